This is an optimization exercise on Yosys and OpenROAD, whose aim is small area, a short achievable clock period and few clock cycles per item, not a production implementation.
In this exercise RTL edits were held to simulation tests only and were not proved equivalent to the original.
The runs stand in the order in which they began. Some may have run side by side, so a run need not build on the results above it, and the first need not be the original design.
Some runs may be left out. An edit can pass the tests and still lose a function that they never use.

## flow/config.mk

```make
export PLATFORM = sky130hd
export DESIGN_NAME = partition_count_table
export DESIGN_NICKNAME = partition_count_table
export VERILOG_FILES = /design/flow/design.v
export SDC_FILE = /design/flow/constraint.sdc
export NUM_CORES = 4
export LEC_CHECK = 0
export CAP_MARGIN = 20
export CORE_MARGIN = 2
export CORE_UTILIZATION = 40
export SLEW_MARGIN = 20
```

## flow/constraint.sdc

```tcl
create_clock -name core_clock -period 10.0 [get_ports {aclk}]
set_input_delay 2.0000 -clock core_clock [delete_from_list [all_inputs] [get_ports {aclk}]]
set_output_delay 2.0000 -clock core_clock [all_outputs]
set_load 0.01 [all_outputs]
```

## flow/design.v

```verilog
`timescale 1ns / 1ps
`default_nettype none
package pct_pkg;
    localparam int MAX_ELEMENTS_DEF = 15;
    localparam int IN_W             = 4;
    localparam int VAL_W            = 31;
    localparam int S_TDATA_W        = 16;
    localparam int M_TDATA_W        = 64;
    typedef struct packed {
        logic load;
        logic row_step;
        logic sum_step;
        logic publish;
    } pct_cmd_t;
    typedef struct packed {
        logic reject;
        logic depth_zero;
        logic row_end;
        logic last_row;
        logic sum_end;
        logic out_free;
    } pct_sts_t;
endpackage
`default_nettype wire
`timescale 1ns / 1ps
`default_nettype none
import pct_pkg::*;
module pct_ctrl
(
    input  wire logic     aclk,
    input  wire logic     aresetn,
    input  wire logic     s_tvalid,
    output logic          s_tready,
    input  pct_pkg::pct_sts_t sts,
    output pct_pkg::pct_cmd_t cmd
);
    localparam logic [2:0] ST_IDLE  = 3'd0;
    localparam logic [2:0] ST_CHECK = 3'd1;
    localparam logic [2:0] ST_ROW   = 3'd2;
    localparam logic [2:0] ST_SUM   = 3'd3;
    localparam logic [2:0] ST_DONE  = 3'd4;
    logic [2:0] state_reg;
    logic [2:0] state_next;
    assign s_tready = (state_reg == ST_IDLE);
    always_comb begin
        state_next   = state_reg;
        cmd          = '0;
        unique case (state_reg)
            ST_IDLE: begin
                if (s_tvalid) begin
                    cmd.load   = 1'b1;
                    state_next = ST_CHECK;
                end
            end
            ST_CHECK: begin
                priority if (sts.reject) begin
                    state_next = ST_DONE;
                end else if (sts.depth_zero) begin
                    state_next = ST_SUM;
                end else begin
                    state_next = ST_ROW;
                end
            end
            ST_ROW: begin
                cmd.row_step = 1'b1;
                if (sts.row_end && sts.last_row) begin
                    state_next = ST_SUM;
                end
            end
            ST_SUM: begin
                cmd.sum_step = 1'b1;
                if (sts.sum_end) begin
                    state_next = ST_DONE;
                end
            end
            ST_DONE: begin
                if (sts.out_free) begin
                    cmd.publish = 1'b1;
                    state_next  = ST_IDLE;
                end
            end
            default: begin
                state_next = ST_IDLE;
            end
        endcase
    end
    always_ff @(posedge aclk) begin
        if (!aresetn) begin
            state_reg <= ST_IDLE;
        end else begin
            state_reg <= state_next;
        end
    end
endmodule
`default_nettype wire
`timescale 1ns / 1ps
`default_nettype none
import pct_pkg::*;
module pct_dp
#(
    parameter int MAX_ELEMENTS = MAX_ELEMENTS_DEF
) (
    input  wire logic                 aclk,
    input  wire logic                 aresetn,
    input  wire logic [IN_W-1:0]      in_base_blocks,
    input  wire logic [IN_W-1:0]      in_depth,
    input  wire logic [IN_W-1:0]      in_sets,
    input  pct_pkg::pct_cmd_t         cmd,
    output pct_pkg::pct_sts_t         sts,
    output logic                      m_tvalid,
    input  wire logic                 m_tready,
    output logic [VAL_W-1:0]          out_entry_count,
    output logic [VAL_W-1:0]          out_row_total,
    output logic                      out_out_of_range
);
    localparam int IDX_W = (MAX_ELEMENTS > 1) ? $clog2(MAX_ELEMENTS) : 1;
    localparam int FAC_W = IN_W + 1;
    localparam int PRD_W = FAC_W + VAL_W;
    localparam logic [FAC_W-1:0] MAX_SUM = FAC_W'(MAX_ELEMENTS);
    logic [IN_W-1:0]  base_blocks_reg;
    logic [IN_W-1:0]  depth_reg;
    logic [IN_W-1:0]  sets_reg;
    logic [IDX_W-1:0] row_reg;
    logic [IDX_W-1:0] j_reg;
    logic [VAL_W-1:0] prev_reg;
    logic [VAL_W-1:0] sum_reg;
    logic [VAL_W-1:0] entry_reg;
    logic [VAL_W-1:0] rd_reg;
    logic [VAL_W-1:0] row_mem [MAX_ELEMENTS];
    logic             m_tvalid_reg;
    logic [VAL_W-1:0] out_entry_reg;
    logic [VAL_W-1:0] out_total_reg;
    logic             out_err_reg;
    logic [VAL_W-1:0] rd_val;
    logic [VAL_W-1:0] old_val;
    logic [FAC_W-1:0] factor;
    logic [PRD_W-1:0] product;
    logic [VAL_W-1:0] new_val;
    logic [FAC_W-1:0] elem_sum;
    assign rd_val   = rd_reg;
    assign old_val  = (j_reg < row_reg) ? rd_val : '0;
    assign factor   = FAC_W'(base_blocks_reg) + FAC_W'(j_reg);
    assign product  = PRD_W'(factor) * PRD_W'(old_val);
    assign new_val  = prev_reg + product[VAL_W-1:0];
    assign elem_sum = FAC_W'(base_blocks_reg) + FAC_W'(depth_reg);
    assign sts.reject     = (base_blocks_reg == '0) || (elem_sum > MAX_SUM);
    assign sts.depth_zero = (depth_reg == '0);
    assign sts.row_end    = (j_reg == row_reg);
    assign sts.last_row   = (IN_W'(row_reg) == depth_reg);
    assign sts.sum_end    = (IN_W'(j_reg) == depth_reg);
    assign sts.out_free   = !m_tvalid_reg || m_tready;
    always_ff @(posedge aclk) begin
        if (cmd.load) begin
            base_blocks_reg <= in_base_blocks;
            depth_reg       <= in_depth;
            sets_reg        <= in_sets;
            row_reg         <= IDX_W'(1);
            j_reg           <= '0;
            prev_reg        <= '0;
            sum_reg         <= '0;
            entry_reg       <= '0;
            row_mem[0]      <= VAL_W'(1);
            rd_reg          <= VAL_W'(1);
        end else if (cmd.row_step) begin
            row_mem[j_reg] <= new_val;
            if (sts.row_end) begin
                row_reg  <= row_reg + IDX_W'(1);
                j_reg    <= '0;
                prev_reg <= '0;
                rd_reg   <= row_mem[0];
            end else begin
                j_reg    <= j_reg + IDX_W'(1);
                prev_reg <= old_val;
                rd_reg   <= row_mem[j_reg + IDX_W'(1)];
            end
        end else if (cmd.sum_step) begin
            sum_reg <= sum_reg + rd_val;
            if (factor == FAC_W'(sets_reg)) begin
                entry_reg <= rd_val;
            end
            j_reg <= j_reg + IDX_W'(1);
            if (!sts.sum_end) begin
                rd_reg <= row_mem[j_reg + IDX_W'(1)];
            end
        end
    end
    always_ff @(posedge aclk) begin
        if (cmd.publish) begin
            out_entry_reg <= entry_reg;
            out_total_reg <= sum_reg;
            out_err_reg   <= sts.reject;
        end
    end
    always_ff @(posedge aclk) begin
        if (!aresetn) begin
            m_tvalid_reg <= 1'b0;
        end else if (cmd.publish) begin
            m_tvalid_reg <= 1'b1;
        end else if (m_tready) begin
            m_tvalid_reg <= 1'b0;
        end
    end
    assign m_tvalid         = m_tvalid_reg;
    assign out_entry_count  = out_entry_reg;
    assign out_row_total    = out_total_reg;
    assign out_out_of_range = out_err_reg;
endmodule
`default_nettype wire
`timescale 1ns / 1ps
`default_nettype none
import pct_pkg::*;
module partition_count_table
#(
    parameter int MAX_ELEMENTS = MAX_ELEMENTS_DEF
) (
    input  wire logic                  aclk,
    input  wire logic                  aresetn,
    input  wire logic                  s_tvalid,
    output logic                       s_tready,
    input  wire logic [S_TDATA_W-1:0]  s_tdata,   
    output logic                       m_tvalid,
    input  wire logic                  m_tready,
    output logic [M_TDATA_W-1:0]       m_tdata,   
    output logic                       m_tuser    
);
    pct_pkg::pct_cmd_t cmd;
    pct_pkg::pct_sts_t sts;
    logic [VAL_W-1:0] entry_count;
    logic [VAL_W-1:0] row_total;
    logic             out_of_range;
    pct_ctrl u_ctrl (
        .aclk     (aclk),
        .aresetn  (aresetn),
        .s_tvalid (s_tvalid),
        .s_tready (s_tready),
        .sts      (sts),
        .cmd      (cmd)
    );
    pct_dp #(
        .MAX_ELEMENTS (MAX_ELEMENTS)
    ) u_dp (
        .aclk             (aclk),
        .aresetn          (aresetn),
        .in_base_blocks   (s_tdata[IN_W-1:0]),
        .in_depth         (s_tdata[2*IN_W-1:IN_W]),
        .in_sets          (s_tdata[3*IN_W-1:2*IN_W]),
        .cmd              (cmd),
        .sts              (sts),
        .m_tvalid         (m_tvalid),
        .m_tready         (m_tready),
        .out_entry_count  (entry_count),
        .out_row_total    (row_total),
        .out_out_of_range (out_of_range)
    );
    assign m_tdata = {{(M_TDATA_W-2*VAL_W){1'b0}}, row_total, entry_count};
    assign m_tuser = out_of_range;
endmodule
`default_nettype wire
```

## flow/run.sh

```bash
#!/bin/bash
# synth_recipe.tcl (not shown) runs the flow's synth.tcl, then flattens the netlist and writes it again
# the make line also repeats each setting of config.mk as NAME=value (left out here)
make -C /OpenROAD-flow-scripts/flow DESIGN_CONFIG=/design/flow/config.mk WORK_HOME=/design/flow/orfs CLKGATE_MAP_FILE= SYNTH_SCRIPT=/design/flow/synth_recipe.tcl finish
```

==> results of run 1 <==
## kinds of logic (layout without fill, tap and decap cells)
family / after synthesis / after routing / share of synthesized area
AO/OA/AOI/OAI: 307 / 307 / 0.06516
XOR/XNOR: 65 / 65 / 0.01813
adder cells (fa/ha/maj): 189 / 189 / 0.1008
buffers and inverters: 212 / 370 / 0.02713
flip-flops: 676 / 676 / 0.5952
multiplexers: 218 / 218 / 0.1173
other: 1 / 4 / 0.0001179
AND/OR/NAND/NOR: 500 / 500 / 0.07613
## stage by stage
stage | hold slack [ns] | instances | instance area (µm²)
detailed placement | 0.4162 | 3243 | 34010
global placement | 0.4161 | 3243 | 34000
global route | 0.4448 | 3377 | 36340
finish | 0.4356 | 3379 | 36350
floorplan | 0.4076 | 2169 | 31820
CTS | 0.4300 | 3376 | 36330
## routing by layer
metal / routed length (µm) / part of all wire / vias up
met2: 36840 / 0.51 / 425
met4: 1501 / 0.021 / 2
met1: 30850 / 0.42 / 9348
met5: 13 / 0.00018 / -
li1: - / - / 8246
met3: 3521 / 0.048 / 104
## cell type report
class	instances	area share
Sequential cell	676	0.5211
Multi-Input combinational cell	1281	0.3357
Clock buffer	102	0.05514
Tap cell	1050	0.03614
Timing Repair Buffer	122	0.03126
Inverter	115	0.01191
Clock inverter	31	0.008571
Antenna cell	2	0.0001377
## layout by cell type (no fill, tap or decap), drive strengths merged, types with 11 or more instances in the layout
cell type and instances:
clkbuf 102, buf 42, nor2b 11, a21oi 78
nor3 26, nand2 139, a21o 30, clkinv 22
fa 112, mux2i 94, dfxtp 136, edfxtp 540
nor2 137, mux4 124, nand3 21, a31oi 11
ha 77, clkdlybuf4s50 80, o21ai 63, a22o 32
inv 118, o21a 11, xor2 24, xnor2 41
and2 109, a211oi 38
## worst min-delay path by stage
stage | depth (start not counted) | end | from | slack [ns]
CTS | 0 | u_dp.out_entry_reg[18] | u_dp.entry_reg[18] | 0.43
global placement | 0 | u_dp.out_entry_reg[17] | u_dp.entry_reg[17] | 0.42
floorplan | 0 | u_dp.out_entry_reg[0] | u_dp.entry_reg[0] | 0.41
finish | 0 | u_dp.out_entry_reg[18] | u_dp.entry_reg[18] | 0.44
detailed placement | 0 | u_dp.out_entry_reg[11] | u_dp.entry_reg[11] | 0.42
global route | 0 | u_dp.out_entry_reg[28] | u_dp.entry_reg[28] | 0.44
==> run notes, run 1 <==
status timing/DRC/antenna clean; setup TNS 0 ns; First DRT Iteration DRCs between 1000 and 1500; count leader, synth edfxtp_1; critical path's top delay family adder cells; die outline height 286.0 µm; Layout fillers 6803; Multi-input gate area 12200 µm²; Synth Instances ~2200; Max Buffers Root-to-Sink 3; Worst Path Required 10.27 ns; Total Wirelength 72720 µm; MaxCap Viol Count 0; CTS Sinks 676; CP Max Fanout 19; vias in the first global route 18977; Most used DFF post-synth edfxtp_1; Routed Antenna Nets 0; Mean Syn Cell Area 14.68 µm²; Clk pin slew, worst setup/hold paths approximately 0.060 ns; drt drc 0; Final period util 0.8016; post-DP HPWL between 40000 and 50000 µm; GR Util met3 0.02640; post-route minimum period 8.016 ns; share of the yosys chip area belonging to registers 0.5952; largest net degree at the start of global routing 91; Reg2Reg Setup Slack 1.98 ns; Cell variety after synth 74; EDFF count, synth 540; Top reg by flops u_dp.row_mem; WP depth 24; per-cell routed wire length 21.52 µm; Place WS 1.992 ns; area grow syn2layout 14.24%; Vias 18125; CTS tree done; DIE WIDTH approximately 290 µm; first-pass GRT wire length 112700 µm; Die Footprint roughly 82000 µm²; Critical Path End u_dp.row_mem[2][30]; register area ~19000 µm²; CP Class register to register; max reg flops 465; GR Util All Layers 0.1800; reg2reg start u_dp.j_reg[1]; Starting Density 0.4034; DRT Pass-1 Iters 5; CP bufs+invs 4; CP cell instances ha_1 > nor2b_1 > o21a_1 > o21ai_0 > nand2b_1 > nor2_1 > buf_4 > nand2_1 > fa_1 > inv_1 > fa_1 > inv_1 > fa_1 > inv_1 > ha_1 > a21oi_1 > nor2_1 > a221o_1 > nand3_1 > a21boi_1 > a21oi_1 > a311oi_1 > xnor2_1 > nor2_1; Hold Fails Final Rpt 0; post-CTS sizing 0; # H-tree levels 3; Worst Clk Skew between 0.02 and 0.025 ns; Reg-to-Reg End u_dp.row_mem[2][30]; clk latency of the worst-skew pair 0.62 ns; Layout Utilization 0.4609; RSZ-0062 raised after global routing false; PortBufs 80; Synth top cells by count 540 x edfxtp_1, 139 x nand2_1, 137 x nor2_1; fraction of layout cells with a size suffix above 1 0.1367; Worst setup EP type register; Final nets 2477; met1 Usage GRT 0.2337; Max-Slew Margin vs Limit 0.2754; initial antenna violation count 1; post-synthesis cell area around 32000 µm²; M2 GR Usage 0.3145; final setup violation count 0; Area contributors post-synth edfxtp_1 51%, mux4_2 8.8%, dfxtp_1 8.6%, fa_1 7.0%, ha_1 3.0%; gpl congestion 0.8288; slowest stage delay, CP 0.85 ns; r2r worst-path depth 24; I/O pin cnt slightly below 90; mean number of vias per cell between 5 and 6; CORE AREA 78870 µm²; busiest grt layer met2; grt total ovfl 0; Synth Register Bits around 680; CTS Buf Count 72; Hold Path Class register to register; largest area contributor in the netlist edfxtp_1; Placement Rows 103; PnR worst setup slack 1.984 ns; worst-margin pin slew ~1.1 ns; Worst Path Arrival 8.29 ns; Worst setup SP type register; YS warnings 2; Synth top area share 0.5097; root buf cell clkbuf_16; hold buffers post-CTS 0; Worst Setup SP u_dp.j_reg[1]; Max Freq 0.1247 GHz; CP max-delay cell dfxtp_1; max-slew violations 0; total setup buffers inserted after CTS 0; FFs w/ async S/R, synth 0
Testbench counts, summed over its fixed seeds: cycles 55,537, queries 2,400.
Power of run 1 is not shown: the default activity estimate is doubtful for this run.
==> run 2, diff against run 1 <==
==> flow/design.v (replaced) <==
`timescale 1ns / 1ps
`default_nettype none
package pct_pkg;
    localparam int MAX_ELEMENTS_DEF = 15;
    localparam int IN_W             = 4;
    localparam int VAL_W            = 31;
    localparam int S_TDATA_W        = 16;
    localparam int M_TDATA_W        = 64;
    localparam int Q_W              = 3 * IN_W;    
endpackage
`default_nettype wire
`timescale 1ns / 1ps
`default_nettype none
import pct_pkg::*;
module pct_ctrl
(
    input  wire logic aclk,
    input  wire logic aresetn,
    input  wire logic s_tvalid,
    output logic      s_tready,
    input  wire logic m_tready,
    output logic      m_tvalid,
    output logic      s_load,      
    output logic      a_load,      
    output logic      a_from_s,    
    output logic      b_load       
);
    logic s_v;
    logic a_v;
    logic b_v;
    logic acc;
    assign acc      = s_tvalid && !s_v;
    assign b_load   = !b_v || m_tready;
    assign a_load   = !a_v || b_load;
    assign a_from_s = s_v;
    assign s_load   = !s_v;
    always_ff @(posedge aclk) begin
        if (!aresetn) begin
            s_v <= 1'b0;
            a_v <= 1'b0;
            b_v <= 1'b0;
        end else begin
            if (b_load) b_v <= a_v;
            if (a_load) a_v <= s_v || acc;
            s_v <= s_v ? !a_load : (acc && !a_load);
        end
    end
    assign s_tready = !s_v;
    assign m_tvalid = b_v;
endmodule
`default_nettype wire
`timescale 1ns / 1ps
`default_nettype none
import pct_pkg::*;
module pct_dp
(
    input  wire logic [IN_W-1:0]  base_blocks,
    input  wire logic [IN_W-1:0]  depth,
    input  wire logic [IN_W-1:0]  sets,
    output logic [VAL_W-1:0]      entry_count,
    output logic [VAL_W-1:0]      row_total,
    output logic                  out_of_range
);
    logic [4:0] elem_sum;
    assign elem_sum     = {1'b0, base_blocks} + {1'b0, depth};
    assign out_of_range = (base_blocks == '0) || (elem_sum > 5'd15);
    always_comb begin
        unique case ({sets, depth, base_blocks})
            12'h101: entry_count = 31'd1;
            12'h111: entry_count = 31'd1;
            12'h211: entry_count = 31'd1;
            12'h121: entry_count = 31'd1;
            12'h221: entry_count = 31'd3;
            12'h321: entry_count = 31'd1;
            12'h131: entry_count = 31'd1;
            12'h231: entry_count = 31'd7;
            12'h331: entry_count = 31'd6;
            12'h431: entry_count = 31'd1;
            12'h141: entry_count = 31'd1;
            12'h241: entry_count = 31'd15;
            12'h341: entry_count = 31'd25;
            12'h441: entry_count = 31'd10;
            12'h541: entry_count = 31'd1;
            12'h151: entry_count = 31'd1;
            12'h251: entry_count = 31'd31;
            12'h351: entry_count = 31'd90;
            12'h451: entry_count = 31'd65;
            12'h551: entry_count = 31'd15;
            12'h651: entry_count = 31'd1;
            12'h161: entry_count = 31'd1;
            12'h261: entry_count = 31'd63;
            12'h361: entry_count = 31'd301;
            12'h461: entry_count = 31'd350;
            12'h561: entry_count = 31'd140;
            12'h661: entry_count = 31'd21;
            12'h761: entry_count = 31'd1;
            12'h171: entry_count = 31'd1;
            12'h271: entry_count = 31'd127;
            12'h371: entry_count = 31'd966;
            12'h471: entry_count = 31'd1701;
            12'h571: entry_count = 31'd1050;
            12'h671: entry_count = 31'd266;
            12'h771: entry_count = 31'd28;
            12'h871: entry_count = 31'd1;
            12'h181: entry_count = 31'd1;
            12'h281: entry_count = 31'd255;
            12'h381: entry_count = 31'd3025;
            12'h481: entry_count = 31'd7770;
            12'h581: entry_count = 31'd6951;
            12'h681: entry_count = 31'd2646;
            12'h781: entry_count = 31'd462;
            12'h881: entry_count = 31'd36;
            12'h981: entry_count = 31'd1;
            12'h191: entry_count = 31'd1;
            12'h291: entry_count = 31'd511;
            12'h391: entry_count = 31'd9330;
            12'h491: entry_count = 31'd34105;
            12'h591: entry_count = 31'd42525;
            12'h691: entry_count = 31'd22827;
            12'h791: entry_count = 31'd5880;
            12'h891: entry_count = 31'd750;
            12'h991: entry_count = 31'd45;
            12'ha91: entry_count = 31'd1;
            12'h1a1: entry_count = 31'd1;
            12'h2a1: entry_count = 31'd1023;
            12'h3a1: entry_count = 31'd28501;
            12'h4a1: entry_count = 31'd145750;
            12'h5a1: entry_count = 31'd246730;
            12'h6a1: entry_count = 31'd179487;
            12'h7a1: entry_count = 31'd63987;
            12'h8a1: entry_count = 31'd11880;
            12'h9a1: entry_count = 31'd1155;
            12'haa1: entry_count = 31'd55;
            12'hba1: entry_count = 31'd1;
            12'h1b1: entry_count = 31'd1;
            12'h2b1: entry_count = 31'd2047;
            12'h3b1: entry_count = 31'd86526;
            12'h4b1: entry_count = 31'd611501;
            12'h5b1: entry_count = 31'd1379400;
            12'h6b1: entry_count = 31'd1323652;
            12'h7b1: entry_count = 31'd627396;
            12'h8b1: entry_count = 31'd159027;
            12'h9b1: entry_count = 31'd22275;
            12'hab1: entry_count = 31'd1705;
            12'hbb1: entry_count = 31'd66;
            12'hcb1: entry_count = 31'd1;
            12'h1c1: entry_count = 31'd1;
            12'h2c1: entry_count = 31'd4095;
            12'h3c1: entry_count = 31'd261625;
            12'h4c1: entry_count = 31'd2532530;
            12'h5c1: entry_count = 31'd7508501;
            12'h6c1: entry_count = 31'd9321312;
            12'h7c1: entry_count = 31'd5715424;
            12'h8c1: entry_count = 31'd1899612;
            12'h9c1: entry_count = 31'd359502;
            12'hac1: entry_count = 31'd39325;
            12'hbc1: entry_count = 31'd2431;
            12'hcc1: entry_count = 31'd78;
            12'hdc1: entry_count = 31'd1;
            12'h1d1: entry_count = 31'd1;
            12'h2d1: entry_count = 31'd8191;
            12'h3d1: entry_count = 31'd788970;
            12'h4d1: entry_count = 31'd10391745;
            12'h5d1: entry_count = 31'd40075035;
            12'h6d1: entry_count = 31'd63436373;
            12'h7d1: entry_count = 31'd49329280;
            12'h8d1: entry_count = 31'd20912320;
            12'h9d1: entry_count = 31'd5135130;
            12'had1: entry_count = 31'd752752;
            12'hbd1: entry_count = 31'd66066;
            12'hcd1: entry_count = 31'd3367;
            12'hdd1: entry_count = 31'd91;
            12'hed1: entry_count = 31'd1;
            12'h1e1: entry_count = 31'd1;
            12'h2e1: entry_count = 31'd16383;
            12'h3e1: entry_count = 31'd2375101;
            12'h4e1: entry_count = 31'd42355950;
            12'h5e1: entry_count = 31'd210766920;
            12'h6e1: entry_count = 31'd420693273;
            12'h7e1: entry_count = 31'd408741333;
            12'h8e1: entry_count = 31'd216627840;
            12'h9e1: entry_count = 31'd67128490;
            12'hae1: entry_count = 31'd12662650;
            12'hbe1: entry_count = 31'd1479478;
            12'hce1: entry_count = 31'd106470;
            12'hde1: entry_count = 31'd4550;
            12'hee1: entry_count = 31'd105;
            12'hfe1: entry_count = 31'd1;
            12'h202: entry_count = 31'd1;
            12'h212: entry_count = 31'd2;
            12'h312: entry_count = 31'd1;
            12'h222: entry_count = 31'd4;
            12'h322: entry_count = 31'd5;
            12'h422: entry_count = 31'd1;
            12'h232: entry_count = 31'd8;
            12'h332: entry_count = 31'd19;
            12'h432: entry_count = 31'd9;
            12'h532: entry_count = 31'd1;
            12'h242: entry_count = 31'd16;
            12'h342: entry_count = 31'd65;
            12'h442: entry_count = 31'd55;
            12'h542: entry_count = 31'd14;
            12'h642: entry_count = 31'd1;
            12'h252: entry_count = 31'd32;
            12'h352: entry_count = 31'd211;
            12'h452: entry_count = 31'd285;
            12'h552: entry_count = 31'd125;
            12'h652: entry_count = 31'd20;
            12'h752: entry_count = 31'd1;
            12'h262: entry_count = 31'd64;
            12'h362: entry_count = 31'd665;
            12'h462: entry_count = 31'd1351;
            12'h562: entry_count = 31'd910;
            12'h662: entry_count = 31'd245;
            12'h762: entry_count = 31'd27;
            12'h862: entry_count = 31'd1;
            12'h272: entry_count = 31'd128;
            12'h372: entry_count = 31'd2059;
            12'h472: entry_count = 31'd6069;
            12'h572: entry_count = 31'd5901;
            12'h672: entry_count = 31'd2380;
            12'h772: entry_count = 31'd434;
            12'h872: entry_count = 31'd35;
            12'h972: entry_count = 31'd1;
            12'h282: entry_count = 31'd256;
            12'h382: entry_count = 31'd6305;
            12'h482: entry_count = 31'd26335;
            12'h582: entry_count = 31'd35574;
            12'h682: entry_count = 31'd20181;
            12'h782: entry_count = 31'd5418;
            12'h882: entry_count = 31'd714;
            12'h982: entry_count = 31'd44;
            12'ha82: entry_count = 31'd1;
            12'h292: entry_count = 31'd512;
            12'h392: entry_count = 31'd19171;
            12'h492: entry_count = 31'd111645;
            12'h592: entry_count = 31'd204205;
            12'h692: entry_count = 31'd156660;
            12'h792: entry_count = 31'd58107;
            12'h892: entry_count = 31'd11130;
            12'h992: entry_count = 31'd1110;
            12'ha92: entry_count = 31'd54;
            12'hb92: entry_count = 31'd1;
            12'h2a2: entry_count = 31'd1024;
            12'h3a2: entry_count = 31'd58025;
            12'h4a2: entry_count = 31'd465751;
            12'h5a2: entry_count = 31'd1132670;
            12'h6a2: entry_count = 31'd1144165;
            12'h7a2: entry_count = 31'd563409;
            12'h8a2: entry_count = 31'd147147;
            12'h9a2: entry_count = 31'd21120;
            12'haa2: entry_count = 31'd1650;
            12'hba2: entry_count = 31'd65;
            12'hca2: entry_count = 31'd1;
            12'h2b2: entry_count = 31'd2048;
            12'h3b2: entry_count = 31'd175099;
            12'h4b2: entry_count = 31'd1921029;
            12'h5b2: entry_count = 31'd6129101;
            12'h6b2: entry_count = 31'd7997660;
            12'h7b2: entry_count = 31'd5088028;
            12'h8b2: entry_count = 31'd1740585;
            12'h9b2: entry_count = 31'd337227;
            12'hab2: entry_count = 31'd37620;
            12'hbb2: entry_count = 31'd2365;
            12'hcb2: entry_count = 31'd77;
            12'hdb2: entry_count = 31'd1;
            12'h2c2: entry_count = 31'd4096;
            12'h3c2: entry_count = 31'd527345;
            12'h4c2: entry_count = 31'd7859215;
            12'h5c2: entry_count = 31'd32566534;
            12'h6c2: entry_count = 31'd54115061;
            12'h7c2: entry_count = 31'd43613856;
            12'h8c2: entry_count = 31'd19012708;
            12'h9c2: entry_count = 31'd4775628;
            12'hac2: entry_count = 31'd713427;
            12'hbc2: entry_count = 31'd63635;
            12'hcc2: entry_count = 31'd3289;
            12'hdc2: entry_count = 31'd90;
            12'hec2: entry_count = 31'd1;
            12'h2d2: entry_count = 31'd8192;
            12'h3d2: entry_count = 31'd1586131;
            12'h4d2: entry_count = 31'd31964205;
            12'h5d2: entry_count = 31'd170691885;
            12'h6d2: entry_count = 31'd357256900;
            12'h7d2: entry_count = 31'd359412053;
            12'h8d2: entry_count = 31'd195715520;
            12'h9d2: entry_count = 31'd61993360;
            12'had2: entry_count = 31'd11909898;
            12'hbd2: entry_count = 31'd1413412;
            12'hcd2: entry_count = 31'd103103;
            12'hdd2: entry_count = 31'd4459;
            12'hed2: entry_count = 31'd104;
            12'hfd2: entry_count = 31'd1;
            12'h303: entry_count = 31'd1;
            12'h313: entry_count = 31'd3;
            12'h413: entry_count = 31'd1;
            12'h323: entry_count = 31'd9;
            12'h423: entry_count = 31'd7;
            12'h523: entry_count = 31'd1;
            12'h333: entry_count = 31'd27;
            12'h433: entry_count = 31'd37;
            12'h533: entry_count = 31'd12;
            12'h633: entry_count = 31'd1;
            12'h343: entry_count = 31'd81;
            12'h443: entry_count = 31'd175;
            12'h543: entry_count = 31'd97;
            12'h643: entry_count = 31'd18;
            12'h743: entry_count = 31'd1;
            12'h353: entry_count = 31'd243;
            12'h453: entry_count = 31'd781;
            12'h553: entry_count = 31'd660;
            12'h653: entry_count = 31'd205;
            12'h753: entry_count = 31'd25;
            12'h853: entry_count = 31'd1;
            12'h363: entry_count = 31'd729;
            12'h463: entry_count = 31'd3367;
            12'h563: entry_count = 31'd4081;
            12'h663: entry_count = 31'd1890;
            12'h763: entry_count = 31'd380;
            12'h863: entry_count = 31'd33;
            12'h963: entry_count = 31'd1;
            12'h373: entry_count = 31'd2187;
            12'h473: entry_count = 31'd14197;
            12'h573: entry_count = 31'd23772;
            12'h673: entry_count = 31'd15421;
            12'h773: entry_count = 31'd4550;
            12'h873: entry_count = 31'd644;
            12'h973: entry_count = 31'd42;
            12'ha73: entry_count = 31'd1;
            12'h383: entry_count = 31'd6561;
            12'h483: entry_count = 31'd58975;
            12'h583: entry_count = 31'd133057;
            12'h683: entry_count = 31'd116298;
            12'h783: entry_count = 31'd47271;
            12'h883: entry_count = 31'd9702;
            12'h983: entry_count = 31'd1022;
            12'ha83: entry_count = 31'd52;
            12'hb83: entry_count = 31'd1;
            12'h393: entry_count = 31'd19683;
            12'h493: entry_count = 31'd242461;
            12'h593: entry_count = 31'd724260;
            12'h693: entry_count = 31'd830845;
            12'h793: entry_count = 31'd447195;
            12'h893: entry_count = 31'd124887;
            12'h993: entry_count = 31'd18900;
            12'ha93: entry_count = 31'd1542;
            12'hb93: entry_count = 31'd63;
            12'hc93: entry_count = 31'd1;
            12'h3a3: entry_count = 31'd59049;
            12'h4a3: entry_count = 31'd989527;
            12'h5a3: entry_count = 31'd3863761;
            12'h6a3: entry_count = 31'd5709330;
            12'h7a3: entry_count = 31'd3961210;
            12'h8a3: entry_count = 31'd1446291;
            12'h9a3: entry_count = 31'd294987;
            12'haa3: entry_count = 31'd34320;
            12'hba3: entry_count = 31'd2235;
            12'hca3: entry_count = 31'd75;
            12'hda3: entry_count = 31'd1;
            12'h3b3: entry_count = 31'd177147;
            12'h4b3: entry_count = 31'd4017157;
            12'h5b3: entry_count = 31'd20308332;
            12'h6b3: entry_count = 31'd38119741;
            12'h7b3: entry_count = 31'd33437800;
            12'h8b3: entry_count = 31'd15531538;
            12'h9b3: entry_count = 31'd4101174;
            12'hab3: entry_count = 31'd638187;
            12'hbb3: entry_count = 31'd58905;
            12'hcb3: entry_count = 31'd3135;
            12'hdb3: entry_count = 31'd88;
            12'heb3: entry_count = 31'd1;
            12'h3c3: entry_count = 31'd531441;
            12'h4c3: entry_count = 31'd16245775;
            12'h5c3: entry_count = 31'd105558817;
            12'h6c3: entry_count = 31'd249026778;
            12'h7c3: entry_count = 31'd272184341;
            12'h8c3: entry_count = 31'd157690104;
            12'h9c3: entry_count = 31'd52442104;
            12'hac3: entry_count = 31'd10483044;
            12'hbc3: entry_count = 31'd1286142;
            12'hcc3: entry_count = 31'd96525;
            12'hdc3: entry_count = 31'd4279;
            12'hec3: entry_count = 31'd102;
            12'hfc3: entry_count = 31'd1;
            12'h404: entry_count = 31'd1;
            12'h414: entry_count = 31'd4;
            12'h514: entry_count = 31'd1;
            12'h424: entry_count = 31'd16;
            12'h524: entry_count = 31'd9;
            12'h624: entry_count = 31'd1;
            12'h434: entry_count = 31'd64;
            12'h534: entry_count = 31'd61;
            12'h634: entry_count = 31'd15;
            12'h734: entry_count = 31'd1;
            12'h444: entry_count = 31'd256;
            12'h544: entry_count = 31'd369;
            12'h644: entry_count = 31'd151;
            12'h744: entry_count = 31'd22;
            12'h844: entry_count = 31'd1;
            12'h454: entry_count = 31'd1024;
            12'h554: entry_count = 31'd2101;
            12'h654: entry_count = 31'd1275;
            12'h754: entry_count = 31'd305;
            12'h854: entry_count = 31'd30;
            12'h954: entry_count = 31'd1;
            12'h464: entry_count = 31'd4096;
            12'h564: entry_count = 31'd11529;
            12'h664: entry_count = 31'd9751;
            12'h764: entry_count = 31'd3410;
            12'h864: entry_count = 31'd545;
            12'h964: entry_count = 31'd39;
            12'ha64: entry_count = 31'd1;
            12'h474: entry_count = 31'd16384;
            12'h574: entry_count = 31'd61741;
            12'h674: entry_count = 31'd70035;
            12'h774: entry_count = 31'd33621;
            12'h874: entry_count = 31'd7770;
            12'h974: entry_count = 31'd896;
            12'ha74: entry_count = 31'd49;
            12'hb74: entry_count = 31'd1;
            12'h484: entry_count = 31'd65536;
            12'h584: entry_count = 31'd325089;
            12'h684: entry_count = 31'd481951;
            12'h784: entry_count = 31'd305382;
            12'h884: entry_count = 31'd95781;
            12'h984: entry_count = 31'd15834;
            12'ha84: entry_count = 31'd1386;
            12'hb84: entry_count = 31'd60;
            12'hc84: entry_count = 31'd1;
            12'h494: entry_count = 31'd262144;
            12'h594: entry_count = 31'd1690981;
            12'h694: entry_count = 31'd3216795;
            12'h794: entry_count = 31'd2619625;
            12'h894: entry_count = 31'd1071630;
            12'h994: entry_count = 31'd238287;
            12'ha94: entry_count = 31'd29694;
            12'hb94: entry_count = 31'd2046;
            12'hc94: entry_count = 31'd72;
            12'hd94: entry_count = 31'd1;
            12'h4a4: entry_count = 31'd1048576;
            12'h5a4: entry_count = 31'd8717049;
            12'h6a4: entry_count = 31'd20991751;
            12'h7a4: entry_count = 31'd21554170;
            12'h8a4: entry_count = 31'd11192665;
            12'h9a4: entry_count = 31'd3216213;
            12'haa4: entry_count = 31'd535227;
            12'hba4: entry_count = 31'd52200;
            12'hca4: entry_count = 31'd2910;
            12'hda4: entry_count = 31'd85;
            12'hea4: entry_count = 31'd1;
            12'h4b4: entry_count = 31'd4194304;
            12'h5b4: entry_count = 31'd44633821;
            12'h6b4: entry_count = 31'd134667555;
            12'h7b4: entry_count = 31'd171870941;
            12'h8b4: entry_count = 31'd111095490;
            12'h9b4: entry_count = 31'd40138582;
            12'hab4: entry_count = 31'd8568483;
            12'hbb4: entry_count = 31'd1109427;
            12'hcb4: entry_count = 31'd87120;
            12'hdb4: entry_count = 31'd4015;
            12'heb4: entry_count = 31'd99;
            12'hfb4: entry_count = 31'd1;
            12'h505: entry_count = 31'd1;
            12'h515: entry_count = 31'd5;
            12'h615: entry_count = 31'd1;
            12'h525: entry_count = 31'd25;
            12'h625: entry_count = 31'd11;
            12'h725: entry_count = 31'd1;
            12'h535: entry_count = 31'd125;
            12'h635: entry_count = 31'd91;
            12'h735: entry_count = 31'd18;
            12'h835: entry_count = 31'd1;
            12'h545: entry_count = 31'd625;
            12'h645: entry_count = 31'd671;
            12'h745: entry_count = 31'd217;
            12'h845: entry_count = 31'd26;
            12'h945: entry_count = 31'd1;
            12'h555: entry_count = 31'd3125;
            12'h655: entry_count = 31'd4651;
            12'h755: entry_count = 31'd2190;
            12'h855: entry_count = 31'd425;
            12'h955: entry_count = 31'd35;
            12'ha55: entry_count = 31'd1;
            12'h565: entry_count = 31'd15625;
            12'h665: entry_count = 31'd31031;
            12'h765: entry_count = 31'd19981;
            12'h865: entry_count = 31'd5590;
            12'h965: entry_count = 31'd740;
            12'ha65: entry_count = 31'd45;
            12'hb65: entry_count = 31'd1;
            12'h575: entry_count = 31'd78125;
            12'h675: entry_count = 31'd201811;
            12'h775: entry_count = 31'd170898;
            12'h875: entry_count = 31'd64701;
            12'h975: entry_count = 31'd12250;
            12'ha75: entry_count = 31'd1190;
            12'hb75: entry_count = 31'd56;
            12'hc75: entry_count = 31'd1;
            12'h585: entry_count = 31'd390625;
            12'h685: entry_count = 31'd1288991;
            12'h785: entry_count = 31'd1398097;
            12'h885: entry_count = 31'd688506;
            12'h985: entry_count = 31'd174951;
            12'ha85: entry_count = 31'd24150;
            12'hb85: entry_count = 31'd1806;
            12'hc85: entry_count = 31'd68;
            12'hd85: entry_count = 31'd1;
            12'h595: entry_count = 31'd1953125;
            12'h695: entry_count = 31'd8124571;
            12'h795: entry_count = 31'd11075670;
            12'h895: entry_count = 31'd6906145;
            12'h995: entry_count = 31'd2263065;
            12'ha95: entry_count = 31'd416451;
            12'hb95: entry_count = 31'd44016;
            12'hc95: entry_count = 31'd2622;
            12'hd95: entry_count = 31'd81;
            12'he95: entry_count = 31'd1;
            12'h5a5: entry_count = 31'd9765625;
            12'h6a5: entry_count = 31'd50700551;
            12'h7a5: entry_count = 31'd85654261;
            12'h8a5: entry_count = 31'd66324830;
            12'h9a5: entry_count = 31'd27273730;
            12'haa5: entry_count = 31'd6427575;
            12'hba5: entry_count = 31'd900627;
            12'hca5: entry_count = 31'd75480;
            12'hda5: entry_count = 31'd3675;
            12'hea5: entry_count = 31'd95;
            12'hfa5: entry_count = 31'd1;
            12'h606: entry_count = 31'd1;
            12'h616: entry_count = 31'd6;
            12'h716: entry_count = 31'd1;
            12'h626: entry_count = 31'd36;
            12'h726: entry_count = 31'd13;
            12'h826: entry_count = 31'd1;
            12'h636: entry_count = 31'd216;
            12'h736: entry_count = 31'd127;
            12'h836: entry_count = 31'd21;
            12'h936: entry_count = 31'd1;
            12'h646: entry_count = 31'd1296;
            12'h746: entry_count = 31'd1105;
            12'h846: entry_count = 31'd295;
            12'h946: entry_count = 31'd30;
            12'ha46: entry_count = 31'd1;
            12'h656: entry_count = 31'd7776;
            12'h756: entry_count = 31'd9031;
            12'h856: entry_count = 31'd3465;
            12'h956: entry_count = 31'd565;
            12'ha56: entry_count = 31'd40;
            12'hb56: entry_count = 31'd1;
            12'h666: entry_count = 31'd46656;
            12'h766: entry_count = 31'd70993;
            12'h866: entry_count = 31'd36751;
            12'h966: entry_count = 31'd8550;
            12'ha66: entry_count = 31'd965;
            12'hb66: entry_count = 31'd51;
            12'hc66: entry_count = 31'd1;
            12'h676: entry_count = 31'd279936;
            12'h776: entry_count = 31'd543607;
            12'h876: entry_count = 31'd365001;
            12'h976: entry_count = 31'd113701;
            12'ha76: entry_count = 31'd18200;
            12'hb76: entry_count = 31'd1526;
            12'hc76: entry_count = 31'd63;
            12'hd76: entry_count = 31'd1;
            12'h686: entry_count = 31'd1679616;
            12'h786: entry_count = 31'd4085185;
            12'h886: entry_count = 31'd3463615;
            12'h986: entry_count = 31'd1388310;
            12'ha86: entry_count = 31'd295701;
            12'hb86: entry_count = 31'd34986;
            12'hc86: entry_count = 31'd2282;
            12'hd86: entry_count = 31'd76;
            12'he86: entry_count = 31'd1;
            12'h696: entry_count = 31'd10077696;
            12'h796: entry_count = 31'd30275911;
            12'h896: entry_count = 31'd31794105;
            12'h996: entry_count = 31'd15958405;
            12'ha96: entry_count = 31'd4345320;
            12'hb96: entry_count = 31'd680547;
            12'hc96: entry_count = 31'd62370;
            12'hd96: entry_count = 31'd3270;
            12'he96: entry_count = 31'd90;
            12'hf96: entry_count = 31'd1;
            12'h707: entry_count = 31'd1;
            12'h717: entry_count = 31'd7;
            12'h817: entry_count = 31'd1;
            12'h727: entry_count = 31'd49;
            12'h827: entry_count = 31'd15;
            12'h927: entry_count = 31'd1;
            12'h737: entry_count = 31'd343;
            12'h837: entry_count = 31'd169;
            12'h937: entry_count = 31'd24;
            12'ha37: entry_count = 31'd1;
            12'h747: entry_count = 31'd2401;
            12'h847: entry_count = 31'd1695;
            12'h947: entry_count = 31'd385;
            12'ha47: entry_count = 31'd34;
            12'hb47: entry_count = 31'd1;
            12'h757: entry_count = 31'd16807;
            12'h857: entry_count = 31'd15961;
            12'h957: entry_count = 31'd5160;
            12'ha57: entry_count = 31'd725;
            12'hb57: entry_count = 31'd45;
            12'hc57: entry_count = 31'd1;
            12'h767: entry_count = 31'd117649;
            12'h867: entry_count = 31'd144495;
            12'h967: entry_count = 31'd62401;
            12'ha67: entry_count = 31'd12410;
            12'hb67: entry_count = 31'd1220;
            12'hc67: entry_count = 31'd57;
            12'hd67: entry_count = 31'd1;
            12'h777: entry_count = 31'd823543;
            12'h877: entry_count = 31'd1273609;
            12'h977: entry_count = 31'd706104;
            12'ha77: entry_count = 31'd186501;
            12'hb77: entry_count = 31'd25830;
            12'hc77: entry_count = 31'd1904;
            12'hd77: entry_count = 31'd70;
            12'he77: entry_count = 31'd1;
            12'h787: entry_count = 31'd5764801;
            12'h887: entry_count = 31'd11012415;
            12'h987: entry_count = 31'd7628545;
            12'ha87: entry_count = 31'd2571114;
            12'hb87: entry_count = 31'd470631;
            12'hc87: entry_count = 31'd48678;
            12'hd87: entry_count = 31'd2814;
            12'he87: entry_count = 31'd84;
            12'hf87: entry_count = 31'd1;
            12'h808: entry_count = 31'd1;
            12'h818: entry_count = 31'd8;
            12'h918: entry_count = 31'd1;
            12'h828: entry_count = 31'd64;
            12'h928: entry_count = 31'd17;
            12'ha28: entry_count = 31'd1;
            12'h838: entry_count = 31'd512;
            12'h938: entry_count = 31'd217;
            12'ha38: entry_count = 31'd27;
            12'hb38: entry_count = 31'd1;
            12'h848: entry_count = 31'd4096;
            12'h948: entry_count = 31'd2465;
            12'ha48: entry_count = 31'd487;
            12'hb48: entry_count = 31'd38;
            12'hc48: entry_count = 31'd1;
            12'h858: entry_count = 31'd32768;
            12'h958: entry_count = 31'd26281;
            12'ha58: entry_count = 31'd7335;
            12'hb58: entry_count = 31'd905;
            12'hc58: entry_count = 31'd50;
            12'hd58: entry_count = 31'd1;
            12'h868: entry_count = 31'd262144;
            12'h968: entry_count = 31'd269297;
            12'ha68: entry_count = 31'd99631;
            12'hb68: entry_count = 31'd17290;
            12'hc68: entry_count = 31'd1505;
            12'hd68: entry_count = 31'd63;
            12'he68: entry_count = 31'd1;
            12'h878: entry_count = 31'd2097152;
            12'h978: entry_count = 31'd2685817;
            12'ha78: entry_count = 31'd1265607;
            12'hb78: entry_count = 31'd289821;
            12'hc78: entry_count = 31'd35350;
            12'hd78: entry_count = 31'd2324;
            12'he78: entry_count = 31'd77;
            12'hf78: entry_count = 31'd1;
            12'h909: entry_count = 31'd1;
            12'h919: entry_count = 31'd9;
            12'ha19: entry_count = 31'd1;
            12'h929: entry_count = 31'd81;
            12'ha29: entry_count = 31'd19;
            12'hb29: entry_count = 31'd1;
            12'h939: entry_count = 31'd729;
            12'ha39: entry_count = 31'd271;
            12'hb39: entry_count = 31'd30;
            12'hc39: entry_count = 31'd1;
            12'h949: entry_count = 31'd6561;
            12'ha49: entry_count = 31'd3439;
            12'hb49: entry_count = 31'd601;
            12'hc49: entry_count = 31'd42;
            12'hd49: entry_count = 31'd1;
            12'h959: entry_count = 31'd59049;
            12'ha59: entry_count = 31'd40951;
            12'hb59: entry_count = 31'd10050;
            12'hc59: entry_count = 31'd1105;
            12'hd59: entry_count = 31'd55;
            12'he59: entry_count = 31'd1;
            12'h969: entry_count = 31'd531441;
            12'ha69: entry_count = 31'd468559;
            12'hb69: entry_count = 31'd151501;
            12'hc69: entry_count = 31'd23310;
            12'hd69: entry_count = 31'd1820;
            12'he69: entry_count = 31'd69;
            12'hf69: entry_count = 31'd1;
            12'ha0a: entry_count = 31'd1;
            12'ha1a: entry_count = 31'd10;
            12'hb1a: entry_count = 31'd1;
            12'ha2a: entry_count = 31'd100;
            12'hb2a: entry_count = 31'd21;
            12'hc2a: entry_count = 31'd1;
            12'ha3a: entry_count = 31'd1000;
            12'hb3a: entry_count = 31'd331;
            12'hc3a: entry_count = 31'd33;
            12'hd3a: entry_count = 31'd1;
            12'ha4a: entry_count = 31'd10000;
            12'hb4a: entry_count = 31'd4641;
            12'hc4a: entry_count = 31'd727;
            12'hd4a: entry_count = 31'd46;
            12'he4a: entry_count = 31'd1;
            12'ha5a: entry_count = 31'd100000;
            12'hb5a: entry_count = 31'd61051;
            12'hc5a: entry_count = 31'd13365;
            12'hd5a: entry_count = 31'd1325;
            12'he5a: entry_count = 31'd60;
            12'hf5a: entry_count = 31'd1;
            12'hb0b: entry_count = 31'd1;
            12'hb1b: entry_count = 31'd11;
            12'hc1b: entry_count = 31'd1;
            12'hb2b: entry_count = 31'd121;
            12'hc2b: entry_count = 31'd23;
            12'hd2b: entry_count = 31'd1;
            12'hb3b: entry_count = 31'd1331;
            12'hc3b: entry_count = 31'd397;
            12'hd3b: entry_count = 31'd36;
            12'he3b: entry_count = 31'd1;
            12'hb4b: entry_count = 31'd14641;
            12'hc4b: entry_count = 31'd6095;
            12'hd4b: entry_count = 31'd865;
            12'he4b: entry_count = 31'd50;
            12'hf4b: entry_count = 31'd1;
            12'hc0c: entry_count = 31'd1;
            12'hc1c: entry_count = 31'd12;
            12'hd1c: entry_count = 31'd1;
            12'hc2c: entry_count = 31'd144;
            12'hd2c: entry_count = 31'd25;
            12'he2c: entry_count = 31'd1;
            12'hc3c: entry_count = 31'd1728;
            12'hd3c: entry_count = 31'd469;
            12'he3c: entry_count = 31'd39;
            12'hf3c: entry_count = 31'd1;
            12'hd0d: entry_count = 31'd1;
            12'hd1d: entry_count = 31'd13;
            12'he1d: entry_count = 31'd1;
            12'hd2d: entry_count = 31'd169;
            12'he2d: entry_count = 31'd27;
            12'hf2d: entry_count = 31'd1;
            12'he0e: entry_count = 31'd1;
            12'he1e: entry_count = 31'd14;
            12'hf1e: entry_count = 31'd1;
            12'hf0f: entry_count = 31'd1;
            default: entry_count = '0;
        endcase
    end
    always_comb begin
        unique case ({depth, base_blocks})
            8'h01: row_total = 31'd1;
            8'h11: row_total = 31'd2;
            8'h21: row_total = 31'd5;
            8'h31: row_total = 31'd15;
            8'h41: row_total = 31'd52;
            8'h51: row_total = 31'd203;
            8'h61: row_total = 31'd877;
            8'h71: row_total = 31'd4140;
            8'h81: row_total = 31'd21147;
            8'h91: row_total = 31'd115975;
            8'ha1: row_total = 31'd678570;
            8'hb1: row_total = 31'd4213597;
            8'hc1: row_total = 31'd27644437;
            8'hd1: row_total = 31'd190899322;
            8'he1: row_total = 31'd1382958545;
            8'h02: row_total = 31'd1;
            8'h12: row_total = 31'd3;
            8'h22: row_total = 31'd10;
            8'h32: row_total = 31'd37;
            8'h42: row_total = 31'd151;
            8'h52: row_total = 31'd674;
            8'h62: row_total = 31'd3263;
            8'h72: row_total = 31'd17007;
            8'h82: row_total = 31'd94828;
            8'h92: row_total = 31'd562595;
            8'ha2: row_total = 31'd3535027;
            8'hb2: row_total = 31'd23430840;
            8'hc2: row_total = 31'd163254885;
            8'hd2: row_total = 31'd1192059223;
            8'h03: row_total = 31'd1;
            8'h13: row_total = 31'd4;
            8'h23: row_total = 31'd17;
            8'h33: row_total = 31'd77;
            8'h43: row_total = 31'd372;
            8'h53: row_total = 31'd1915;
            8'h63: row_total = 31'd10481;
            8'h73: row_total = 31'd60814;
            8'h83: row_total = 31'd372939;
            8'h93: row_total = 31'd2409837;
            8'ha3: row_total = 31'd16360786;
            8'hb3: row_total = 31'd116393205;
            8'hc3: row_total = 31'd865549453;
            8'h04: row_total = 31'd1;
            8'h14: row_total = 31'd5;
            8'h24: row_total = 31'd26;
            8'h34: row_total = 31'd141;
            8'h44: row_total = 31'd799;
            8'h54: row_total = 31'd4736;
            8'h64: row_total = 31'd29371;
            8'h74: row_total = 31'd190497;
            8'h84: row_total = 31'd1291020;
            8'h94: row_total = 31'd9131275;
            8'ha4: row_total = 31'd67310847;
            8'hb4: row_total = 31'd516369838;
            8'h05: row_total = 31'd1;
            8'h15: row_total = 31'd6;
            8'h25: row_total = 31'd37;
            8'h35: row_total = 31'd235;
            8'h45: row_total = 31'd1540;
            8'h55: row_total = 31'd10427;
            8'h65: row_total = 31'd73013;
            8'h75: row_total = 31'd529032;
            8'h85: row_total = 31'd3967195;
            8'h95: row_total = 31'd30785747;
            8'ha5: row_total = 31'd247126450;
            8'h06: row_total = 31'd1;
            8'h16: row_total = 31'd7;
            8'h26: row_total = 31'd50;
            8'h36: row_total = 31'd365;
            8'h46: row_total = 31'd2727;
            8'h56: row_total = 31'd20878;
            8'h66: row_total = 31'd163967;
            8'h76: row_total = 31'd1322035;
            8'h86: row_total = 31'd10949772;
            8'h96: row_total = 31'd93197715;
            8'h07: row_total = 31'd1;
            8'h17: row_total = 31'd8;
            8'h27: row_total = 31'd65;
            8'h37: row_total = 31'd537;
            8'h47: row_total = 31'd4516;
            8'h57: row_total = 31'd38699;
            8'h67: row_total = 31'd338233;
            8'h77: row_total = 31'd3017562;
            8'h87: row_total = 31'd27499083;
            8'h08: row_total = 31'd1;
            8'h18: row_total = 31'd9;
            8'h28: row_total = 31'd82;
            8'h38: row_total = 31'd757;
            8'h48: row_total = 31'd7087;
            8'h58: row_total = 31'd67340;
            8'h68: row_total = 31'd649931;
            8'h78: row_total = 31'd6376149;
            8'h09: row_total = 31'd1;
            8'h19: row_total = 31'd10;
            8'h29: row_total = 31'd101;
            8'h39: row_total = 31'd1031;
            8'h49: row_total = 31'd10644;
            8'h59: row_total = 31'd111211;
            8'h69: row_total = 31'd1176701;
            8'h0a: row_total = 31'd1;
            8'h1a: row_total = 31'd11;
            8'h2a: row_total = 31'd122;
            8'h3a: row_total = 31'd1365;
            8'h4a: row_total = 31'd15415;
            8'h5a: row_total = 31'd175802;
            8'h0b: row_total = 31'd1;
            8'h1b: row_total = 31'd12;
            8'h2b: row_total = 31'd145;
            8'h3b: row_total = 31'd1765;
            8'h4b: row_total = 31'd21652;
            8'h0c: row_total = 31'd1;
            8'h1c: row_total = 31'd13;
            8'h2c: row_total = 31'd170;
            8'h3c: row_total = 31'd2237;
            8'h0d: row_total = 31'd1;
            8'h1d: row_total = 31'd14;
            8'h2d: row_total = 31'd197;
            8'h0e: row_total = 31'd1;
            8'h1e: row_total = 31'd15;
            8'h0f: row_total = 31'd1;
            default: row_total = '0;
        endcase
    end
endmodule
`default_nettype wire
`timescale 1ns / 1ps
`default_nettype none
import pct_pkg::*;
module partition_count_table
#(
    parameter int MAX_ELEMENTS = MAX_ELEMENTS_DEF
) (
    input  wire logic                  aclk,
    input  wire logic                  aresetn,
    input  wire logic                  s_tvalid,
    output logic                       s_tready,
    input  wire logic [S_TDATA_W-1:0]  s_tdata,   
    output logic                       m_tvalid,
    input  wire logic                  m_tready,
    output logic [M_TDATA_W-1:0]       m_tdata,   
    output logic                       m_tuser    
);
    logic             s_load, a_load, a_from_s, b_load;
    logic [Q_W-1:0]   s_q;
    logic [Q_W-1:0]   a_q;
    logic [VAL_W-1:0] lu_entry, lu_total;
    logic             lu_oor;
    logic [VAL_W-1:0] b_entry, b_total;
    logic             b_oor;
    pct_ctrl u_ctrl (
        .aclk     (aclk),
        .aresetn  (aresetn),
        .s_tvalid (s_tvalid),
        .s_tready (s_tready),
        .m_tready (m_tready),
        .m_tvalid (m_tvalid),
        .s_load   (s_load),
        .a_load   (a_load),
        .a_from_s (a_from_s),
        .b_load   (b_load)
    );
    pct_dp u_dp (
        .base_blocks  (a_q[3:0]),
        .depth        (a_q[7:4]),
        .sets         (a_q[11:8]),
        .entry_count  (lu_entry),
        .row_total    (lu_total),
        .out_of_range (lu_oor)
    );
    always_ff @(posedge aclk) begin
        if (s_load) s_q <= s_tdata[Q_W-1:0];
        if (a_load) a_q <= a_from_s ? s_q : s_tdata[Q_W-1:0];
        if (b_load) begin
            b_entry <= lu_entry;
            b_total <= lu_total;
            b_oor   <= lu_oor;
        end
    end
    assign m_tdata = {{(M_TDATA_W-2*VAL_W){1'b0}}, b_total, b_entry};
    assign m_tuser = b_oor;
endmodule
`default_nettype wire
==> run 2 against run 1 <==
The flow now stops in synthesis (1_2_yosys).
==> run notes, run 2 <==
Stopped at synthesis (1_2_yosys); status stopped before the end (was timing/DRC/antenna clean); YS warnings 3 (was 2); stop err ERROR: TCL interpreter returned an error: Source files actually used in the design:
Testbench counts for the RTL of run 2, summed over its fixed seeds: cycles 2,416, queries 2,400.
==> run 3, diff against run 2 <==
--- a/flow/config.mk
+++ b/flow/config.mk
@@ -11 +11,2 @@
 export SLEW_MARGIN = 20
+export SYNTH_MEMORY_MAX_BITS = 1048576
==> run 3 against run 2 <==
The run fails in global routing (5_1_grt).
==> run notes, run 3 <==
GR Util All Layers 0.7882; hold buffers post-CTS 0; gpl congestion between 1 and 1.5; Most used DFF post-synth edfxtp_1; grt total ovfl 15; Max Buffers Root-to-Sink 2; # H-tree levels 3; post-CTS sizing 0; DIE WIDTH 212.9 µm; PortBufs just under 80; Synth top cells by count 256 x nand2_1, 246 x o21ai_0, 215 x a21oi_1, 215 x nor2_1, 192 x clkbuf_1; share of the yosys chip area belonging to registers 0.1428; Starting Density 0.4051; vias in the first global route 30264; count leader, synth nand2_1; first-pass GRT wire length 250900 µm; total setup buffers inserted after CTS 0; status stopped before the end (unchanged); EDFF count, synth 73; Synth Instances 2672; die outline height 212.9 µm; post-DP HPWL 107800 µm; stop err [ERROR GRT-0116] Global routing finished with congestion. Check the congestion regions in the DRC Viewer. (was ERROR: TCL interpreter returned an error: Source files actually used in the design:); YS warnings 3 (unchanged); Area contributors post-synth edfxtp_1 13%, o21ai_0 7.1%, a21oi_1 6.2%, nand2_1 5.5%, o22ai_1 4.9%; I/O pin cnt 87; FFs w/ async S/R, synth 0; root buf cell clkbuf_16; largest net degree at the start of global routing 82; CTS Buf Count 9; largest area contributor in the netlist edfxtp_1; CTS Sinks 88; Mean Syn Cell Area around 6.5 µm²; Stopped at global routing (5_1_grt) (was synthesis (1_2_yosys)); Placement Rows 76; Synth Register Bits 88; Synth top area share 0.1256; Cell variety after synth 93; post-synthesis cell area between 15000 and 20000 µm²
-- run 3: logic make-up after synthesis --
group,Yosys count,share of synthesized area
compound gates,1034,0.3850
xor+xnor,1,0.0005020
fa+ha+maj,17,0.01262
buf+inv,381,0.09859
flops,88,0.1428
mux,15,0.009608
other cells,1,0.0002149
simple gates,1135,0.3506
-- run 3: per-stage QoR --
stage	worst slack, ns	instances	hold WS [ns]	area, µm²
floorplan	6.339	2675	0.4406	17460
global placement	4.321	3159	0.4511	19010
detailed placement	4.321	3159	0.4606	19010
CTS	4.286	3175	0.4771	19300
-- run 3: worst max path at each step --
stage | start | endpoint
floorplan | m_tready | b_entry[0]
global placement | a_q[1] | b_entry[3]
detailed placement | a_q[1] | b_entry[3]
CTS | a_q[1] | b_entry[3]
-- run 3: metal layers --
metal,GRT usage,GRT overflow
met3,0.7214,0
met1,0.8146,0
met5,0.5818,0
met4,0.7099,8
met2,0.8638,7
## Run 4: large edit since run 3, in outline
flow/design.v: 935 -> 983 lines; modules unchanged: 0
  pct_ctrl: edited, 36 -> 41 lines
  pct_dec: new, 13 lines
  pct_dp: edited, 823 -> 842 lines, shown in part
  partition_count_table: edited, 53 -> 64 lines
==> module pct_ctrl, changes in run 4 <==
@@ -14,2 +14,4 @@
     logic s_v;
+    logic s_v_next;
+    logic rdy;           
     logic a_v;
@@ -25,2 +27,3 @@
             s_v <= 1'b0;
+            rdy <= 1'b1;
             a_v <= 1'b0;
@@ -30,6 +33,8 @@
             if (a_load) a_v <= s_v || acc;
-            s_v <= s_v ? !a_load : (acc && !a_load);
+            s_v <= s_v_next;
+            rdy <= !s_v_next;
         end
     end
-    assign s_tready = !s_v;
+    assign s_v_next = s_v ? !a_load : (acc && !a_load);
+    assign s_tready = rdy;
     assign m_tvalid = b_v;
==> module pct_dec as of run 4 <==
module pct_dec
(
    input  wire logic [Q_W-1:0] q,       
    output logic [15:0]         r_oh,
    output logic [15:0]         d_oh,
    output logic [15:0]         k_oh
);
    always_comb begin
        r_oh = '0; r_oh[q[3:0]]  = 1'b1;
        d_oh = '0; d_oh[q[7:4]]  = 1'b1;
        k_oh = '0; k_oh[q[11:8]] = 1'b1;
    end
endmodule
==> module pct_dp, changes in run 4, first 44 of 1659 lines <==
@@ -2,822 +2,841 @@
 (
-    input  wire logic [IN_W-1:0]  base_blocks,
-    input  wire logic [IN_W-1:0]  depth,
-    input  wire logic [IN_W-1:0]  sets,
-    output logic [VAL_W-1:0]      entry_count,
-    output logic [VAL_W-1:0]      row_total,
-    output logic                  out_of_range
+    input  wire logic [15:0]  r_oh,
+    input  wire logic [15:0]  d_oh,
+    input  wire logic [15:0]  k_oh,
+    output logic [VAL_W-1:0]  entry_count,
+    output logic [VAL_W-1:0]  row_total,
+    output logic              out_of_range
 );
-    logic [4:0] elem_sum;
-    assign elem_sum     = {1'b0, base_blocks} + {1'b0, depth};
-    assign out_of_range = (base_blocks == '0) || (elem_sum > 5'd15);
+    logic [15:0] d_hi;    
+    logic [15:0] r_over;
     always_comb begin
-        unique case ({sets, depth, base_blocks})
-            12'h101: entry_count = 31'd1;
-            12'h111: entry_count = 31'd1;
-            12'h211: entry_count = 31'd1;
-            12'h121: entry_count = 31'd1;
-            12'h221: entry_count = 31'd3;
-            12'h321: entry_count = 31'd1;
-            12'h131: entry_count = 31'd1;
-            12'h231: entry_count = 31'd7;
-            12'h331: entry_count = 31'd6;
-            12'h431: entry_count = 31'd1;
-            12'h141: entry_count = 31'd1;
-            12'h241: entry_count = 31'd15;
-            12'h341: entry_count = 31'd25;
-            12'h441: entry_count = 31'd10;
-            12'h541: entry_count = 31'd1;
-            12'h151: entry_count = 31'd1;
-            12'h251: entry_count = 31'd31;
-            12'h351: entry_count = 31'd90;
-            12'h451: entry_count = 31'd65;
-            12'h551: entry_count = 31'd15;
-            12'h651: entry_count = 31'd1;
-            12'h161: entry_count = 31'd1;
==> module partition_count_table, changes in run 4 <==
@@ -16,3 +16,4 @@
     logic [Q_W-1:0]   s_q;
-    logic [Q_W-1:0]   a_q;
+    logic [15:0]      dec_r, dec_d, dec_k;
+    logic [15:0]      a_r, a_d, a_k;
     logic [VAL_W-1:0] lu_entry, lu_total;
@@ -33,9 +34,15 @@
     );
+    pct_dec u_dec (
+        .q            (a_from_s ? s_q : s_tdata[Q_W-1:0]),
+        .r_oh         (dec_r),
+        .d_oh         (dec_d),
+        .k_oh         (dec_k)
+    );
     pct_dp u_dp (
-        .base_blocks  (a_q[3:0]),
-        .depth        (a_q[7:4]),
-        .sets         (a_q[11:8]),
-        .entry_count  (lu_entry),
-        .row_total    (lu_total),
-        .out_of_range (lu_oor)
+        .r_oh        (a_r),
+        .d_oh        (a_d),
+        .k_oh        (a_k),
+        .entry_count (lu_entry),
+        .row_total   (lu_total),
+        .out_of_range(lu_oor)
     );
@@ -43,3 +50,7 @@
         if (s_load) s_q <= s_tdata[Q_W-1:0];
-        if (a_load) a_q <= a_from_s ? s_q : s_tdata[Q_W-1:0];
+        if (a_load) begin
+            a_r   <= dec_r;
+            a_d   <= dec_d;
+            a_k   <= dec_k;
+        end
         if (b_load) begin
removed: flow/run.sh
==> flow/flow/run.sh (new file) <==
#!/bin/bash
# Own flow: the standard layout (standard.sh, all steps, unchanged scripts), with the
# timing repair at floorplan, CTS and global route aiming for SETUP_SLACK_MARGIN ns of setup
# slack instead of 0, so that gates on the table's paths get sized for a shorter period.
# The make output goes to standard_flow.log here; ORFS's own logs are under orfs/logs/.
set -euo pipefail
export SETUP_SLACK_MARGIN=6.2
bash standard.sh > standard_flow.log 2>&1
==> flow/standard.sh (new file) <==
#!/bin/bash
# synth_recipe.tcl (not shown) runs the flow's synth.tcl, then flattens the netlist and writes it again
# the make line also repeats each setting of config.mk as NAME=value (left out here)
make -C /OpenROAD-flow-scripts/flow DESIGN_CONFIG=/design/flow/config.mk WORK_HOME=/design/flow/orfs CLKGATE_MAP_FILE= SYNTH_SCRIPT=/design/flow/synth_recipe.tcl "${@:-finish}"
--- a/flow/config.mk
+++ b/flow/config.mk
@@ -8,5 +8,7 @@
 export CAP_MARGIN = 20
+export CELL_PAD_IN_SITES_DETAIL_PLACEMENT = 1
+export CELL_PAD_IN_SITES_GLOBAL_PLACEMENT = 2
 export CORE_MARGIN = 2
-export CORE_UTILIZATION = 40
+export CORE_UTILIZATION = 20
+export PLACE_DENSITY = 0.4
 export SLEW_MARGIN = 20
-export SYNTH_MEMORY_MAX_BITS = 1048576
==> run 4 against run 3 <==
The run now finishes clean. Synthesized cell count fell by 21%. Area after synthesis fell by 16%.
==> run notes, run 4 <==
r2r worst-path depth 6; final setup violation count 0; PnR worst setup slack between 5 and 6 ns; area grow syn2layout 20.75%; initial antenna violation count 21; worst-margin pin slew 1.217 ns; first-pass GRT wire length between 200000 and 250000 µm; largest area contributor in the netlist edfxtp_1 (unchanged); fin area 17630 µm²; post-route minimum period 4.065 ns; Worst Path Required a little over 10 ns; Top reg by flops b_total; Routed Antenna Nets 0; reg2reg start a_d[5]; Critical Path End b_entry[0]; Place WS 5.629 ns (was 4.321 ns); PortBufs 78 (unchanged); leading registers by flop count b_total: 31 flops, b_entry: 29 flops; GR Util All Layers 0.4030; Worst Setup SP a_d[5]; die outline height 274.2 µm (was 212.9 µm); placed insts 3016 (was 3159); Reg-to-Reg End b_entry[0]; count leader, synth nand2_1 (unchanged); Area contributors post-synth edfxtp_1 22%, o21ai_0 9.0%, nand2_1 7.8%, nand4_1 6.9%, nand3_1 6.3% (was edfxtp_1 13%, o21ai_0 7.1%, a21oi_1 6.2%, nand2_1 5.5%, o22ai_1 4.9%); Reg2Reg Setup Slack 5.94 ns; drt drc 0; clk latency of the worst-skew pair 0.51 ns; share of the yosys chip area belonging to registers 0.2441 (was 0.1428); Worst setup SP type register; most common cell after layout, fill and taps aside nand2_1; DIE WIDTH 274.2 µm (was 212.9 µm); YS warnings 4 (was 3); Synth top area share 0.2222 (was 0.1256); most frequent cells in the layout 295 x nand2_1, 240 x o21ai_0, 183 x nand3_1; max-slew violations 0; CP Max Fanout 75; Most used DFF post-synth edfxtp_1 (unchanged); per-cell routed wire length just over 50 µm; Synth top cells by count 302 x nand2_1, 262 x o21ai_0, 233 x clkbuf_1 (was 256 x nand2_1, 246 x o21ai_0, 215 x a21oi_1, 215 x nor2_1, 192 x clkbuf_1); Worst Path Arrival 4.27 ns; EDFF count, synth 108 (was 73); gpl congestion 1.040 (was 1.371); Clk pin slew, worst setup/hold paths 0.08 ns; Worst Clk Skew 0.02195 ns; FFs w/ async S/R, synth 0 (unchanged); Max Buffers Root-to-Sink 2 (unchanged); setup TNS 0 ns; MaxCap Viol Count 0; RSZ-0062 raised after global routing true; hold buffers post-CTS 0 (unchanged); max reg flops 31; CTS Sinks 124 (was 88); post-DP HPWL 103800 µm (was 107800 µm); Placement Rows 99 (was 76); DRT Pass-1 Iters 6; Non-Filler Instances 3056; placed cell areas 16720 µm² (was 19010 µm²); vias in the first global route 20436; Total Wirelength between 150000 and 200000 µm; Hold Path Class register to register; root buf cell clkbuf_16 (unchanged); Starting Density 0.2011 (was 0.4051); mean number of vias per cell 6.920; status timing/DRC/antenna clean (was stopped before the end); Vias 21148; fraction of layout cells with a size suffix above 1 0.1264; post-synthesis cell area 14600 µm² (was 17450 µm²); Final period util 0.4065; Synth Register Bits 124 (was 88); CP Class register to register; Max Freq ~0.25 GHz; Cell variety after synth 78 (was 93); Synth Instances 2113 (was 2672); grt total ovfl 0; Max-Slew Margin vs Limit 0.1781; CTS Buf Count 17 (was 9); Mean Syn Cell Area 6.909 µm² (was 6.531 µm²); I/O pin cnt 87 (unchanged); Die Footprint 75170 µm²; Worst setup EP type register; CORE AREA 72590 µm²; Layout fillers 8773; First DRT Iteration DRCs 3357; largest net degree at the start of global routing 85; Final nets around 2100; CTS tree done; # H-tree levels 4 (was 3); Hold Fails Final Rpt 0
## run 4: changes by cell type after synthesis, sizes merged, moves of 63 or more
cell / delta
o31ai: +67
nor2: -133
nor4: -64
nand3: +75
o41ai: +63
a21oi: -160
o22ai: -124
buf: -140
nand4: +67
nor3: -113
## run 4: metal layers
metal  vias to the layer above  global-route usage  share of wire
met5                         -                   0        0.00036
met4                         8              0.2629          0.077
met3                       479              0.1385           0.12
met2                      1731              0.5729           0.40
met1                     10777              0.5138           0.40
li1                       8153                   -              -
## run 4: per-stage QoR
stage,hold slack (ns),util
detailed placement,0.4748,0.2303
global placement,0.4652,0.2302
floorplan,0.4406,-
finish,0.4874,0.2428
global route,0.5228,0.2426
CTS,0.4932,0.2403
## run 4: cell type report
cell class,instances,area [µm²],area share
multi-input cells,1706,10280,0.5833
flip-flops and latches,124,3563,0.2022
repair buffers,206,1883,0.1068
well taps,959,1200,0.06807
clock buffers,17,425.4,0.02413
clock inverters,15,171.4,0.009725
inverters,21,81.33,0.004614
diodes,8,20.02,0.001136
## run 4: critical path, cell delays in order (launching register included)
cell and delay, ns:
edfxtp_1 0.41, buf_12 0.22, o21ai_0 1.06, nand2_1 0.51
o41ai_1 0.56, nand4_1 0.27, or4_1 0.55
## run 4: logic make-up (layout without fill, tap and decap cells)
kind of cell	count (synthesis)	count (layout)	synth area share
xor+xnor	5	5	0.003000
other cells	1	12	0.0002569
fa+ha+maj	3	3	0.002572
buf+inv	286	259	0.07534
mux	15	15	0.01037
compound gates	701	701	0.3212
flops	124	124	0.2441
simple gates	978	978	0.3432
## run 4: repair_timing
| item | in CTS | in global routing |
|---|---|---|
| endpoints found under the setup margin | 13 | 13 |
| setup buffers | 0 | 0 |
| resized for setup | 32 | 32 |
| pin swaps | 0 | 5 |
## run 4: worst min path at each step
stage,from,endpoint,slack (ns),cells past startpoint
after floorplan,u_ctrl.a_v,u_ctrl.b_v,0.44,1
after global placement,u_ctrl.a_v,u_ctrl.s_v,0.47,2
after detailed placement,u_ctrl.a_v,u_ctrl.s_v,0.47,2
after CTS,u_ctrl.a_v,u_ctrl.s_v,0.49,2
after global routing,u_ctrl.a_v,u_ctrl.s_v,0.52,2
final,u_ctrl.a_v,u_ctrl.s_v,0.49,2
Testbench counts for the RTL of run 4, summed over its fixed seeds: cycles 2,416, queries 2,400.
Power of run 4 is not shown: the default activity estimate is doubtful for this run.
==> run 5, diff against run 4 <==
--- a/flow/flow/run.sh
+++ b/flow/flow/run.sh
@@ -6,3 +6,3 @@
 set -euo pipefail
-export SETUP_SLACK_MARGIN=6.2
+export SETUP_SLACK_MARGIN=7.0
 bash standard.sh > standard_flow.log 2>&1
==> run 5 against run 4 <==
Design area is 21% higher. Non-clock buffer count is 185 higher. First-iteration DRC count is 20% higher. Core utilization is 5.1 points higher. Highest routed layer unchanged.
==> run notes, run 5 <==
status timing/DRC/antenna clean (unchanged); met1 Usage GRT 0.5487 (was 0.5138); Worst Path Arrival 3.62 ns (was 4.27 ns); r2r worst-path depth 8 (was 6); per-cell routed wire length 54.70 µm (was 50.49 µm); Max-Slew Margin vs Limit 0.2250 (was 0.1781); Starting Density 0.2011 (unchanged); XOR/XNOR share of the synthesized area 0.003000 (unchanged); Synth Register Bits 124 (unchanged); Synth top area share 0.2222 (unchanged); grt total ovfl 0 (unchanged); most common cell after layout, fill and taps aside nand2_1 (unchanged); Worst Clk Skew 0.01967 ns (was 0.02195 ns); mean number of vias per cell 7.327 (was 6.920); First DRT Iteration DRCs 4036 (was 3357); gpl congestion 1.013 (was 1.040); CTS Sinks 124 (unchanged); Worst setup EP type register (unchanged); Worst setup SP type register (unchanged); Cell variety after synth 78 (unchanged); Worst Path Required 10.11 ns (was 10.21 ns); Final nets 2285 (was 2099); clk latency of the worst-skew pair 0.50 ns (was 0.51 ns); Routed Antenna Nets 0 (unchanged); EDFF count, synth 108 (unchanged); FFs w/ async S/R, synth 0 (unchanged); drt drc 0 (unchanged); Hold Path Class register to register (unchanged); Reg2Reg Setup Slack 6.49 ns (was 5.94 ns); hold slack 0.5044 ns (was 0.4874 ns); max-slew violations 0 (unchanged); Layout Utilization 0.2934 (was 0.2428); fraction of layout cells with a size suffix above 1 0.3213 (was 0.1264); Hold Fails Final Rpt 0 (unchanged); Top reg by flops b_total (unchanged); CTS tree done (unchanged); mux contribution to synthesized area 0.01037 (unchanged); max reg flops 31 (unchanged); die outline height 274.2 µm (unchanged); Die Footprint 75170 µm² (unchanged); first-pass GRT wire length 221800 µm (was 202500 µm); Area contributors post-synth edfxtp_1 22%, o21ai_0 9.0%, nand2_1 7.8%, nand4_1 6.9%, nand3_1 6.3% (unchanged); Worst Setup SP a_r[4] (was a_d[5]); post-route minimum period 3.514 ns (was 4.065 ns); # H-tree levels 4 (unchanged); simple-gate share of the synthesized area 0.3432 (unchanged); largest net degree at the start of global routing 75 (was 85); setup TNS 0 ns (unchanged); CORE AREA 72590 µm² (unchanged); vias in the first global route 21901 (was 20436); GR Util met3 0.1737 (was 0.1385); Max Buffers Root-to-Sink 2 (unchanged); compound-cell area share of the yosys netlist 0.3212 (unchanged); share of the yosys chip area belonging to registers 0.2441 (unchanged); largest family of logic cells by synthesized area simple AND/OR/NAND/NOR gates (unchanged); Synth Instances 2113 (unchanged); final setup violation count 0 (unchanged); CP Class register to register (unchanged); Max Freq 0.2846 GHz (was 0.2460 GHz); YS warnings 4 (unchanged); largest area contributor in the netlist edfxtp_1 (unchanged); GR Util All Layers 0.4450 (was 0.4030); count leader, synth nand2_1 (unchanged); Hold Path Depth 1 (was 2); Placement Rows 99 (unchanged); RSZ-0062 raised after global routing true (unchanged); worst-margin pin slew 1.162 ns (was 1.217 ns); DIE WIDTH 274.2 µm (unchanged); Clk pin slew, worst setup/hold paths 0.08 ns (about the same); DRT Pass-1 Iters 8 (was 6); CP Max Fanout 32 (was 75); initial antenna violation count 18 (was 21); Reg-to-Reg End b_entry[4] (was b_entry[0]); PortBufs 78 (unchanged); Vias 23768 (was 21148); Total Wirelength 177500 µm (was 154300 µm); post-synthesis cell area 14600 µm² (unchanged); reg2reg start a_r[4] (was a_d[5]); adder-cell share of the synthesized area 0.002571 (unchanged); M2 GR Usage 0.6312 (was 0.5729); MaxCap Viol Count 0 (unchanged); hold buffers post-CTS 0 (unchanged); Critical Path End b_entry[4] (was b_entry[0]); CTS Buf Count 17 (unchanged); Final period util 0.3514 (was 0.4065); most frequent cells in the layout 260 x nand2_1, 216 x buf_4, 192 x o21ai_0 (was 295 x nand2_1, 240 x o21ai_0, 183 x nand3_1); Synth top cells by count 302 x nand2_1, 262 x o21ai_0, 233 x clkbuf_1 (unchanged); busiest grt layer met2 (unchanged); post-DP HPWL 106600 µm (was 103800 µm); Mean Syn Cell Area 6.909 µm² (unchanged); root buf cell clkbuf_16 (unchanged); area grow syn2layout 45.87% (was 20.75%); I/O pin cnt 87 (unchanged); Most used DFF post-synth edfxtp_1 (unchanged); leading registers by flop count b_total: 31 flops, b_entry: 29 flops (unchanged)
run 5: cell counts after synthesis:
No cell type changed its count.
run 5: metrics by stage:
step,instance area (µm²),cells,setup WS (ns)
6_report,21290,3244,6.486
5_1_grt,21280,3237,6.573
3_5_place_dp,16980,3023,5.323
3_3_place_gp,16970,3022,5.233
4_1_cts,19940,3166,6.644
2_1_floorplan,14870,2116,6.583
run 5: kinds of logic (layout without fill, tap and decap cells):
family | Yosys count | count (layout)
compound gates | 701 | 701
xor+xnor | 5 | 5
fa+ha+maj | 3 | 3
buf+inv | 286 | 444
flops | 124 | 124
mux | 15 | 15
other cells | 1 | 14
simple gates | 978 | 979
run 5: critical path, stage by stage, from the launching register on:
cell and delay [ns]:
edfxtp_1 0.38, buf_6 0.24, buf_6 0.30, nand2_2 0.40
nand2_1 0.33, nor2_1 0.44, nand3_1 0.27, o21ai_0 0.32
nand4_1 0.39
run 5: cell type report:
| type | instances | area (µm²) |
|---|---|---|
| flip-flops and latches | 124 | 3565 |
| diodes | 10 | 25.02 |
| repair buffers | 391 | 3971 |
| clock inverters | 15 | 171.4 |
| clock buffers | 17 | 425.4 |
| multi-input cells | 1707 | 11840 |
| fillers | 8575 | 51290 |
| well taps | 959 | 1200 |
| inverters | 21 | 101.3 |
run 5: metal layers:
| metal | wire, µm | up-vias |
|---|---|---|
| met5 | 193 | - |
| met4 | 17250 | 14 |
| met3 | 25070 | 797 |
| met2 | 69150 | 2441 |
| met1 | 65790 | 11943 |
| li1 | - | 8573 |
run 5: worst min-delay path by stage:
stage,from,to
3_5_place_dp,u_ctrl.a_v,u_ctrl.b_v
5_1_grt,u_ctrl.a_v,u_ctrl.b_v
2_1_floorplan,u_ctrl.a_v,u_ctrl.b_v
3_3_place_gp,u_ctrl.a_v,u_ctrl.s_v
4_1_cts,u_ctrl.a_v,u_ctrl.b_v
6_report,u_ctrl.a_v,u_ctrl.b_v
run 5: repair_timing:
| item | CTS | global route |
|---|---|---|
| endpoints found under the setup margin | 246 | 167 |
| gates cloned | 15 | 12 |
| endpoints found under the hold margin | 0 | 0 |
| pin swaps | 73 | 63 |
| resized for setup | 608 | 141 |
| setup buffers | 96 | 54 |
Power of run 5 is not shown: the default activity estimate is doubtful for this run.
==> run 6, diff against run 5 <==
--- a/flow/flow/run.sh
+++ b/flow/flow/run.sh
@@ -6,3 +6,3 @@
 set -euo pipefail
-export SETUP_SLACK_MARGIN=7.0
+export SETUP_SLACK_MARGIN=6.6
 bash standard.sh > standard_flow.log 2>&1
--- a/flow/config.mk
+++ b/flow/config.mk
@@ -11,4 +11,4 @@
 export CORE_MARGIN = 2
-export CORE_UTILIZATION = 20
-export PLACE_DENSITY = 0.4
+export CORE_UTILIZATION = 26
+export PLACE_DENSITY = 0.45
 export SLEW_MARGIN = 20
==> run 6 against run 5 <==
Area after synthesis unchanged. Hold slack improved by 0.010 ns. Final cell count is 12% lower. Fmax down 3.8%. Sequential cell count is the same. Largest cell class unchanged. Highest routed layer unchanged.
==> run notes, run 6 <==
share of the yosys chip area belonging to registers 0.2441 (unchanged); mean number of vias per cell 7.774 (was 7.327); CP Class register to register (unchanged); CP max-delay cell o21ai_0 (was nor2_1); Worst setup EP type register (unchanged); gpl congestion 1.098 (was 1.013); Starting Density 0.2639 (was 0.2011); post-synthesis cell area 14600 µm² (unchanged); Hold Path Class register to register (unchanged); largest area contributor in the netlist edfxtp_1 (unchanged); max reg flops 31 (unchanged); clk latency of the worst-skew pair 0.49 ns (was 0.50 ns); RSZ-0062 raised after global routing true (unchanged); setup TNS 0 ns (unchanged); Vias 22248 (was 23768); root buf cell clkbuf_16 (unchanged); die outline height 241.0 µm (was 274.2 µm); First DRT Iteration DRCs 4403 (was 4036); most frequent cells in the layout 281 x nand2_1, 229 x o21ai_0, 179 x nand3_1 (was 260 x nand2_1, 216 x buf_4, 192 x o21ai_0); Cell variety after synth 78 (unchanged); drt drc 0 (unchanged); hold buffers post-CTS 0 (unchanged); most common cell after layout, fill and taps aside nand2_1 (unchanged); post-route minimum period 3.653 ns (was 3.514 ns); Clk pin slew, worst setup/hold paths 0.07 ns (was 0.08 ns); slowest stage delay, CP 0.96 ns (was 0.44 ns); post-DP HPWL 96880 µm (was 106600 µm); Area contributors post-synth edfxtp_1 22%, o21ai_0 9.0%, nand2_1 7.8%, nand4_1 6.9%, nand3_1 6.3% (unchanged); first-pass GRT wire length 192100 µm (was 221800 µm); per-cell routed wire length 50.61 µm (was 54.70 µm); grt total ovfl 0 (unchanged); Worst Setup SP a_d[7] (was a_r[4]); Reg-to-Reg End b_entry[1] (was b_entry[4]); Max-Slew Margin vs Limit 0.1275 (was 0.2250); vias in the first global route 21045 (was 21901); count leader, synth nand2_1 (unchanged); CP Max Fanout 35 (was 32); leading registers by flop count b_total: 31 flops, b_entry: 29 flops (unchanged); Synth top area share 0.2222 (unchanged); EDFF count, synth 108 (unchanged); CTS Buf Count 17 (unchanged); CTS tree done (unchanged); Routed Antenna Nets 0 (unchanged); Synth Instances 2113 (unchanged); initial antenna violation count 20 (was 18); CP cell instances buf_6 > o21ai_0 > nand3_1 > o41ai_2 > nand4_1 > or4_1 (was buf_6 > buf_6 > nand2_2 > nand2_1 > nor2_1 > nand3_1 > o21ai_0 > nand4_1); Die Footprint 58060 µm² (was 75170 µm²); Worst Path Arrival 3.86 ns (was 3.62 ns); worst-margin pin slew 1.300 ns (was 1.162 ns); fraction of layout cells with a size suffix above 1 0.1672 (was 0.3213); Reg2Reg Setup Slack 6.35 ns (was 6.49 ns); max-slew violations 0 (unchanged); DIE WIDTH 241.0 µm (was 274.2 µm); Worst Clk Skew 0.01388 ns (was 0.01967 ns); DRT Pass-1 Iters 8 (unchanged); Hold Fails Final Rpt 0 (unchanged); CTS Sinks 124 (unchanged); Total Wirelength 144800 µm (was 177500 µm); Mean Syn Cell Area 6.909 µm² (unchanged); MaxCap Viol Count 0 (unchanged); status timing/DRC/antenna clean (unchanged); Top reg by flops b_total (unchanged); FFs w/ async S/R, synth 0 (unchanged); CORE AREA 55310 µm² (was 72590 µm²); I/O pin cnt 87 (unchanged); GR Util All Layers 0.4920 (was 0.4450); Synth Register Bits 124 (unchanged); Worst setup SP type register (unchanged); # H-tree levels 4 (unchanged); Placement Rows 86 (was 99); YS warnings 4 (unchanged); Most used DFF post-synth edfxtp_1 (unchanged); PortBufs 78 (unchanged); largest net degree at the start of global routing 104 (was 75); hold slack 0.5146 ns (was 0.5044 ns); Critical Path End b_entry[1] (was b_entry[4]); area grow syn2layout 24.21% (was 45.87%); Worst Path Required 10.21 ns (was 10.11 ns); reg2reg start a_d[7] (was a_r[4]); Final nets 2115 (was 2285); Max Buffers Root-to-Sink 2 (unchanged); r2r worst-path depth 6 (was 8); final setup violation count 0 (unchanged); Synth top cells by count 302 x nand2_1, 262 x o21ai_0, 233 x clkbuf_1 (unchanged); Final period util 0.3653 (was 0.3514); Max Freq 0.2737 GHz (was 0.2846 GHz)
[run 6: final cells by class]
class                   instances  area (µm²)
diodes                          9       22.52
clock buffers                  17       425.4
clock inverters                15       122.6
fillers                      6722       37180
inverters                      21       83.83
multi-input cells            1706       10800
flip-flops and latches        124        3563
well taps                     748       935.9
repair buffers                222        2180
[run 6: worst min-delay path by stage]
| stage | start | end | slack (ns) | cells past startpoint |
|---|---|---|---|---|
| final | s_q[1] | s_q[1] | 0.51 | 2 |
| after global routing | s_q[1] | s_q[1] | 0.53 | 2 |
| after CTS | u_ctrl.a_v | u_ctrl.b_v | 0.54 | 1 |
| after detailed placement | u_ctrl.a_v | u_ctrl.b_v | 0.48 | 1 |
| after global placement | u_ctrl.a_v | u_ctrl.b_v | 0.47 | 1 |
| after floorplan | u_ctrl.a_v | u_ctrl.b_v | 0.46 | 1 |
[run 6: per-layer routing]
metal,share of wire,track usage,vias up,wire (µm)
met5,0.0015,0.01263,-,213
met4,0.10,0.3756,16,14720
met3,0.16,0.2491,764,22680
met2,0.38,0.6627,2346,54580
met1,0.36,0.5873,10918,52650
li1,-,-,8204,-
[run 6: logic make-up after synthesis]
group	after synthesis	synth area share
buffers and inverters	286	0.07534
AOI/OAI and AO/OA	701	0.3212
xor gates and xnor gates	5	0.003000
muxes	15	0.01037
other	1	0.0002569
DFF	124	0.2441
and+or+nand+nor	978	0.3432
adders and majority gates	3	0.002572
[run 6: critical path, delay by kind of cell, from the launching register on]
family	cells	cell delay, ns
AOI/OAI and AO/OA	2	1.73
and+or+nand+nor	3	0.98
DFF	1	0.38
buffers and inverters	1	0.24
[run 6: through the flow]
step / util / setup slack [ns] / std cells / instance area, µm²
floorplan: - / 6.583 / 2116 / 14620
global placement: 0.2951 / 5.554 / 2802 / 16320
detailed placement: 0.2951 / 5.594 / 2802 / 16320
CTS: 0.3214 / 6.448 / 2848 / 17780
global route: 0.3275 / 6.457 / 2854 / 18110
finish: 0.3278 / 6.347 / 2862 / 18130
[run 6: timing repair]
item                                    in CTS  in global routing
pin swaps                                   11                  7
gates cloned                                 4                  1
gates resized for setup                    170                 68
endpoints found under the setup margin     107                 42
setup buffers                               10                  3
Power of run 6 is not shown: the default activity estimate is doubtful for this run.
==> run 7: too many edits to list; what changed since run 6 <==
flow/design.v: 983 -> 3042 lines; modules unchanged: 3
  pct_dp: edited, 842 -> 2901 lines, shown in part
==> module pct_dp as of run 7, first 44 of 2901 lines <==
module pct_dp
(
    input  wire logic [15:0]  r_oh,
    input  wire logic [15:0]  d_oh,
    input  wire logic [15:0]  k_oh,
    output logic [VAL_W-1:0]  entry_count,
    output logic [VAL_W-1:0]  row_total,
    output logic              out_of_range
);
    logic [15:0] d_hi;    
    logic [15:0] r_over;
    always_comb begin
        d_hi[15] = d_oh[15];
        for (int i = 14; i >= 0; i--) d_hi[i] = d_hi[i+1] | d_oh[i];
        r_over[0] = r_oh[0];
        for (int i = 1; i < 16; i++) r_over[i] = r_oh[i] & d_hi[16-i];
    end
    assign out_of_range = |r_over;
    wire n112, n113, n114, n115, n116, n117, n118,
    n119, n120, n121, n122, n123, n124, n125,
    n126, n127, n128, n129, n130, n131, n132,
    n133, n134, n135, n136, n137, n138, n139,
    n140, n141, n142, n143, n144, n145, n146,
    n147, n148, n149, n150, n151, n152, n153,
    n154, n155, n156, n157, n158, n160, n161,
    n162, n163, n164, n165, n166, n167, n168,
    n169, n170, n171, n172, n173, n174, n175,
    n176, n177, n178, n179, n180, n181, n183,
    n184, n185, n186, n187, n188, n189, n190,
    n191, n192, n193, n194, n195, n196, n197,
    n198, n199, n200, n201, n202, n203, n204,
    n205, n206, n207, n208, n209, n210, n211,
    n212, n213, n214, n215, n216, n217, n218,
    n219, n220, n221, n222, n223, n224, n225,
    n226, n227, n228, n229, n230, n231, n232,
    n233, n234, n235, n236, n237, n238, n239,
    n240, n241, n242, n243, n244, n245, n246,
    n247, n248, n249, n250, n251, n252, n253,
    n254, n255, n256, n257, n258, n259, n260,
    n261, n262, n263, n264, n265, n266, n267,
    n268, n269, n270, n271, n272, n273, n274,
    n275, n276, n277, n278, n279, n280, n281,
    n282, n283, n284, n285, n286, n287, n288,
    n289, n290, n291, n292, n293, n294, n295,
--- a/flow/config.mk
+++ b/flow/config.mk
@@ -11,4 +11,4 @@
 export CORE_MARGIN = 2
-export CORE_UTILIZATION = 26
-export PLACE_DENSITY = 0.45
+export CORE_UTILIZATION = 22
+export PLACE_DENSITY = 0.4
 export SLEW_MARGIN = 20
==> run 7 against run 6 <==
Critical path depth rose by 2. Sequential share of layout area about the same. Non-clock buffer count up 32. Design area shrank 0.15%. Clock skew up 0.014 ns. Worst setup slack improved by 0.036 ns. First-iteration DRC count decreased by 11%. Hold slack worse by 0.0065 ns. Core utilization fell by 3.6 points.
==> run notes, run 7 <==
Max Buffers Root-to-Sink 2 (unchanged); wire length on met1 56250 µm (was 52650 µm); FFs w/ async S/R, synth 0 (unchanged); largest area contributor in the netlist edfxtp_1 (unchanged); max reg flops 31 (unchanged); Reg2Reg Setup Slack 6.38 ns (was 6.35 ns); HP Start u_ctrl.a_v (was s_q[1]); CTS tree done (unchanged); worst-margin pin slew 1.267 ns (was 1.300 ns); Vias 21603 (was 22248); Synth Register Bits 124 (unchanged); final setup violation count 0 (unchanged); EDFF count, synth 108 (unchanged); Area contributors post-synth edfxtp_1 23%, nand2_1 7.6%, o21ai_0 7.2%, nand4_1 6.9%, nand3_1 6.1% (was edfxtp_1 22%, o21ai_0 9.0%, nand2_1 7.8%, nand4_1 6.9%, nand3_1 6.3%); I/O pin cnt 87 (unchanged); hold buffers post-CTS 0 (unchanged); met3 wire length 21290 µm (was 22680 µm); drt drc 0 (unchanged); GR Util All Layers 0.4592 (was 0.4920); Synth top area share 0.2342 (was 0.2222); MaxCap Viol Count 0 (unchanged); post-synthesis cell area 13850 µm² (was 14600 µm²); Final nets 2073 (was 2115); Total Wirelength 151400 µm (was 144800 µm); RSZ-0062 raised after global routing true (unchanged); Hold Fails Final Rpt 0 (unchanged); Final period util 0.3617 (was 0.3653); clk latency of the worst-skew pair 0.53 ns (was 0.49 ns); root buf cell clkbuf_16 (unchanged); post-DP HPWL 103600 µm (was 96880 µm); status timing/DRC/antenna clean (unchanged); mean number of vias per cell 7.421 (was 7.774); CORE AREA 61940 µm² (was 55310 µm²); share of the yosys chip area belonging to registers 0.2573 (was 0.2441); PortBufs 78 (unchanged); Synth top cells by count 282 x nand2_1, 198 x o21ai_0, 183 x clkbuf_1 (was 302 x nand2_1, 262 x o21ai_0, 233 x clkbuf_1); area grow syn2layout 30.75% (was 24.21%); critical path's top delay family simple AND/OR/NAND/NOR gates (was compound AO/OA/AOI/OAI gates); Starting Density 0.2236 (was 0.2639); # H-tree levels 4 (unchanged); count leader, synth nand2_1 (unchanged); die outline height 254.9 µm (was 241.0 µm); largest net degree at the start of global routing 80 (was 104); Cell variety after synth 69 (was 78); vias in the first global route 20280 (was 21045); Clk pin slew, worst setup/hold paths 0.10 ns (was 0.07 ns); DIE WIDTH 254.9 µm (was 241.0 µm); Mean Syn Cell Area 6.930 µm² (was 6.909 µm²); r2r worst-path depth 8 (was 6); top sig layer met5 (unchanged); CTS Sinks 124 (unchanged); Reg-to-Reg End b_entry[0] (was b_entry[1]); reg2reg start a_r[11] (was a_d[7]); Max Freq 0.2764 GHz (was 0.2737 GHz); Worst Path Arrival 3.89 ns (was 3.86 ns); Worst setup SP type register (unchanged); first-pass GRT wire length 197500 µm (was 192100 µm); grt total ovfl 0 (unchanged); gpl congestion 1.083 (was 1.098); Hold Path Depth 1 (was 2); fraction of layout cells with a size suffix above 1 0.1857 (was 0.1672); setup TNS 0 ns (unchanged); Die Footprint 64960 µm² (was 58060 µm²); Most used DFF post-synth edfxtp_1 (unchanged); most common cell after layout, fill and taps aside nand2_1 (unchanged); CP bufs+invs 2 (was 1); Worst Path Required 10.27 ns (was 10.21 ns); Synth Instances 1998 (was 2113); Max-Slew Margin vs Limit 0.1465 (was 0.1275); Hold EP u_ctrl.b_v (was s_q[1]); DRT Pass-1 Iters 7 (was 8); CP max-delay cell or4_1 (was o21ai_0); post-route minimum period 3.617 ns (was 3.653 ns); Met2 Routed Length 59320 µm (was 54580 µm); YS warnings 4 (unchanged); per-cell routed wire length 52.01 µm (was 50.61 µm); CP Class register to register (unchanged); Routed Antenna Nets 0 (unchanged); CTS Buf Count 17 (unchanged); leading registers by flop count b_total: 31 flops, b_entry: 29 flops (unchanged); most frequent cells in the layout 258 x nand2_1, 176 x o21ai_0, 162 x nand3_1 (was 281 x nand2_1, 229 x o21ai_0, 179 x nand3_1); Placement Rows 91 (was 86); Hold Path Class register to register (unchanged); crit-path most repeated cell buf_4; initial antenna violation count 26 (was 20); Worst setup EP type register (unchanged); Worst Clk Skew 0.02786 ns (was 0.01388 ns); First DRT Iteration DRCs 3917 (was 4403); Top reg by flops b_total (unchanged); max-slew violations 0 (unchanged); CP Max Fanout 21 (was 35); CP cell instances buf_4 > nand2_1 > buf_4 > nand3_1 > or3_1 > o41ai_4 > o2111ai_2 > or4_1 (was buf_6 > o21ai_0 > nand3_1 > o41ai_2 > nand4_1 > or4_1); slowest stage delay, CP 0.59 ns (was 0.96 ns)
run 7: cell types whose count changed in the layout (fill, tap and decap cells not counted), moves of 13 or more:
| cell | previous run | this run |
|---|---|---|
| a21oi_1 | 53 | 68 |
| dlygate4sd2_1 | 8 | 23 |
| nand2_1 | 281 | 258 |
| clkdlybuf4s50_1 | 64 | 36 |
| or2_2 | 33 | 11 |
| nor2_1 | 78 | 128 |
| o41ai_1 | 44 | 31 |
| nand3_1 | 179 | 162 |
| dlymetal6s2s_1 | 6 | 19 |
| o31ai_1 | 66 | 50 |
| o21ai_0 | 229 | 176 |
| buf_4 | 117 | 138 |
run 7: stage by stage:
| step | cells | util | instance area (µm²) | hold WS, ns | setup slack, ns |
|---|---|---|---|---|---|
| after global placement | 2830 | 0.2575 | 15950 | 0.4799 | 5.330 |
| after CTS | 2875 | 0.2791 | 17290 | 0.5060 | 6.448 |
| after global routing | 2901 | 0.2919 | 18080 | 0.5356 | 6.493 |
| final | 2911 | 0.2923 | 18100 | 0.5082 | 6.383 |
| after detailed placement | 2831 | 0.2578 | 15970 | 0.4889 | 5.468 |
| after floorplan | 2001 | - | 13870 | 0.4603 | 6.583 |
run 7: layout make-up:
cell class                      instances  area [µm²]
Clock buffer                           17       425.4
Clock inverter                         15       176.4
Sequential cell                       124        3563
Fill cell                            7481       43830
Timing Repair Buffer                  254        2427
Antenna cell                           11       27.53
Inverter                               28       117.6
Tap cell                              837        1047
Multi-Input combinational cell       1625       10320
run 7: what timing repair did:
| item | CTS | global route |
|---|---|---|
| setup buffers | 12 | 23 |
| endpoints found under the setup margin | 110 | 55 |
| pin swaps | 13 | 23 |
| cloned | 0 | 2 |
| gates resized for setup | 155 | 141 |
run 7: cells by family (layout without fill, tap and decap cells):
kind of cell,after synthesis,in the layout,synth area share
AO/OA/AOI/OAI,656,656,0.3182
XOR/XNOR,6,6,0.003795
adder cells (fa/ha/maj),3,3,0.002711
buffers and inverters,252,314,0.07066
flip-flops,124,124,0.2573
multiplexers,12,12,0.008675
other,1,15,0.0002708
AND/OR/NAND/NOR,944,944,0.3383
run 7: layer usage:
layer | track usage | up-vias
li1 | - | 7891
met1 | 0.5583 | 10808
met2 | 0.6411 | 2153
met3 | 0.2004 | 721
met4 | 0.3300 | 30
met5 | 0 | -
run 7: worst max-delay path by stage:
stage / start / to / slack (ns) / cells after the start
5_1_grt: a_r[11] / b_entry[0] / 6.49 / 8
3_5_place_dp: a_d[6] / b_entry[0] / 5.47 / 8
4_1_cts: a_r[4] / b_entry[4] / 6.45 / 9
3_3_place_gp: a_d[6] / b_entry[7] / 5.33 / 8
6_report: a_r[11] / b_entry[0] / 6.38 / 8
2_1_floorplan: m_tready / b_entry[0] / 6.58 / 2
Testbench counts for the RTL of run 7, summed over its fixed seeds: cycles 2,416, queries 2,400.
Power of run 7 is not shown: the default activity estimate is doubtful for this run.
==> run 8, diff against run 7 <==
==> flow/design.v: back to that of run 4 <==
==> flow/flow/run.sh (replaced) <==
#!/bin/bash
set -euo pipefail
export SETUP_SLACK_MARGIN=6.6
export BUFFER_PORTS_ARGS="-buffer_cell sky130_fd_sc_hd__buf_2"
bash standard.sh > standard_flow.log 2>&1
--- a/flow/config.mk
+++ b/flow/config.mk
@@ -11,4 +11,5 @@
 export CORE_MARGIN = 2
-export CORE_UTILIZATION = 22
-export PLACE_DENSITY = 0.4
+export CORE_UTILIZATION = 24
+export CTS_BUF_LIST = sky130_fd_sc_hd__clkbuf_4 sky130_fd_sc_hd__clkbuf_8
+export PLACE_DENSITY = 0.45
 export SLEW_MARGIN = 20
==> run 8 against run 7 <==
Register-to-register slack lost 0.15 ns. Sequential share of layout area grew 0.46 points. Final cell count unchanged. First-iteration DRC count grew 0.79%. Critical path depth unchanged. Sequential cell count unchanged. Wire length is 2.2% lower. Synthesized cell count grew 5.8%. Hold slack better by 0.0034 ns. Area after synthesis rose by 5.4%. Core utilization increased by 0.13 points.
==> run notes, run 8 <==
status timing/DRC/antenna clean (unchanged); Reg2Reg Setup Slack 6.24 ns (was 6.38 ns); Final nets 2127 (was 2073); CP cell instances buf_12 > o21ai_1 > buf_4 > nand2_1 > nor2_1 > nand3_1 > o21ai_0 > nand4_1 (was buf_4 > nand2_1 > buf_4 > nand3_1 > or3_1 > o41ai_4 > o2111ai_2 > or4_1); CORE AREA 60250 µm² (was 61940 µm²); setup TNS 0 ns (unchanged); Area contributors post-synth edfxtp_1 22%, o21ai_0 9.0%, nand2_1 7.8%, nand4_1 6.9%, nand3_1 6.3% (was edfxtp_1 23%, nand2_1 7.6%, o21ai_0 7.2%, nand4_1 6.9%, nand3_1 6.1%); slowest stage delay, CP 0.48 ns (was 0.59 ns); die outline height 250.6 µm (was 254.9 µm); Clk pin slew, worst setup/hold paths 0.10 ns (about the same); grt total ovfl 0 (unchanged); Die Footprint 62810 µm² (was 64960 µm²); final setup violation count 0 (unchanged); Max Freq 0.2657 GHz (was 0.2764 GHz); share of the yosys chip area belonging to registers 0.2441 (was 0.2573); YS warnings 4 (unchanged); Synth Register Bits 124 (unchanged); FFs w/ async S/R, synth 0 (unchanged); Total Wirelength 148000 µm (was 151400 µm); max-slew violations 0 (unchanged); worst-margin pin slew 1.268 ns (was 1.267 ns); CTS Sinks 124 (unchanged); Synth top area share 0.2222 (was 0.2342); Max Buffers Root-to-Sink 2 (unchanged); drt drc 0 (unchanged); area grow syn2layout 21.17% (was 30.75%); clk latency of the worst-skew pair 0.58 ns (was 0.53 ns); Top reg by flops b_total (unchanged); hold buffers post-CTS 0 (unchanged); Multi-input gate area 10670 µm² (was 10320 µm²); RSZ-0062 raised after global routing true (unchanged); most frequent cells in the layout 283 x nand2_1, 221 x o21ai_0, 180 x nand3_1 (was 258 x nand2_1, 176 x o21ai_0, 162 x nand3_1); initial antenna violation count 19 (was 26); DRT Pass-1 Iters 12 (was 7); DIE WIDTH 250.6 µm (was 254.9 µm); first-pass GRT wire length 194800 µm (was 197500 µm); Hold Path Class register to register (unchanged); Cell variety after synth 78 (was 69); post-DP HPWL 98430 µm (was 103600 µm); register area 3563 µm² (unchanged); leading registers by flop count b_total: 31 flops, b_entry: 29 flops (unchanged); Most used DFF post-synth edfxtp_1 (unchanged); EDFF count, synth 108 (unchanged); Final period util 0.3764 (was 0.3617); Layout fillers 7249 (was 7481); CP Max Fanout 90 (was 21); CP Class register to register (unchanged); max reg flops 31 (unchanged); largest area contributor in the netlist edfxtp_1 (unchanged); Worst Clk Skew 0.03058 ns (was 0.02786 ns); per-cell routed wire length 50.85 µm (was 52.01 µm); root buf cell clkbuf_8 (was clkbuf_16); Synth top cells by count 302 x nand2_1, 262 x o21ai_0, 233 x clkbuf_1 (was 282 x nand2_1, 198 x o21ai_0, 183 x clkbuf_1); Hold Fails Final Rpt 0 (unchanged); post-synthesis cell area 14600 µm² (was 13850 µm²); most common cell after layout, fill and taps aside nand2_1 (unchanged); # H-tree levels 4 (unchanged); Placement Rows 90 (was 91); Synth Instances 2113 (was 1998); Worst Path Arrival 3.93 ns (was 3.89 ns); MaxCap Viol Count 0 (unchanged); Starting Density 0.2423 (was 0.2236); Mean Syn Cell Area 6.909 µm² (was 6.930 µm²); count leader, synth nand2_1 (unchanged); vias in the first global route 21114 (was 20280); CTS Buf Count 17 (unchanged); largest net degree at the start of global routing 104 (was 80); gpl congestion 1.042 (was 1.083); Worst setup EP type register (unchanged); CTS tree done (unchanged); Vias 22249 (was 21603); GR Util All Layers 0.4548 (was 0.4592); Worst setup SP type register (unchanged); Routed Antenna Nets 0 (unchanged); I/O pin cnt 87 (unchanged); fraction of layout cells with a size suffix above 1 0.2022 (was 0.1857); mean number of vias per cell 7.643 (was 7.421); Worst Path Required 10.16 ns (was 10.27 ns); PortBufs 78 (unchanged); First DRT Iteration DRCs 3948 (was 3917); Max-Slew Margin vs Limit 0.1456 (was 0.1465); CP max-delay cell o21ai_0 (was or4_1); post-route minimum period 3.764 ns (was 3.617 ns)
-- run 8: cell types whose count changed after synthesis, sizes merged, moves of 9 or more --
cell,before,now
buf,41,32
nand4,153,162
nand3,170,183
a21oi,72,55
or2,22,44
o21ai,240,280
o2111ai,21,11
or4,21,33
clkbuf,183,233
and3,12,22
o21a,16,28
nand2,282,302
nor2,138,82
o31ai,59,75
-- run 8: logic make-up (layout without fill, tap and decap cells) --
group / count (synthesis) / count (layout) / synth area share
and+or+nand+nor: 978 / 978 / 0.3432
AOI/OAI and AO/OA: 701 / 701 / 0.3212
buffers and inverters: 286 / 287 / 0.07534
DFF: 124 / 124 / 0.2441
muxes: 15 / 15 / 0.01037
xor gates and xnor gates: 5 / 5 / 0.003000
adders and majority gates: 3 / 3 / 0.002572
other: 1 / 16 / 0.0002569
-- run 8: cell type report --
class                           count  share of cell area
Sequential cell                   124              0.2015
Antenna cell                       12            0.001698
Tap cell                          782             0.05532
Clock inverter                     15            0.009479
Clock buffer                       17             0.01323
Timing Repair Buffer              234              0.1108
Inverter                           21            0.004739
Multi-Input combinational cell   1706              0.6033
-- run 8: critical path, delay by kind of cell (launching register included) --
kind / cells / cell delay, ns
DFF: 1 / 0.42
and+or+nand+nor: 4 / 1.40
AOI/OAI and AO/OA: 2 / 0.84
buffers and inverters: 2 / 0.57
-- run 8: timing repair --
action	in CTS	in global routing
pin swaps	5	15
setup endpoints to repair	22	18
resized for setup	132	73
setup buffers	7	19
cloned	3	4
-- run 8: path summary, 6_finish.rpt --
| path | from | end | cells past startpoint |
|---|---|---|---|
| max reg2reg | a_d[9] | b_entry[4] | 8 |
| min | u_ctrl.a_v | u_ctrl.b_v | 1 |
| max | a_d[9] | b_entry[4] | 8 |
| min reg2reg | u_ctrl.a_v | u_ctrl.b_v | 1 |
-- run 8: routing by layer --
| layer | GRT usage | wire, µm | part of all wire |
|---|---|---|---|
| met5 | 0 | 55 | 0.00037 |
| met4 | 0.3172 | 12960 | 0.088 |
| met3 | 0.1813 | 20950 | 0.14 |
| met2 | 0.6398 | 58240 | 0.39 |
| met1 | 0.5632 | 55810 | 0.38 |
-- run 8: through the flow --
step	area, µm²	hold slack [ns]	setup WS, ns	util	cells
floorplan	14620	0.4603	6.583	-	2116
global placement	15970	0.4713	5.572	0.2652	2831
detailed placement	16010	0.4918	5.596	0.2657	2834
CTS	17110	0.5167	6.525	0.2840	2876
global route	17670	0.5384	6.467	0.2932	2902
finish	17690	0.5116	6.236	0.2936	2911
Testbench counts for the RTL of run 8, summed over its fixed seeds: cycles 2,416, queries 2,400.
Power of run 8 is not shown: the default activity estimate is doubtful for this run.
## Run 9: large edit since run 8, in outline
flow/design.v: 983 -> 2966 lines; modules unchanged: 3
  pct_dp: edited, 842 -> 2825 lines, shown in part
==> module pct_dp as of run 9, first 44 of 2825 lines <==
module pct_dp
(
    input  wire logic [15:0]  r_oh,
    input  wire logic [15:0]  d_oh,
    input  wire logic [15:0]  k_oh,
    output logic [VAL_W-1:0]  entry_count,
    output logic [VAL_W-1:0]  row_total,
    output logic              out_of_range
);
    logic [15:0] d_hi;    
    logic [15:0] r_over;
    always_comb begin
        d_hi[15] = d_oh[15];
        for (int i = 14; i >= 0; i--) d_hi[i] = d_hi[i+1] | d_oh[i];
        r_over[0] = r_oh[0];
        for (int i = 1; i < 16; i++) r_over[i] = r_oh[i] & d_hi[16-i];
    end
    assign out_of_range = |r_over;
    wire n112, n113, n114, n115, n116, n117, n118,
    n119, n120, n121, n122, n123, n124, n125,
    n126, n127, n128, n129, n130, n131, n132,
    n133, n134, n135, n136, n137, n138, n139,
    n140, n141, n142, n143, n144, n145, n146,
    n147, n148, n149, n150, n151, n152, n153,
    n154, n155, n156, n157, n158, n159, n160,
    n161, n162, n163, n164, n165, n166, n167,
    n168, n169, n170, n171, n172, n173, n174,
    n175, n176, n177, n178, n179, n180, n181,
    n182, n183, n184, n185, n186, n187, n188,
    n189, n190, n191, n192, n193, n194, n195,
    n196, n197, n198, n199, n200, n201, n202,
    n203, n204, n205, n206, n207, n208, n209,
    n210, n211, n212, n213, n214, n215, n216,
    n217, n218, n219, n220, n221, n222, n223,
    n224, n225, n226, n227, n228, n229, n230,
    n231, n232, n233, n234, n235, n236, n237,
    n238, n239, n240, n241, n242, n243, n244,
    n245, n246, n247, n248, n249, n250, n251,
    n252, n253, n254, n255, n256, n257, n258,
    n259, n260, n261, n262, n263, n264, n265,
    n266, n267, n268, n269, n270, n271, n272,
    n274, n275, n276, n277, n278, n279, n280,
    n281, n282, n283, n284, n285, n286, n287,
    n288, n289, n290, n291, n292, n293, n294,
--- a/flow/config.mk
+++ b/flow/config.mk
@@ -11,5 +11,4 @@
 export CORE_MARGIN = 2
-export CORE_UTILIZATION = 24
-export CTS_BUF_LIST = sky130_fd_sc_hd__clkbuf_4 sky130_fd_sc_hd__clkbuf_8
-export PLACE_DENSITY = 0.45
+export CORE_UTILIZATION = 22
+export PLACE_DENSITY = 0.4
 export SLEW_MARGIN = 20
==> run 9 against run 8 <==
Global-route usage up 0.47 points. Register-to-register slack improved by 0.097 ns. Worst setup slack better by 0.097 ns. Hold slack improved by 0.015 ns. Via count shrank 4.2%. Sequential share of layout area grew 0.087 points. Final cell count is essentially flat. Die area increased by 3.9%. Critical path type unchanged.
==> run notes, run 9 <==
Synth Instances 1968 (was 2113); mux contribution to synthesized area 0.008634 (was 0.01037); drt drc 0 (unchanged); most frequent cells in the layout 259 x nand2_1, 165 x o21ai_0, 154 x buf_4 (was 283 x nand2_1, 221 x o21ai_0, 180 x nand3_1); max reg flops 31 (unchanged); Max Freq 0.2726 GHz (was 0.2657 GHz); Synth top cells by count 280 x nand2_1, 189 x o21ai_0, 143 x nand4_1 (was 302 x nand2_1, 262 x o21ai_0, 233 x clkbuf_1); Worst setup EP type register (unchanged); Final period util 0.3668 (was 0.3764); first-pass GRT wire length 201600 µm (was 194800 µm); largest net degree at the start of global routing 77 (was 104); Starting Density 0.2214 (was 0.2423); Die Footprint 65260 µm² (was 62810 µm²); leading registers by flop count b_total: 31 flops, b_entry: 29 flops (unchanged); Placement Rows 92 (was 90); initial antenna violation count 18 (was 19); simple-gate share of the synthesized area 0.3253 (was 0.3432); share of the yosys chip area belonging to registers 0.2561 (was 0.2441); PortBufs 78 (unchanged); CTS tree done (unchanged); CORE AREA 62850 µm² (was 60250 µm²); count leader, synth nand2_1 (unchanged); DIE WIDTH 255.5 µm (was 250.6 µm); First DRT Iteration DRCs 3441 (was 3948); RSZ-0062 raised after global routing true (unchanged); CTS Buf Count 17 (unchanged); hold buffers post-CTS 0 (unchanged); Total Wirelength 156400 µm (was 148000 µm); Max Buffers Root-to-Sink 2 (unchanged); root buf cell clkbuf_16 (was clkbuf_8); Most used DFF post-synth edfxtp_1 (unchanged); EDFF count, synth 108 (unchanged); I/O pin cnt 87 (unchanged); Cell variety after synth 88 (was 78); Routed Antenna Nets 0 (unchanged); Synth top area share 0.2331 (was 0.2222); GR Util All Layers 0.4596 (was 0.4548); worst-margin pin slew 1.181 ns (was 1.268 ns); mean number of vias per cell 7.325 (was 7.643); Worst Path Arrival 3.89 ns (was 3.93 ns); per-cell routed wire length 53.74 µm (was 50.85 µm); FFs w/ async S/R, synth 0 (unchanged); most common cell after layout, fill and taps aside nand2_1 (unchanged); area grow syn2layout 26.59% (was 21.17%); CP Max Fanout 56 (was 90); MaxCap Viol Count 0 (unchanged); YS warnings 4 (unchanged); # H-tree levels 4 (unchanged); Mean Syn Cell Area 7.069 µm² (was 6.909 µm²); vias in the first global route 20090 (was 21114); Hold Path Class register to register (unchanged); Clk pin slew, worst setup/hold paths 0.07 ns (was 0.10 ns); setup TNS 0 ns (unchanged); Hold Fails Final Rpt 0 (unchanged); CP Class register to register (unchanged); status timing/DRC/antenna clean (unchanged); Max-Slew Margin vs Limit 0.2098 (was 0.1456); Worst Setup SP a_d[6] (was a_d[9]); Vias 21315 (was 22249); final setup violation count 0 (unchanged); Synth Register Bits 124 (unchanged); max-slew violations 0 (unchanged); reg2reg start a_d[6] (was a_d[9]); Worst Path Required 10.22 ns (was 10.16 ns); post-DP HPWL 108200 µm (was 98430 µm); adder-cell share of the synthesized area 0.002698 (was 0.002571); DRT Pass-1 Iters 6 (was 12); post-route minimum period 3.668 ns (was 3.764 ns); Final nets 2066 (was 2127); die outline height 255.5 µm (was 250.6 µm); largest family of logic cells by synthesized area simple AND/OR/NAND/NOR gates (unchanged); Top reg by flops b_total (unchanged); post-synthesis cell area 13910 µm² (was 14600 µm²); clk latency of the worst-skew pair 0.51 ns (was 0.58 ns); Worst Clk Skew 0.01919 ns (was 0.03058 ns); HP Start u_ctrl.a_v (unchanged); grt total ovfl 0 (unchanged); gpl congestion 1.065 (was 1.042); Layout fillers 7609 (was 7249); compound-cell area share of the yosys netlist 0.3251 (was 0.3212); Worst setup SP type register (unchanged); fraction of layout cells with a size suffix above 1 0.2247 (was 0.2022); CTS Sinks 124 (unchanged); XOR/XNOR share of the synthesized area 0.003777 (was 0.003000); largest area contributor in the netlist edfxtp_1 (unchanged); Area contributors post-synth edfxtp_1 23%, nand2_1 7.6%, o21ai_0 6.8%, nand4_1 6.4%, nand3_1 5.1% (was edfxtp_1 22%, o21ai_0 9.0%, nand2_1 7.8%, nand4_1 6.9%, nand3_1 6.3%)
[run 9: cell families (layout without fill, tap and decap cells)]
logic type               count (synthesis)  in the layout
AND/OR/NAND/NOR                        911            911
AO/OA/AOI/OAI                          663            663
buffers and inverters                  248            333
flip-flops                             124            124
multiplexers                            12             12
XOR/XNOR                                 6              6
adder cells (fa/ha/maj)                  3              3
other                                    1             12
[run 9: per-layer routing]
metal / share of wire / wire length (µm) / track usage
met2: 0.39 / 60580 / 0.6345
met1: 0.37 / 57540 / 0.5541
met4: 0.11 / 17140 / 0.3863
met5: 0.00069 / 108 / 0.0007310
met3: 0.13 / 21020 / 0.1829
[run 9: through the flow]
| step | hold slack (ns) | util | instance area [µm²] | std cells | setup WS, ns |
|---|---|---|---|---|---|
| 2_1_floorplan | 0.4603 | - | 13940 | 1971 | 6.583 |
| 3_3_place_gp | 0.4758 | 0.2459 | 15450 | 2811 | 5.423 |
| 3_5_place_dp | 0.5146 | 0.2460 | 15460 | 2811 | 5.522 |
| 4_1_cts | 0.5303 | 0.2709 | 17030 | 2877 | 6.468 |
| 5_1_grt | 0.5647 | 0.2799 | 17590 | 2902 | 6.412 |
| 6_report | 0.5261 | 0.2802 | 17610 | 2910 | 6.332 |
[run 9: worst paths after layout]
kind / end / slack [ns] / cells past startpoint
worst max-delay path: b_entry[6] / 6.33 / 7
worst min-delay path: u_ctrl.b_v / 0.53 / 1
worst max register to register: b_entry[6] / 6.33 / 7
worst min register to register: u_ctrl.b_v / 0.53 / 1
[run 9: what timing repair did]
action	CTS	global route
setup buffers	31	21
cloned	3	4
pin swaps	17	13
setup endpoints to repair	21	18
resized for setup	146	76
[run 9: critical path, cell delays in order, from the launching register on]
cell      delay, ns
edfxtp_1       0.42
buf_12         0.23
buf_8          0.25
or2_4          0.35
a221o_2        0.48
or4_1          0.43
a222oi_1       0.99
nand3_1        0.14
[run 9: cell type report]
cell class	instances	area [µm²]	area share
multi-input combinational	1599	10070	0.5718
sequential	124	3563	0.2023
timing repair buffer	268	2191	0.1244
tap	846	1059	0.06010
clock buffer	17	425.4	0.02415
clock inverter	15	152.6	0.008667
inverter	33	131.4	0.007460
antenna	8	20.02	0.001137
Testbench counts for the RTL of run 9, summed over its fixed seeds: cycles 2,416, queries 2,400.
Power of run 9 is not shown: the default activity estimate is doubtful for this run.
==> run 10, diff against run 9 <==
==> flow/flow/run.sh (replaced) <==
#!/bin/bash
set -euo pipefail
export SETUP_SLACK_MARGIN=6.4
export BUFFER_PORTS_ARGS="-buffer_cell sky130_fd_sc_hd__buf_2"
bash standard.sh > standard_flow.log 2>&1
==> run 10 against run 9 <==
Area after synthesis did not move. Still clean on timing, DRC and antenna. Sequential cell count did not move. Core utilization fell by 0.91 points. Highest routed layer unchanged. Register-to-register slack got worse by 0.15 ns.
==> run notes, run 10 <==
CTS Buf Count 17 (unchanged); Non-Filler Instances 2896 (was 2910); post-DP HPWL 111600 µm (was 108200 µm); CORE AREA 62850 µm² (unchanged); CP Class register to register (unchanged); Layout Utilization 0.2711 (was 0.2802); Final period util 0.3815 (was 0.3668); GR Util All Layers 0.4749 (was 0.4596); Routed Antenna Nets 0 (unchanged); largest net degree at the start of global routing 77 (unchanged); Cell variety after synth 88 (unchanged); worst-margin pin slew 1.213 ns (was 1.181 ns); EDFF count, synth 108 (unchanged); max reg flops 31 (unchanged); leading registers by flop count b_total: 31 flops, b_entry: 29 flops (unchanged); YS warnings 4 (unchanged); Synth top cells by count 280 x nand2_1, 189 x o21ai_0, 143 x nand4_1 (unchanged); CTS Sinks 124 (unchanged); # H-tree levels 4 (unchanged); grt total ovfl 0 (unchanged); RSZ-0062 raised after global routing true (unchanged); Most used DFF post-synth edfxtp_1 (unchanged); initial antenna violation count 20 (was 18); final setup violation count 0 (unchanged); Max-Slew Margin vs Limit 0.1856 (was 0.2098); max-slew violations 0 (unchanged); Top reg by flops b_total (unchanged); fraction of layout cells with a size suffix above 1 0.1977 (was 0.2247); drt drc 0 (unchanged); Hold Fails Final Rpt 0 (unchanged); per-cell routed wire length 55.27 µm (was 53.74 µm); Die Footprint 65260 µm² (unchanged); Synth Register Bits 124 (unchanged); Max Freq 0.2621 GHz (was 0.2726 GHz); post-synthesis cell area 13910 µm² (unchanged); Worst Clk Skew 0.02482 ns (was 0.01919 ns); placed insts 2820 (was 2811); MaxCap Viol Count 0 (unchanged); Starting Density 0.2214 (unchanged); Placement Rows 92 (unchanged); Worst Path Arrival 4.02 ns (was 3.89 ns); CP Max Fanout 32 (was 56); most common cell after layout, fill and taps aside nand2_1 (unchanged); DIE WIDTH 255.5 µm (unchanged); Synth top area share 0.2331 (unchanged); die outline height 255.5 µm (unchanged); post-route minimum period 3.815 ns (was 3.668 ns); share of the yosys chip area belonging to registers 0.2561 (unchanged); mean number of vias per cell 7.418 (was 7.325); DRT Pass-1 Iters 7 (was 6); Worst Path Required 10.21 ns (was 10.22 ns); vias in the first global route 20228 (was 20090); gpl congestion 1.112 (was 1.065); setup TNS 0 ns (unchanged); I/O pin cnt 87 (unchanged); count leader, synth nand2_1 (unchanged); area grow syn2layout 22.49% (was 26.59%); CTS tree done (unchanged); largest area contributor in the netlist edfxtp_1 (unchanged); Max Buffers Root-to-Sink 2 (unchanged); Worst setup EP type register (unchanged); Total Wirelength 160100 µm (was 156400 µm); Hold Path Class register to register (unchanged); Clk pin slew, worst setup/hold paths 0.08 ns (was 0.07 ns); most frequent cells in the layout 268 x nand2_1, 173 x o21ai_0, 143 x nand4_1, 143 x buf_4, 137 x nor2_1 (was 259 x nand2_1, 165 x o21ai_0, 154 x buf_4); FFs w/ async S/R, synth 0 (unchanged); Mean Syn Cell Area 7.069 µm² (unchanged); hold slack 0.5274 ns (was 0.5261 ns); hold buffers post-CTS 0 (unchanged); Worst setup SP type register (unchanged); status timing/DRC/antenna clean (unchanged); PortBufs 78 (unchanged); Synth Instances 1968 (unchanged); Vias 21483 (was 21315); root buf cell clkbuf_16 (unchanged); First DRT Iteration DRCs 3340 (was 3441); Reg2Reg Setup Slack 6.19 ns (was 6.33 ns); first-pass GRT wire length 207300 µm (was 201600 µm); clk latency of the worst-skew pair 0.51 ns (about the same); Area contributors post-synth edfxtp_1 23%, nand2_1 7.6%, o21ai_0 6.8%, nand4_1 6.4%, nand3_1 5.1% (unchanged); Final nets 2043 (was 2066)
==> run 10: cell counts after synthesis <==
Identical to the previous run, type by type.
==> run 10: path summary, 6_finish.rpt <==
| path | from | to | cells past startpoint |
|---|---|---|---|
| worst max-delay path | a_r[4] | b_entry[3] | 6 |
| worst min-delay path | u_ctrl.a_v | u_ctrl.b_v | 1 |
| worst max register to register | a_r[4] | b_entry[3] | 6 |
| worst min register to register | u_ctrl.a_v | u_ctrl.b_v | 1 |
==> run 10: metal layers <==
| metal | global-route usage | part of all wire | up-vias |
|---|---|---|---|
| met3 | 0.2018 | 0.12 | 740 |
| met1 | 0.5601 | 0.37 | 10842 |
| met4 | 0.3923 | 0.11 | 8 |
| met2 | 0.6645 | 0.39 | 2082 |
| li1 | - | - | 7811 |
| met5 | 0 | 0.00027 | - |
==> run 10: cells by family (layout without fill, tap and decap cells) <==
family | Yosys count | after routing | synth area share
XOR/XNOR | 6 | 6 | 0.003777
buffers and inverters | 248 | 310 | 0.07806
multiplexers | 12 | 12 | 0.008634
AO/OA/AOI/OAI | 663 | 663 | 0.3251
other | 1 | 21 | 0.0002695
adder cells (fa/ha/maj) | 3 | 3 | 0.002698
flip-flops | 124 | 124 | 0.2561
AND/OR/NAND/NOR | 911 | 911 | 0.3253
==> run 10: area by class of cell <==
cell class	instances	area, µm²
timing repair buffer	245	1859
clock inverter	15	175.2
antenna	17	42.54
multi-input combinational	1599	9784
clock buffer	17	425.4
fill	7659	45810
sequential	124	3563
tap	846	1059
inverter	33	132.6
==> run 10: stage by stage <==
step,cell area [µm²],setup WS [ns]
6_report,17040,6.185
5_1_grt,17000,6.317
3_3_place_gp,15570,5.468
2_1_floorplan,13930,6.505
4_1_cts,16630,6.274
3_5_place_dp,15580,5.552
==> run 10: what timing repair did <==
| action | 4_1_cts | 5_1_grt |
|---|---|---|
| resized for setup | 78 | 53 |
| cloned | 0 | 1 |
| pin swaps | 7 | 10 |
| setup endpoints to repair | 18 | 16 |
| setup buffers | 13 | 10 |
==> run 10: worst max-delay path, stage by stage (launching register included) <==
cell	delay (ns)
edfxtp_1	0.36
buf_4	0.34
o21ai_1	0.86
nand2_1	0.49
o41ai_1	0.67
nand3_1	0.18
or4_1	0.59
Power of run 10 is not shown: the default activity estimate is doubtful for this run.
==> run 11, diff against run 10 <==
==> flow/flow/run.sh (replaced) <==
#!/bin/bash
set -euo pipefail
export SETUP_SLACK_MARGIN=6.8
export BUFFER_PORTS_ARGS="-buffer_cell sky130_fd_sc_hd__buf_2"
bash standard.sh > standard_flow.log 2>&1
==> run 11 against run 10 <==
Fmax decreased by 0.25%. Still clean. Critical path depth increased by 1. Sequential share of layout area decreased by 1.8 points.
==> run notes, run 11 <==
PnR worst setup slack 6.176 ns (was 6.185 ns); root buf cell clkbuf_16 (unchanged); CP cell instances buf_8 > buf_16 > or2_2 > a221o_2 > or4_1 > a222oi_1 > nand3_1 (was buf_4 > o21ai_1 > nand2_1 > o41ai_1 > nand3_1 > or4_1); YS warnings 4 (unchanged); placed insts 2815 (was 2820); CTS tree done (unchanged); r2r worst-path depth 7 (was 6); Routed Antenna Nets 0 (unchanged); Worst setup EP type register (unchanged); most common cell after layout, fill and taps aside nand2_1 (unchanged); Synth Register Bits 124 (unchanged); WP depth 7 (was 6); Die Footprint 65260 µm² (unchanged); worst-margin pin slew 1.280 ns (was 1.213 ns); area grow syn2layout 34.28% (was 22.49%); gpl congestion 1.124 (was 1.112); Worst Path Required 10.21 ns (about the same); MaxCap Viol Count 0 (unchanged); grt total ovfl 0 (unchanged); leading registers by flop count b_total: 31 flops, b_entry: 29 flops (unchanged); Total Wirelength 156100 µm (was 160100 µm); CP Class register to register (unchanged); Starting Density 0.2214 (unchanged); Top reg by flops b_total (unchanged); Place WS 5.724 ns (was 5.552 ns); FFs w/ async S/R, synth 0 (unchanged); post-route minimum period 3.824 ns (was 3.815 ns); slowest stage delay, CP 1.10 ns (was 0.86 ns); Vias 21696 (was 21483); EDFF count, synth 108 (unchanged); CTS Buf Count 17 (unchanged); per-cell routed wire length 52.81 µm (was 55.27 µm); simple-gate share of the synthesized area 0.3253 (unchanged); RSZ-0062 raised after global routing true (unchanged); busiest grt layer met2 (unchanged); Worst setup SP type register (unchanged); max-slew violations 0 (unchanged); CORE AREA 62850 µm² (unchanged); Max Freq 0.2615 GHz (was 0.2621 GHz); die outline height 255.5 µm (unchanged); Layout Utilization 0.2972 (was 0.2711); setup TNS 0 ns (unchanged); Synth Instances 1968 (unchanged); DIE WIDTH 255.5 µm (unchanged); critical path's top delay family compound AO/OA/AOI/OAI gates (unchanged); adder-cell share of the synthesized area 0.002698 (unchanged); fraction of layout cells with a size suffix above 1 0.2668 (was 0.1977); Cell variety after synth 88 (unchanged); PortBufs 78 (unchanged); count leader, synth nand2_1 (unchanged); Area contributors post-synth edfxtp_1 23%, nand2_1 7.6%, o21ai_0 6.8%, nand4_1 6.4%, nand3_1 5.1% (unchanged); Clk pin slew, worst setup/hold paths 0.07 ns (was 0.08 ns); post-DP HPWL 103800 µm (was 111600 µm); compound-cell area share of the yosys netlist 0.3251 (unchanged); final setup violation count 0 (unchanged); Most used DFF post-synth edfxtp_1 (unchanged); first-pass GRT wire length 202800 µm (was 207300 µm); most frequent cells in the layout 253 x nand2_1, 167 x buf_4, 161 x o21ai_0 (was 268 x nand2_1, 173 x o21ai_0, 143 x nand4_1, 143 x buf_4, 137 x nor2_1); Hold Path Class register to register (unchanged); GR Util All Layers 0.4626 (was 0.4749); largest family of logic cells by synthesized area simple AND/OR/NAND/NOR gates (unchanged); mux contribution to synthesized area 0.008634 (unchanged); M2 GR Usage 0.6249 (was 0.6645); Max Buffers Root-to-Sink 2 (unchanged); Placement Rows 92 (unchanged); First DRT Iteration DRCs 3350 (was 3340); Hold Path Depth 1 (unchanged); status timing/DRC/antenna clean (unchanged); largest net degree at the start of global routing 77 (unchanged); drt drc 0 (unchanged); clk latency of the worst-skew pair 0.52 ns (was 0.51 ns); I/O pin cnt 87 (unchanged); CP Max Fanout 32 (unchanged); initial antenna violation count 21 (was 20); Mean Syn Cell Area 7.069 µm² (unchanged); Final nets 2109 (was 2043); Hold Fails Final Rpt 0 (unchanged); CTS Sinks 124 (unchanged); # H-tree levels 4 (unchanged); Max-Slew Margin vs Limit 0.1464 (was 0.1856); CP max-delay cell a222oi_1 (was o21ai_1); Synth top cells by count 280 x nand2_1, 189 x o21ai_0, 143 x nand4_1 (unchanged); post-synthesis cell area 13910 µm² (unchanged); DRT Pass-1 Iters 9 (was 7); Worst Clk Skew 0.02366 ns (was 0.02482 ns); Final period util 0.3824 (was 0.3815); GR Util met3 0.2403 (was 0.2018); mean number of vias per cell 7.340 (was 7.418); CP bufs+invs 2 (was 1); largest area contributor in the netlist edfxtp_1 (unchanged); Worst Path Arrival 4.04 ns (was 4.02 ns); Synth top area share 0.2331 (unchanged); vias in the first global route 20371 (was 20228); share of the yosys chip area belonging to registers 0.2561 (unchanged); Non-Filler Instances 2956 (was 2896); XOR/XNOR share of the synthesized area 0.003777 (unchanged); met1 Usage GRT 0.5301 (was 0.5601); max reg flops 31 (unchanged)
run 11: path summary, 6_finish.rpt:
path / startpoint / end / slack (ns)
max: a_d[7] / b_entry[6] / 6.18
min: u_ctrl.a_v / u_ctrl.b_v / 0.48
max reg2reg: a_d[7] / b_entry[6] / 6.18
min reg2reg: u_ctrl.a_v / u_ctrl.b_v / 0.48
run 11: timing repair:
item | in CTS | in global routing
hold buffers | 0 | 0
setup buffers | 49 | 35
gates resized for setup | 186 | 134
setup endpoints to repair | 30 | 24
pin swaps | 24 | 38
cloned | 10 | 2
run 11: layer usage:
metal | vias up | part of all wire
met1 | 10721 | 0.36
met4 | 28 | 0.11
met2 | 2185 | 0.38
met3 | 828 | 0.14
met5 | - | 0.0022
li1 | 7934 | -
run 11: area by class of cell:
cell class / instances / area, µm²
diodes: 11 / 27.53
clock buffers: 19 / 464.2
clock inverters: 13 / 113.9
fillers: 7502 / 44170
inverters: 33 / 136.4
multi-input cells: 1599 / 10430
flip-flops and latches: 124 / 3563
well taps: 846 / 1059
repair buffers: 311 / 2893
run 11: stage by stage:
stage          hold WS (ns)  cell area (µm²)
4_1_cts              0.4955            17670
3_3_place_gp         0.4925            15540
2_1_floorplan        0.4603            13970
6_report             0.4844            18680
5_1_grt              0.5227            18660
3_5_place_dp         0.4880            15540
run 11: cell families (layout without fill, tap and decap cells):
logic type                 count (synthesis)  in the layout
adders and majority gates                  3              3
AOI/OAI and AO/OA                        663            663
DFF                                      124            124
other                                      1             15
and+or+nand+nor                          911            911
muxes                                     12             12
buffers and inverters                    248            376
xor gates and xnor gates                   6              6
Power of run 11 is not shown: the default activity estimate is doubtful for this run.
==> run 12, diff against run 11 <==
==> flow/flow/run.sh (replaced) <==
#!/bin/bash
set -euo pipefail
export SETUP_SLACK_MARGIN=6.6
export BUFFER_PORTS_ARGS="-buffer_cell sky130_fd_sc_hd__buf_2"
bash standard.sh > standard_flow.log 2>&1
--- a/flow/config.mk
+++ b/flow/config.mk
@@ -11,4 +11,4 @@
 export CORE_MARGIN = 2
-export CORE_UTILIZATION = 22
-export PLACE_DENSITY = 0.4
+export CORE_UTILIZATION = 24
+export PLACE_DENSITY = 0.45
 export SLEW_MARGIN = 20
==> run 12 against run 11 <==
Wire length rose by 0.72%. Via count rose by 0.84%. Area after synthesis did not move.
==> run notes, run 12 <==
FFs w/ async S/R, synth 0 (unchanged); Vias 21878 (was 21696); largest net degree at the start of global routing 73 (was 77); initial antenna violation count 23 (was 21); # H-tree levels 4 (unchanged); Placement Rows 88 (was 92); share of the yosys chip area belonging to registers 0.2561 (unchanged); Worst Path Arrival 4.09 ns (was 4.04 ns); Clk pin slew, worst setup/hold paths 0.08 ns (was 0.07 ns); post-synthesis cell area 13910 µm² (unchanged); Die Footprint 59910 µm² (was 65260 µm²); Final nets 2065 (was 2109); Worst Setup SP a_r[7] (was a_d[7]); most frequent cells in the layout 258 x nand2_1, 169 x o21ai_0, 154 x buf_4 (was 253 x nand2_1, 167 x buf_4, 161 x o21ai_0); HP Start u_ctrl.a_v (unchanged); final setup violation count 0 (unchanged); Hold Path Class register to register (unchanged); Routed Antenna Nets 0 (unchanged); die outline height 244.8 µm (was 255.5 µm); Starting Density 0.2421 (was 0.2214); largest area contributor in the netlist edfxtp_1 (unchanged); root buf cell clkbuf_16 (unchanged); Hold Fails Final Rpt 0 (unchanged); slowest stage delay, CP 1.02 ns (was 1.10 ns); CTS Sinks 124 (unchanged); Worst Clk Skew 0.02386 ns (was 0.02366 ns); Final period util 0.3878 (was 0.3824); max reg flops 31 (unchanged); CP Class register to register (unchanged); setup TNS 0 ns (unchanged); CP cell instances buf_4 > buf_4 > nand2_1 > nand4_1 > or3_1 > a222oi_1 > nand3_1 (was buf_8 > buf_16 > or2_2 > a221o_2 > or4_1 > a222oi_1 > nand3_1); Cell variety after synth 88 (unchanged); Top reg by flops b_total (unchanged); drt drc 0 (unchanged); First DRT Iteration DRCs 3850 (was 3350); leading registers by flop count b_total: 31 flops, b_entry: 29 flops (unchanged); Max-Slew Margin vs Limit 0.1793 (was 0.1464); Synth top cells by count 280 x nand2_1, 189 x o21ai_0, 143 x nand4_1 (unchanged); Worst setup EP type register (unchanged); most common cell after layout, fill and taps aside nand2_1 (unchanged); Total Wirelength 157200 µm (was 156100 µm); EDFF count, synth 108 (unchanged); Synth Instances 1968 (unchanged); clk latency of the worst-skew pair 0.52 ns (about the same); Area contributors post-synth edfxtp_1 23%, nand2_1 7.6%, o21ai_0 6.8%, nand4_1 6.4%, nand3_1 5.1% (unchanged); grt total ovfl 0 (unchanged); area grow syn2layout 25.67% (was 34.28%); Synth top area share 0.2331 (unchanged); gpl congestion 1.083 (was 1.124); post-route minimum period 3.878 ns (was 3.824 ns); fraction of layout cells with a size suffix above 1 0.2263 (was 0.2668); I/O pin cnt 87 (unchanged); hold buffers post-CTS 0 (unchanged); reg2reg start a_r[7] (was a_d[7]); Mean Syn Cell Area 7.069 µm² (unchanged); Synth Register Bits 124 (unchanged); worst-margin pin slew 1.231 ns (was 1.280 ns); crit-path most repeated cell buf_4; RSZ-0062 raised after global routing true (unchanged); per-cell routed wire length 55.34 µm (was 52.81 µm); CTS Buf Count 17 (unchanged); CP Max Fanout 27 (was 32); DIE WIDTH 244.8 µm (was 255.5 µm); CTS tree done (unchanged); Worst Path Required 10.21 ns (about the same); Most used DFF post-synth edfxtp_1 (unchanged); post-DP HPWL 106300 µm (was 103800 µm); count leader, synth nand2_1 (unchanged); PortBufs 78 (unchanged); vias in the first global route 20413 (was 20371); DRT Pass-1 Iters 8 (was 9); MaxCap Viol Count 0 (unchanged); Max Buffers Root-to-Sink 2 (unchanged); CP max-delay cell a222oi_1 (unchanged); first-pass GRT wire length 203400 µm (was 202800 µm); Worst setup SP type register (unchanged); max-slew violations 0 (unchanged); YS warnings 4 (unchanged); mean number of vias per cell 7.701 (was 7.340); Max Freq 0.2579 GHz (was 0.2615 GHz); CORE AREA 57480 µm² (was 62850 µm²); GR Util All Layers 0.5146 (was 0.4626); status timing/DRC/antenna clean (unchanged)
## run 12: cell types whose count changed in the layout (fill, tap and decap cells not counted), moves of 6 or more
cell	change
buf_4	-13
buf_12	-12
diode_2	+10
o21ai_1	-9
buf_6	-8
o21ai_0	+8
o41ai_1	+7
or3_1	+7
or3_4	-7
nor4_1	+6
nor4_2	-6
## run 12: per-stage QoR
step	hold WS [ns]	util	std cells	area [µm²]	setup WS [ns]
CTS	0.4928	0.2955	2807	16980	6.383
finish	0.5290	0.3042	2841	17480	6.122
detailed placement	0.4775	0.2672	2729	15360	5.629
floorplan	0.4603	-	1971	13940	6.583
global route	0.5591	0.3033	2821	17430	6.420
global placement	0.4755	0.2671	2729	15350	5.552
## run 12: timing repair
item	in CTS	in global routing
pin swaps	21	9
gates cloned	5	0
setup endpoints to repair	22	16
endpoints found under the hold margin	0	0
setup buffers	41	10
gates resized for setup	139	70
## run 12: layout make-up
type / instances / area [µm²]
Timing Repair Buffer: 267 / 2161
Tap cell: 765 / 957.2
Sequential cell: 124 / 3563
Antenna cell: 21 / 52.55
Multi-Input combinational cell: 1599 / 10040
Inverter: 33 / 130.1
Fill cell: 6990 / 39990
Clock inverter: 15 / 148.9
Clock buffer: 17 / 425.4
## run 12: worst paths after layout
path	end	slack [ns]	cells past startpoint
setup / recovery	b_entry[6]	6.12	7
hold / removal	u_ctrl.b_v	0.53	1
setup reg to reg	b_entry[6]	6.12	7
hold reg to reg	u_ctrl.b_v	0.53	1
## run 12: metal layers
metal | global-route usage | vias up | part of all wire
met1 | 0.5940 | 10751 | 0.36
li1 | - | 7855 | -
met2 | 0.6916 | 2428 | 0.38
met4 | 0.4489 | 6 | 0.11
met5 | 0.001634 | - | 0.00023
met3 | 0.2618 | 838 | 0.14
## run 12: critical path, delay by kind of cell (launching register included)
family | cells | cell delay, ns
and+or+nand+nor | 4 | 1.50
buffers and inverters | 2 | 0.63
AOI/OAI and AO/OA | 1 | 1.02
DFF | 1 | 0.37
## run 12: kinds of logic after synthesis
group                    count (synthesis)  share of synthesized area
flip-flops                             124                     0.2561
AND/OR/NAND/NOR                        911                     0.3253
buffers and inverters                  248                    0.07806
adder cells (fa/ha/maj)                  3                   0.002698
other                                    1                  0.0002695
XOR/XNOR                                 6                   0.003777
multiplexers                            12                   0.008634
AO/OA/AOI/OAI                          663                     0.3251
Power of run 12 is not shown: the default activity estimate is doubtful for this run.

[afterwards: timing with drivers on the ports]
Ports are ideal in the flow. The routed layouts listed here were re-timed in OpenROAD. Step 1 (the two cells are an assumption about what drives the block):
set clk [get_ports {aclk}]
set_driving_cell -lib_cell sky130_fd_sc_hd__clkbuf_16 $clk
set_driving_cell -lib_cell sky130_fd_sc_hd__buf_2 [delete_from_list [all_inputs] $clk]
Step 2 also shifts input and output timing later by t, the mid clock arrival at the registers, as if the neighbouring blocks saw the same clock. Three values: no drivers, after step 1, after step 2; two values: the first two.
| run | shift t [ns] | setup slack, ns | slew at the worst register clock pin (ns) | pins driven straight from the clock port |
|---|---|---|---|---|
| run 1 | 0.671 | 1.984 / 1.984 / 1.984 | 0.06 / 0.06 | 1 |
| run 4 | 0.562 | 5.935 / 5.935 / 5.918 | 0.09 / 0.09 | 1 |
| run 5 | 0.565 | 6.486 / 6.486 / 6.486 | 0.09 / 0.09 | 1 |
| run 6 | 0.550 | 6.347 / 6.347 / 6.169 | 0.07 / 0.07 | 1 |
| run 7 | 0.579 | 6.383 / 6.383 / 6.148 | 0.10 / 0.10 | 1 |
| run 8 | 0.626 | 6.236 / 6.236 / 6.236 | 0.12 / 0.12 | 1 |
| run 9 | 0.575 | 6.332 / 6.332 / 6.323 | 0.08 / 0.08 | 1 |
| run 10 | 0.572 | 6.185 / 6.185 / 6.173 | 0.08 / 0.08 | 1 |
| run 11 | 0.571 | 6.176 / 6.176 / 6.176 | 0.08 / 0.08 | 1 |
| run 12 | 0.578 | 6.122 / 6.122 / 6.122 | 0.09 / 0.09 | 1 |
After both steps every run listed still meets setup and hold. For run 7, which loses most, drivers alone change the setup slack by 0.000 ns; drivers and shift together by -0.235 ns.
